This is an optimization exercise on Yosys and OpenROAD, whose aim is small area, not a production implementation. Function was checked by simulation only, so behaviour that the tests miss may differ from the original. Runs are listed by start time; runs that overlapped did not see each other's results, and the first one shown may already differ from the original design. Not every run is shown, and edits may drop behaviour that the tests do not exercise. No activity file was given, so power comes from the tool's default toggle rates. No driver is modelled on the clock port, so clocking that relies on it looks cheaper here than on a real chip.

$ cat flow/run.sh
#!/bin/bash
# synth_recipe.tcl (not shown) runs the flow's synth.tcl, then flattens the netlist and writes it again
# the make line also repeats each setting of config.mk as NAME=value (left out here)
make -C /OpenROAD-flow-scripts/flow DESIGN_CONFIG=/design/flow/config.mk WORK_HOME=/design/flow/orfs CLKGATE_MAP_FILE= SYNTH_SCRIPT=/design/flow/synth_recipe.tcl finish
$ cat flow/config.mk
export PLATFORM = sky130hd
export DESIGN_NAME = led_matrix_pwm_scanner
export DESIGN_NICKNAME = led_matrix_pwm_scanner
export VERILOG_FILES = /design/flow/design.v
export SDC_FILE = /design/flow/constraint.sdc
export NUM_CORES = 4
export LEC_CHECK = 0
export CAP_MARGIN = 20
export CORE_MARGIN = 2
export CORE_UTILIZATION = 40
export SLEW_MARGIN = 20
$ cat flow/design.v
package lmps_pkg;
  localparam int COLUMNS_DEF  = 8;
  localparam int CHANNELS_DEF = 15;
  localparam int OP_W       = 2;
  localparam int COORD_W    = 3;
  localparam int BYTE_W     = 8;
  localparam int DRIVE_W    = 15;
  localparam int IN_DATA_W  = 32;
  localparam int OUT_DATA_W = 24;
  localparam logic [3:0] TICK_LAST = 4'd15;
  localparam logic [BYTE_W-1:0] PWM_MAX = 8'd15;
  typedef enum logic [OP_W-1:0] {
    OP_TICK  = 2'd0,
    OP_WRITE = 2'd1,
    OP_CLEAR = 2'd2,
    OP_NOP   = 2'd3
  } op_t;
  typedef enum logic [1:0] {
    ACT_NONE  = 2'd0,
    ACT_SHIFT = 2'd1,
    ACT_RESET = 2'd2
  } act_t;
  typedef enum logic [2:0] {
    ST_CLEAR,
    ST_IDLE,
    ST_WRITE,
    ST_TICK,
    ST_DRAIN,
    ST_FINISH
  } state_t;
endpackage
module lmps_ram #(
  parameter int DEPTH = 8,
  parameter int AW    = 3,
  parameter int DW    = 8
) (
  input  logic          clk,
  input  logic          we,
  input  logic [AW-1:0] waddr,
  input  logic [DW-1:0] wdata,
  input  logic          re,
  input  logic [AW-1:0] raddr,
  output logic [DW-1:0] rdata
);
  logic [DW-1:0] mem [DEPTH];
  always_ff @(posedge clk) begin
    if (we) begin
      mem[waddr] <= wdata;
    end
    if (re) begin
      rdata <= mem[raddr];
    end
  end
endmodule
module lmps_seq #(
  parameter int COLUMNS  = lmps_pkg::COLUMNS_DEF,
  parameter int CHANNELS = lmps_pkg::CHANNELS_DEF,
  parameter int AW       = $clog2(COLUMNS * CHANNELS),
  parameter int CW       = $clog2(CHANNELS)
) (
  input  logic                          clk,
  input  logic                          rst,
  input  logic                          in_valid,
  output logic                          in_ready,
  input  lmps_pkg::op_t                 in_op,
  input  logic [lmps_pkg::COORD_W-1:0]  in_column,
  input  logic [lmps_pkg::COORD_W-1:0]  in_row,
  input  logic [lmps_pkg::BYTE_W-1:0]   in_red,
  input  logic [lmps_pkg::BYTE_W-1:0]   in_blue,
  input  logic [lmps_pkg::BYTE_W-1:0]   in_green,
  output logic                          res_valid,
  input  logic                          res_ready,
  output logic [CHANNELS-1:0]           res_drive,
  output lmps_pkg::act_t                res_action,
  output logic                          fs_we,
  output logic [AW-1:0]                 fs_waddr,
  output logic [lmps_pkg::BYTE_W-1:0]   fs_wdata,
  output logic                          fs_re,
  output logic [AW-1:0]                 fs_raddr,
  input  logic [lmps_pkg::BYTE_W-1:0]   fs_rdata,
  output logic                          cnt_we,
  output logic [CW-1:0]                 cnt_waddr,
  output logic [lmps_pkg::BYTE_W-1:0]   cnt_wdata,
  output logic                          cnt_re,
  output logic [CW-1:0]                 cnt_raddr,
  input  logic [lmps_pkg::BYTE_W-1:0]   cnt_rdata
);
  localparam int DEPTH = COLUMNS * CHANNELS;
  localparam int COLW  = $clog2(COLUMNS);
  lmps_pkg::state_t state, state_next;
  logic [AW-1:0]                sweep;
  logic                         sweep_rst;
  logic                         sweep_last;
  logic [COLW-1:0]              col_idx;
  logic [AW-1:0]                frame_base;
  logic [AW-1:0]                rd_base;
  logic [3:0]                   tick_count;
  logic                         reload;
  logic [CW-1:0]                chan;
  logic                         p_valid;
  logic [CW-1:0]                p_idx;
  logic [CHANNELS-1:0]          drive;
  lmps_pkg::act_t               action;
  logic [AW-1:0]                wr_addr;
  logic [1:0]                   wr_k;
  logic [lmps_pkg::BYTE_W-1:0]  wr_red;
  logic [lmps_pkg::BYTE_W-1:0]  wr_blue;
  logic [lmps_pkg::BYTE_W-1:0]  wr_green;
  logic                         accept;
  logic                         wr_ok;
  logic [AW-1:0]                wr_base;
  logic [lmps_pkg::BYTE_W-1:0]  cur;
  assign accept     = in_valid && in_ready;
  assign sweep_last = (sweep == AW'(DEPTH - 1));
  assign wr_ok   = ({3'b000, in_column} < 6'(COLUMNS)) &&
                   ((7'(in_row) * 7'd3 + 7'd2) < 7'(CHANNELS));
  assign wr_base = AW'(AW'(in_column) * AW'(CHANNELS)) + AW'(AW'(in_row) * AW'(3));
  assign cur = reload ? fs_rdata : cnt_rdata;
  always_ff @(posedge clk) begin
    if (rst) begin
      state <= lmps_pkg::ST_CLEAR;
    end else begin
      state <= state_next;
    end
  end
  always_comb begin
    state_next = state;
    in_ready   = 1'b0;
    res_valid  = 1'b0;
    fs_we      = 1'b0;
    fs_waddr   = wr_addr;
    fs_wdata   = '0;
    fs_re      = 1'b0;
    fs_raddr   = rd_base + AW'(chan);
    cnt_re     = 1'b0;
    cnt_raddr  = chan;
    cnt_we     = p_valid;
    cnt_waddr  = p_idx;
    cnt_wdata  = cur - 8'd1;
    case (state)
      lmps_pkg::ST_CLEAR: begin
        fs_we     = 1'b1;
        fs_waddr  = sweep;
        cnt_we    = sweep_rst && (sweep < AW'(CHANNELS));
        cnt_waddr = sweep[CW-1:0];
        cnt_wdata = '0;
        if (sweep_last) begin
          state_next = sweep_rst ? lmps_pkg::ST_IDLE : lmps_pkg::ST_FINISH;
        end
      end
      lmps_pkg::ST_IDLE: begin
        in_ready = 1'b1;
        if (in_valid) begin
          case (in_op)
            lmps_pkg::OP_TICK:  state_next = lmps_pkg::ST_TICK;
            lmps_pkg::OP_WRITE: state_next = wr_ok ? lmps_pkg::ST_WRITE : lmps_pkg::ST_FINISH;
            lmps_pkg::OP_CLEAR: state_next = lmps_pkg::ST_CLEAR;
            default:            state_next = lmps_pkg::ST_FINISH;
          endcase
        end
      end
      lmps_pkg::ST_WRITE: begin
        fs_we = 1'b1;
        case (wr_k)
          2'd0:    fs_wdata = wr_blue;
          2'd1:    fs_wdata = wr_red;
          default: fs_wdata = wr_green;
        endcase
        if (wr_k == 2'd2) begin
          state_next = lmps_pkg::ST_FINISH;
        end
      end
      lmps_pkg::ST_TICK: begin
        fs_re  = reload;
        cnt_re = !reload;
        if (chan == CW'(CHANNELS - 1)) begin
          state_next = lmps_pkg::ST_DRAIN;
        end
      end
      lmps_pkg::ST_DRAIN: begin
        state_next = lmps_pkg::ST_FINISH;
      end
      lmps_pkg::ST_FINISH: begin
        res_valid = 1'b1;
        if (res_ready) begin
          state_next = lmps_pkg::ST_IDLE;
        end
      end
      default: begin
        state_next = lmps_pkg::ST_IDLE;
      end
    endcase
  end
  always_ff @(posedge clk) begin
    if (rst) begin
      sweep      <= '0;
      sweep_rst  <= 1'b1;
      col_idx    <= '0;
      frame_base <= '0;
      tick_count <= '0;
      reload     <= 1'b0;
      chan       <= '0;
      p_valid    <= 1'b0;
      drive      <= '0;
      action     <= lmps_pkg::ACT_NONE;
      wr_k       <= '0;
    end else begin
      p_valid <= (state == lmps_pkg::ST_TICK);
      p_idx   <= chan;
      if (p_valid) begin
        drive[p_idx] <= (cur != '0) && (cur <= lmps_pkg::PWM_MAX);
      end
      case (state)
        lmps_pkg::ST_CLEAR: begin
          sweep <= sweep_last ? '0 : sweep + AW'(1);
          if (sweep_last) begin
            sweep_rst <= 1'b0;
          end
        end
        lmps_pkg::ST_IDLE: begin
          if (accept) begin
            action <= lmps_pkg::ACT_NONE;
            chan   <= '0;
            wr_k   <= '0;
            wr_addr  <= wr_base;
            wr_red   <= in_red;
            wr_blue  <= in_blue;
            wr_green <= in_green;
            if (in_op == lmps_pkg::OP_TICK) begin
              if (tick_count == lmps_pkg::TICK_LAST) begin
                reload     <= 1'b1;
                rd_base    <= frame_base;
                tick_count <= 4'd1;
                if (col_idx == COLW'(COLUMNS - 1)) begin
                  col_idx    <= '0;
                  frame_base <= '0;
                  action     <= lmps_pkg::ACT_RESET;
                end else begin
                  col_idx    <= col_idx + COLW'(1);
                  frame_base <= frame_base + AW'(CHANNELS);
                  action     <= lmps_pkg::ACT_SHIFT;
                end
              end else begin
                reload     <= 1'b0;
                tick_count <= tick_count + 4'd1;
              end
            end
          end
        end
        lmps_pkg::ST_WRITE: begin
          wr_k    <= wr_k + 2'd1;
          wr_addr <= wr_addr + AW'(1);
        end
        lmps_pkg::ST_TICK: begin
          chan <= chan + CW'(1);
        end
        default: begin
        end
      endcase
    end
  end
  assign res_drive  = drive;
  assign res_action = action;
endmodule
module led_matrix_pwm_scanner #(
  parameter int COLUMNS  = lmps_pkg::COLUMNS_DEF,
  parameter int CHANNELS = lmps_pkg::CHANNELS_DEF
) (
  input  logic                              clk,
  input  logic                              rst,
  input  logic                              s_tvalid,
  output logic                              s_tready,
  input  logic [lmps_pkg::IN_DATA_W-1:0]    s_tdata,
  input  logic [lmps_pkg::OP_W-1:0]         s_tuser,
  output logic                              m_tvalid,
  input  logic                              m_tready,
  output logic [lmps_pkg::OUT_DATA_W-1:0]   m_tdata
);
  localparam int AW = $clog2(COLUMNS * CHANNELS);
  localparam int CW = $clog2(CHANNELS);
  localparam int DW = (CHANNELS < lmps_pkg::DRIVE_W) ? CHANNELS : lmps_pkg::DRIVE_W;
  logic                          res_valid;
  logic                          res_ready;
  logic [CHANNELS-1:0]           res_drive;
  lmps_pkg::act_t                res_action;
  logic                          fs_we;
  logic [AW-1:0]                 fs_waddr;
  logic [lmps_pkg::BYTE_W-1:0]   fs_wdata;
  logic                          fs_re;
  logic [AW-1:0]                 fs_raddr;
  logic [lmps_pkg::BYTE_W-1:0]   fs_rdata;
  logic                          cnt_we;
  logic [CW-1:0]                 cnt_waddr;
  logic [lmps_pkg::BYTE_W-1:0]   cnt_wdata;
  logic                          cnt_re;
  logic [CW-1:0]                 cnt_raddr;
  logic [lmps_pkg::BYTE_W-1:0]   cnt_rdata;
  logic [lmps_pkg::DRIVE_W-1:0]  row_drive;
  lmps_seq #(
    .COLUMNS  (COLUMNS),
    .CHANNELS (CHANNELS),
    .AW       (AW),
    .CW       (CW)
  ) u_seq (
    .clk        (clk),
    .rst        (rst),
    .in_valid   (s_tvalid),
    .in_ready   (s_tready),
    .in_op      (lmps_pkg::op_t'(s_tuser)),
    .in_column  (s_tdata[2:0]),
    .in_row     (s_tdata[5:3]),
    .in_red     (s_tdata[13:6]),
    .in_blue    (s_tdata[21:14]),
    .in_green   (s_tdata[29:22]),
    .res_valid  (res_valid),
    .res_ready  (res_ready),
    .res_drive  (res_drive),
    .res_action (res_action),
    .fs_we      (fs_we),
    .fs_waddr   (fs_waddr),
    .fs_wdata   (fs_wdata),
    .fs_re      (fs_re),
    .fs_raddr   (fs_raddr),
    .fs_rdata   (fs_rdata),
    .cnt_we     (cnt_we),
    .cnt_waddr  (cnt_waddr),
    .cnt_wdata  (cnt_wdata),
    .cnt_re     (cnt_re),
    .cnt_raddr  (cnt_raddr),
    .cnt_rdata  (cnt_rdata)
  );
  lmps_ram #(
    .DEPTH (COLUMNS * CHANNELS),
    .AW    (AW),
    .DW    (lmps_pkg::BYTE_W)
  ) u_frame (
    .clk   (clk),
    .we    (fs_we),
    .waddr (fs_waddr),
    .wdata (fs_wdata),
    .re    (fs_re),
    .raddr (fs_raddr),
    .rdata (fs_rdata)
  );
  lmps_ram #(
    .DEPTH (CHANNELS),
    .AW    (CW),
    .DW    (lmps_pkg::BYTE_W)
  ) u_counters (
    .clk   (clk),
    .we    (cnt_we),
    .waddr (cnt_waddr),
    .wdata (cnt_wdata),
    .re    (cnt_re),
    .raddr (cnt_raddr),
    .rdata (cnt_rdata)
  );
  assign row_drive = lmps_pkg::DRIVE_W'(res_drive[DW-1:0]);
  assign res_ready = !m_tvalid || m_tready;
  always_ff @(posedge clk) begin
    if (rst) begin
      m_tvalid <= 1'b0;
    end else if (res_valid && res_ready) begin
      m_tvalid <= 1'b1;
    end else if (m_tready) begin
      m_tvalid <= 1'b0;
    end
  end
  always_ff @(posedge clk) begin
    if (res_valid && res_ready) begin
      m_tdata <= {7'b0000000, res_action, row_drive};
    end
  end
endmodule
$ cat flow/constraint.sdc
create_clock -name core_clock -period 10.0 [get_ports {clk}]
set_input_delay 2.0000 -clock core_clock [delete_from_list [all_inputs] [get_ports {clk}]]
set_output_delay 2.0000 -clock core_clock [all_outputs]
set_load 0.01 [all_outputs]
==> results of run 1 <==
worst max-delay path by stage:
stage | from | to | slack (ns) | cells past startpoint
floorplan | u_seq.state[1] | u_frame.mem[0][0] | 4.72 | 5
global placement | s_tdata[3] | u_seq.wr_addr[6] | 4.76 | 14
detailed placement | s_tdata[3] | u_seq.wr_addr[6] | 4.75 | 14
CTS | u_seq.chan[2] | u_frame.rdata[5] | 4.86 | 9
global route | u_seq.chan[2] | u_frame.rdata[4] | 4.72 | 9
finish | u_seq.chan[2] | u_frame.rdata[4] | 4.93 | 9
metrics by stage:
| step | total power, mW | cell area [µm²] | setup slack, ns | util | cells |
|---|---|---|---|---|---|
| 2_1_floorplan | 5.69 | 48400 | 4.72 | - | 2555 |
| 3_3_place_gp | 5.77 | 50700 | 4.76 | 0.423 | 4125 |
| 3_5_place_dp | 5.77 | 50700 | 4.75 | 0.423 | 4126 |
| 4_1_cts | 10.2 | 54700 | 4.86 | 0.456 | 4345 |
| 5_1_grt | 10.5 | 54800 | 4.72 | 0.457 | 4347 |
| 6_report | 10.2 | 54800 | 4.93 | 0.457 | 4347 |
layout make-up:
cell class | instances | share of cell area
flip-flops and latches | 1206 | 0.652
multi-input cells | 1187 | 0.220
inverters | 26 | 0.00178
repair buffers | 97 | 0.0170
clock buffers | 137 | 0.0558
clock inverters | 82 | 0.0167
well taps | 1612 | 0.0368
registers in the layout (all words and copies together), names as in the netlist, 7 cells and up:
name              count
u_seq.rd_base         7
u_frame.rdata         8
u_seq.wr_red          8
u_counters.mem      120
u_counters.rdata      8
u_seq.sweep           7
u_seq.frame_base      7
u_frame.mem         960
m_tdata              17
u_seq.wr_addr         7
u_seq.wr_green        8
u_seq.wr_blue         8
u_seq.drive          15
routing by layer:
| layer | vias to the layer above | GRT usage | part of all wire |
|---|---|---|---|
| met5 | - | 0 | 0.00012 |
| met4 | 2 | 0.0467 | 0.022 |
| met3 | 148 | 0.0338 | 0.063 |
| met2 | 834 | 0.293 | 0.50 |
| met1 | 12700 | 0.232 | 0.42 |
| li1 | 10400 | - | - |
worst register-to-register path, delay by kind of cell (launching register included):
kind | cells | cell delay [ns]
AO/OA/AOI/OAI | 1 | 0.39
AND/OR/NAND/NOR | 4 | 1.20
flip-flops | 1 | 0.84
buffers and inverters | 1 | 0.75
multiplexers | 2 | 1.14
adder cells (fa/ha/maj) | 1 | 0.47
cell usage in the layout, fill, tap and decap left out, types with 18 or more instances in the layout:
master,count
inv_1,26
mux4_2,292
clkinv_1,18
clkinv_2,32
mux2i_1,62
xnor2_1,21
nand2_1,186
nand3_1,32
ha_1,33
edfxtp_1,1155
a22oi_1,22
dfxtp_1,49
o21ai_0,31
buf_4,36
a21oi_1,41
a32oi_1,26
clkdlybuf4s50_1,53
clkbuf_16,118
nor2_1,222
nor3_1,19
cell families (layout without fill, tap and decap cells):
group	Yosys count	after routing
multiplexers	360	360
buffers and inverters	162	342
flip-flops	1206	1206
other	1	7
adder cells (fa/ha/maj)	41	41
AO/OA/AOI/OAI	191	191
XOR/XNOR	36	36
AND/OR/NAND/NOR	552	552
power breakdown:
group,total (mW),internal (mW),switching (mW),leakage [nW]
Combinational,0.173,0.0668,0.106,3.85
Clock,4.50,2.61,1.89,1.94
Sequential,5.49,5.48,0.00745,10.2
Total,10.2,8.15,2.01,16.0
==> results by group, run 1 <==
Clocking
  • Clk buf depth: 3
  • Post-CTS Setup Inserts: 0
  • Num CTS Buffers: 117
  • Post-CTS resize count: 0
  • Root buf cell: clkbuf_16
  • H-tree Lvls: 3
  • Worst-skew pair later-pin latency: roughly 0.72 ns
  • CTS Hold Bufs: 0
  • Clock sinks: 1206
  • Clock-pin slew of the registers on the worst-case setup and hold paths: roughly 0.060 ns
  • CTS tree: built

Synth
  • Area share of the largest cell type after synthesis: 0.717
  • Synthesized area: 48400 µm²
  • Post-synthesis compound-gate area fraction: 0.0262
  • Most instantiated cells after synthesis: 1155 x edfxtp_1, 292 x mux4_2, 224 x nor2_1
  • Mux contribution to synthesized area: 0.150
  • Post-synth EDFFs: ~1200
  • Sequential area share after synthesis: 0.738
  • YS warnings: 4
  • Cell with the most instances after synthesis: edfxtp_1
  • Area leader, netlist: edfxtp_1
  • Post-synth cell types: 69
  • Largest family of logic cells by synthesized area: multiplexers
  • Adder-cell area share of the yosys netlist: 0.0117
  • Top_reg_cell synth: edfxtp_1
  • Area contributors post-synth: edfxtp_1 72%, mux4_2 14%, dfxtp_1 2.1%
  • Cells after Synth: 2549
  • Post-synthesis simple-gate area fraction: 0.0507
  • Xor/xnor cell area share of the yosys netlist: 0.00651
  • Syn Area/Cell: 19.0 µm²
  • Yosys reg bits: 1206
  • Async SR Flop Fraction: 0

Critical path
  • Cell Chain, Critical Path: ha_1, nand3_1, a21boi_2, or2_4, buf_4, mux4_2, mux2i_1, and2_1, nor4_2
  • R2r endpoint: u_frame.rdata[4]
  • CP Launch Type: flip-flop
  • Cell count of the worst reg-to-reg path: 9
  • CP max stage delay: between 0.8 and 0.9 ns
  • Highest-delay cell along the critical path: dfxtp_1
  • Top delay family on crit path: simple AND/OR/NAND/NOR gates
  • R2R Setup Slk: slightly below 5 ns
  • Crit path buffers/inverters: 1
  • Reg2Reg Launch Point: u_seq.chan[2]
  • Worst Setup End Kind: flip-flop
  • Max Fanout on Critical Path: 45
  • Critical Path RT: 10.43 ns
  • CP Data Arrival Time: 5.50 ns
  • Setup CP Type: flip-flop to flip-flop

Timing
  • Fin Hold WS: 0.426 ns
  • FMAX: 197 MHz
  • Max Transition Viols Final: 0
  • Final setup skew: 0.0435 ns
  • Fin. Hold Viols: 0
  • Max_slew headroom: 0.275
  • Worst Tran Pin Value: 1.08 ns
  • Tcrit/Tclk final: 0.507
  • RSZ-0062 raised after global routing: false
  • Setup TNS: 0 ns
  • Min Tclk post-route: 5.07 ns
  • Setup violators final: 0

Power
  • VDD IR max: approximately 0.17 mV
  • Pwr dens: 185 nW/µm²
  • Leak: 16.0 nW

Hold path
  • Hold Crit Start: u_seq.drive[3]
  • Worst Hold Class: flip-flop to flip-flop
  • Hold Crit Endpoint: m_tdata[3]
  • Worst hold stages: 0

Placed design
  • IO buf count: 54
  • Final RePlAce weighted congestion: 0.811
  • HPWL Detailed: 64.8 mm

Layout
  • Reg area: 35700 µm²
  • Layout area overhead: 13.2%
  • Ratio of cells with drive above 1 in the final layout: 0.205
  • Layout fillers: 9954
  • Final-stage net count: 2714
  • # diodes: 0
  • Area of the multi-input gates: 12100 µm²

GRT
  • Grt ovf: 0
  • Initial antenna violation count: 1
  • Total GRT Usage: 0.174
  • Largest net degree at the start of global routing: between 100 and 150
  • Vias in the first global route: 24800
  • First-pass GRT wire length: 160 mm

Floorplan
  • Die footprint: around 120000 µm²
  • Core area: 120000 µm²
  • Row cnt: 127
  • Die Wd: around 350 µm
  • I/O pin cnt: 64
  • Die height: 352 µm
  • Initial core utilization: 0.403

Detailed routing
  • Overall routed net length: 107 mm
  • Drt pass-1 iters: 5
  • WL/cell: 24.5 µm
  • Drt drc: 0
  • Number of vias per cell: 5.53
  • Number of DRC markers in iteration 0: roughly 2400
  • Total number of vias: roughly 24000
  • Post-route ant nets: 0

Run
  • Maxcap violations: 0

Outcome
  • Status: no timing/DRC/antenna violations
==> inputs of run 2 (changes only) <==
==> flow/design.v (replaced) <==
package lmps_pkg;
  localparam int COLUMNS_DEF  = 8;
  localparam int CHANNELS_DEF = 15;
  localparam int OP_W       = 2;
  localparam int COORD_W    = 3;
  localparam int BYTE_W     = 8;
  localparam int DRIVE_W    = 15;
  localparam int IN_DATA_W  = 32;
  localparam int OUT_DATA_W = 24;
  localparam logic [3:0] TICK_LAST = 4'd15;
  localparam logic [BYTE_W-1:0] PWM_MAX = 8'd15;
  typedef enum logic [OP_W-1:0] {
    OP_TICK  = 2'd0,
    OP_WRITE = 2'd1,
    OP_CLEAR = 2'd2,
    OP_NOP   = 2'd3
  } op_t;
  typedef enum logic [1:0] {
    ACT_NONE  = 2'd0,
    ACT_SHIFT = 2'd1,
    ACT_RESET = 2'd2
  } act_t;
  typedef enum logic [2:0] {
    ST_CLEAR,
    ST_IDLE,
    ST_WRITE,
    ST_TICK,
    ST_DRAIN,
    ST_FINISH
  } state_t;
endpackage
module led_matrix_pwm_scanner #(
  parameter int COLUMNS  = lmps_pkg::COLUMNS_DEF,
  parameter int CHANNELS = lmps_pkg::CHANNELS_DEF
) (
  input  logic                              clk,
  input  logic                              rst,
  input  logic                              s_tvalid,
  output logic                              s_tready,
  input  logic [lmps_pkg::IN_DATA_W-1:0]    s_tdata,
  input  logic [lmps_pkg::OP_W-1:0]         s_tuser,
  output logic                              m_tvalid,
  input  logic                              m_tready,
  output logic [lmps_pkg::OUT_DATA_W-1:0]   m_tdata
);
  localparam int LW = 5;
  localparam int FN = 120;
  localparam int LN = 15;
  logic [FN*LW-1:0] fr;
  logic [LN*LW-1:0] lr;
  logic [LW-1:0]    ftail, ltail, fin, lin, wdata;
  logic [7:0]       wbyte;
  logic [1:0] sub;
  logic [2:0] rowp;
  logic [2:0] colp;
  logic [3:0]  tcnt;
  logic [2:0]  pcol;
  logic [14:0] drive;
  logic        reloaded;
  logic        primed;
  logic        init;
  logic can_proc, k0, kend;
  logic is_tick, is_write, is_clear, is_nop, row_ok;
  logic wr_here, clr, tick_col, tick_win, reload, dbit, start, fin_end, accept;
  logic [3:0] j;
  assign ftail = fr[FN*LW-1 -: LW];
  assign ltail = lr[LN*LW-1 -: LW];
  assign is_tick  = (s_tuser == 2'd0);
  assign is_write = (s_tuser == 2'd1);
  assign is_clear = (s_tuser == 2'd2);
  assign is_nop   = (s_tuser == 2'd3);
  assign row_ok   = (s_tdata[5:3] < 3'd5);
  assign can_proc = s_tvalid && !m_tvalid && !init;
  assign k0       = (rowp == 3'd0) && (sub == 2'd0);
  assign kend     = (rowp == 3'd4) && (sub == 2'd2);
  assign wr_here = can_proc && is_write && row_ok &&
                   (colp == s_tdata[2:0]) && (rowp == s_tdata[5:3]);
  always_comb begin
    case (sub)
      2'd0:    wbyte = s_tdata[21:14];
      2'd1:    wbyte = s_tdata[13:6];
      default: wbyte = s_tdata[29:22];
    endcase
  end
  assign wdata = wbyte[4:0] | {LW{|wbyte[7:5]}};
  assign clr = init || (can_proc && is_clear);
  assign fin = wr_here ? wdata : (clr ? '0 : ftail);
  assign tick_col = can_proc && is_tick && (colp == pcol);
  assign tick_win = tick_col && (primed || k0);
  assign reload   = tick_win && (tcnt == 4'd15);
  assign lin      = init ? '0 : (reload ? ftail : ltail);
  assign j        = (tcnt == 4'd15) ? 4'd0 : tcnt;
  assign dbit     = !init && ({1'b0, j} < lin) && (lin <= ({1'b0, j} + 5'd15));
  always_comb begin
    start   = 1'b0;
    fin_end = 1'b0;
    case (s_tuser)
      2'd0: begin
        start   = tick_col && k0;
        fin_end = tick_col && kend;
      end
      2'd1: begin
        start   = wr_here && (sub == 2'd0);
        fin_end = wr_here && (sub == 2'd2);
      end
      2'd2: begin
        start   = (colp == 3'd0) && k0;
        fin_end = (colp == 3'd7) && kend;
      end
      default: begin
      end
    endcase
  end
  assign accept   = can_proc && (is_nop || (is_write && !row_ok) || (fin_end && primed));
  assign s_tready = accept;
  always_ff @(posedge clk) begin
    fr <= {fr[FN*LW-LW-1:0], fin};
    lr <= {lr[LN*LW-LW-1:0], lin};
    if (tick_win || init) begin
      drive <= {dbit, drive[14:1]};
    end
    if (accept) begin
      reloaded <= is_tick && (tcnt == 4'd15);
    end
  end
  always_ff @(posedge clk) begin
    if (rst) begin
      sub      <= '0;
      rowp     <= '0;
      colp     <= '0;
      tcnt     <= '0;
      pcol     <= '0;
      primed   <= 1'b0;
      init     <= 1'b1;
      m_tvalid <= 1'b0;
    end else begin
      if (sub == 2'd2) begin
        sub <= '0;
        if (rowp == 3'd4) begin
          rowp <= '0;
          colp <= colp + 3'd1;
        end else begin
          rowp <= rowp + 3'd1;
        end
      end else begin
        sub <= sub + 2'd1;
      end
      if (init && (colp == 3'd7) && kend) begin
        init <= 1'b0;
      end
      if (accept) begin
        primed <= 1'b0;
      end else if (can_proc && start) begin
        primed <= 1'b1;
      end
      if (accept && is_tick) begin
        if (tcnt == 4'd15) begin
          tcnt <= 4'd1;
          pcol <= pcol + 3'd1;
        end else begin
          tcnt <= tcnt + 4'd1;
        end
      end
      m_tvalid <= accept || (m_tvalid && !m_tready);
    end
  end
  assign m_tdata = {7'b0000000, reloaded && (pcol == 3'd0), reloaded && (pcol != 3'd0), drive};
endmodule
==> results by group, run 2 <==
Outcome
  • Status: no timing/DRC/antenna violations

Timing
  • Max_slew headroom: 0.491
  • Max Transition Viols Final: 0
  • Fin. Hold Viols: 0
  • Setup violators final: 0
  • Worst Tran Pin Value: 0.761 ns
  • Fin Hold WS: 0.313 ns
  • Tcrit/Tclk final: 0.660
  • Setup TNS: 0 ns
  • RSZ-0062 raised after global routing: false
  • Min Tclk post-route: 6.60 ns
  • FMAX: ~150 MHz
  • Final setup skew: 0.0158 ns

Synth
  • Yosys reg bits: 709
  • Post-synth cell types: 48
  • YS warnings: 1
  • Sequential area share after synthesis: 0.911
  • Async SR Flop Fraction: 0
  • Post-synthesis simple-gate area fraction: 0.0293
  • Top_reg_cell synth: dfxtp_1
  • Post-synth EDFFs: 16
  • Area share of the largest cell type after synthesis: 0.880
  • Mux contribution to synthesized area: 0.00841
  • Syn Area/Cell: 17.3 µm²
  • Area leader, netlist: dfxtp_1
  • Synthesized area: 15800 µm²
  • Adder-cell area share of the yosys netlist: 0.0159
  • Largest family of logic cells by synthesized area: simple AND/OR/NAND/NOR gates
  • Cell with the most instances after synthesis: dfxtp_1
  • Post-synthesis compound-gate area fraction: 0.0200
  • Most instantiated cells after synthesis: 693 x dfxtp_1, 24 x nor2_1, 20 x ha_1
  • Cells after Synth: 910
  • Area contributors post-synth: dfxtp_1 88%, edfxtp_1 3.0%, ha_1 1.6%
  • Xor/xnor cell area share of the yosys netlist: 0.00722

Layout
  • Largest register FFs: 600
  • Ratio of cells with drive above 1 in the final layout: 0.0964
  • Post-Layout Cell Count: 1576
  • # diodes: 0
  • Top Registers: fr (600), lr (75), drive (15)
  • Most common cell after layout, fill and taps aside: dfxtp_1
  • Final-stage net count: 1073
  • Highest-count cells in the layout ignoring fill and taps: 693 x dfxtp_1, 57 x clkbuf_16, 54 x clkdlybuf4s50_1
  • Top reg by flops: fr
  • Layout fillers: between 3000 and 4000
  • Layout area overhead: 19.4%

Clocking
  • Clk buf depth: 3
  • CTS Hold Bufs: 0
  • Post-CTS Setup Inserts: 0
  • CTS tree: built
  • Worst-skew pair later-pin latency: 0.58 ns
  • Root buf cell: clkbuf_16
  • H-tree Lvls: 2
  • Clock-pin slew of the registers on the worst-case setup and hold paths: 0.06 ns
  • Post-CTS resize count: 0
  • Num CTS Buffers: 57
  • Clock sinks: 709

Placed design
  • IO buf count: between 50 and 60
  • HPWL Detailed: 9.48 mm
  • Cell total after placement: 1474
  • Final RePlAce weighted congestion: 0.770

Power
  • Leak: 7.46 nW
  • Pwr dens: 273 nW/µm²
  • VDD IR max: 0.193 mV

Critical path
  • Crit-path most repeated cell: clkdlybuf4s50_1
  • CP Data Arrival Time: 4.60 ns
  • Critical Path RT: 8.00 ns
  • Setup CP Type: primary input to primary output
  • CP Launch Type: primary input
  • Max Fanout on Critical Path: 6
  • CP max stage delay: between 0.6 and 0.7 ns
  • Top delay family on crit path: buffers and inverters
  • R2R Setup Slk: about 6.6 ns
  • Cell Chain, Critical Path: clkdlybuf4s50_1, nor3b_1, nand4_1, o22a_1, a21oi_1, clkdlybuf4s50_1
  • Crit path buffers/inverters: 2
  • Worst Setup End Kind: primary output
  • Highest-delay cell along the critical path: clkdlybuf4s50_1

Floorplan
  • Row cnt: 72
  • Die height: 203 µm
  • Die Wd: a little over 200 µm
  • Core area: 38700 µm²
  • Initial core utilization: 0.407
  • I/O pin cnt: 64
  • Die footprint: 41000 µm²

Detailed routing
  • Drt drc: 0
  • Number of DRC markers in iteration 0: 183
  • WL/cell: 11.2 µm
  • Drt pass-1 iters: 4
  • Overall routed net length: 17.7 mm
  • Number of vias per cell: 3.87
  • Post-route ant nets: 0
  • Total number of vias: slightly above 6000

GRT
  • First-pass GRT wire length: 29.8 mm
  • Initial antenna violation count: 0
  • Grt ovf: 0
  • Total GRT Usage: 0.0892
  • Largest net degree at the start of global routing: 20
  • Vias in the first global route: slightly above 6000

Run
  • Maxcap violations: 0

Hold path
  • Worst Hold Class: flip-flop to flip-flop
-- run 2: routing by layer --
metal | track usage | vias to the layer above | part of all wire
li1 | - | 3127 | -
met1 | 0.137 | 2841 | 0.55
met2 | 0.111 | 92 | 0.37
met3 | 0.0283 | 42 | 0.051
met4 | 0.0425 | 0 | 0.029
met5 | 0 | - | 0
-- run 2: kinds of logic (layout without fill, tap and decap cells) --
logic type	Yosys count	in the layout
AOI/OAI and AO/OA	46	46
other	1	7
adders and majority gates	20	20
and+or+nand+nor	81	81
buffers and inverters	27	169
muxes	13	13
DFF	709	709
xor gates and xnor gates	13	13
-- run 2: worst paths after layout --
| kind | to | start | cells past startpoint |
|---|---|---|---|
| setup / recovery | s_tready | s_tvalid | 6 |
| hold / removal | lr[22] | lr[17] | 0 |
| setup reg to reg | drive[14] | init | 11 |
| hold reg to reg | lr[22] | lr[17] | 0 |
-- run 2: final cells by class --
cell class	instances	area [µm²]	area share
Sequential cell	709	14400	0.763
Clock buffer	79	1610	0.0855
Multi-Input combinational cell	180	1300	0.0691
Tap cell	518	648	0.0344
Timing Repair Buffer	54	541	0.0287
Clock inverter	23	314	0.0167
Inverter	13	48.8	0.00259
-- run 2: report_power, final --
group	internal (mW)	leakage [nW]	switching [mW]
combinational	0.0283	0.743	0.0277
clock	1.31	0.949	0.934
sequential	2.83	5.77	0.00225
total	4.17	7.46	0.964
-- run 2: stage by stage --
step                      total power, mW  area, µm²  worst slack [ns]  utilization
after floorplan                      2.94      15800              4.79            -
after global placement               2.96      16900              3.51        0.436
after detailed placement             2.96      16900              3.41        0.436
after CTS                            5.20      18800              3.40        0.486
after global routing                 5.32      18800              3.22        0.486
final                                5.13      18800              3.40        0.486
==> inputs of run 3 (changes only) <==
==> flow/flow/run.sh (new file) <==
#!/bin/bash
# Standard layout, with CTS told not to add dummy loads and the port buffers
# made with the smallest buffer. Each tool's output goes to standard.log.
set -euo pipefail
export CTS_ARGS="-sink_clustering_enable -repair_clock_nets -dont_use_dummy_load -buf_list {sky130_fd_sc_hd__clkbuf_8 sky130_fd_sc_hd__clkbuf_16} -sink_clustering_size 20 -sink_clustering_max_diameter 50"
export BUFFER_PORTS_ARGS="-buffer_cell sky130_fd_sc_hd__buf_1"
bash standard.sh finish > standard.log 2>&1
==> flow/standard.sh (new file) <==
#!/bin/bash
# synth_recipe.tcl (not shown) runs the flow's synth.tcl, then flattens the netlist and writes it again
# the make line also repeats each setting of config.mk as NAME=value (left out here)
make -C /OpenROAD-flow-scripts/flow DESIGN_CONFIG=/design/flow/config.mk WORK_HOME=/design/flow/orfs CLKGATE_MAP_FILE= SYNTH_SCRIPT=/design/flow/synth_recipe.tcl "${@:-finish}"
--- a/flow/config.mk
+++ b/flow/config.mk
@@ -7,5 +7,5 @@
 export LEC_CHECK = 0
 export CAP_MARGIN = 20
 export CORE_MARGIN = 2
-export CORE_UTILIZATION = 40
+export CORE_UTILIZATION = 70
 export SLEW_MARGIN = 20
removed: flow/run.sh
==> results by group, run 3 <==
Timing
  • Fin Hold WS: approximately 0.3 ns
  • Min Tclk post-route: 5.74 ns
  • Worst Tran Pin Value: 0.811 ns
  • FMAX: 174 MHz
  • Max_slew headroom: 0.460
  • Final setup skew: 0.0532 ns
  • Setup TNS: 0 ns
  • Setup violators final: 0
  • RSZ-0062 raised after global routing: false
  • Max Transition Viols Final: 0
  • Tcrit/Tclk final: 0.574
  • Fin. Hold Viols: 0

Clocking
  • Root buf cell: clkbuf_16
  • Clock sinks: slightly above 700
  • Clk buf depth: 3
  • Post-CTS resize count: 0
  • Post-CTS Setup Inserts: 0
  • Num CTS Buffers: 43
  • Clock-pin slew of the registers on the worst-case setup and hold paths: 0.08 ns
  • CTS tree: built
  • H-tree Lvls: 2
  • Worst-skew pair later-pin latency: 0.53 ns
  • CTS Hold Bufs: 0

Run
  • Maxcap violations: 0

Detailed routing
  • WL/cell: 16.0 µm
  • Overall routed net length: 20.5 mm
  • Number of vias per cell: 4.76
  • Number of DRC markers in iteration 0: 212
  • Drt pass-1 iters: 4
  • Total number of vias: 6087
  • Post-route ant nets: 0
  • Drt drc: 0

Critical path
  • Worst Setup SP: s_tvalid
  • Worst Setup End Kind: primary output
  • R2r endpoint: drive[14]
  • Setup CP Type: primary input to primary output
  • Reg2Reg Launch Point: init
  • Cell count of the worst reg-to-reg path: 11
  • CP Launch Type: primary input
  • Crit path to: s_tready
  • Critical Path RT: about 8.0 ns
  • CP Data Arrival Time: approximately 3.7 ns
  • R2R Setup Slk: roughly 6.6 ns
  • Max Fanout on Critical Path: 6

Floorplan
  • Core area: between 20000 and 25000 µm²
  • I/O pin cnt: 64
  • Initial core utilization: 0.718
  • Die Wd: 154 µm
  • Die footprint: approximately 24000 µm²
  • Row cnt: 54
  • Die height: between 150 and 200 µm

Synth
  • YS warnings: 1
  • Area leader, netlist: dfxtp_1
  • Yosys reg bits: 709
  • Most instantiated cells after synthesis: 693 x dfxtp_1, 24 x nor2_1, 20 x ha_1
  • Post-synth cell types: 48
  • Area share of the largest cell type after synthesis: 0.880
  • Sequential area share after synthesis: 0.911
  • Async SR Flop Fraction: 0
  • Syn Area/Cell: 17.3 µm²
  • Cell with the most instances after synthesis: dfxtp_1
  • Post-synth EDFFs: 16
  • Area contributors post-synth: dfxtp_1 88%, edfxtp_1 3.0%, ha_1 1.6%
  • Synthesized area: 15800 µm²
  • Cells after Synth: 910
  • Top_reg_cell synth: dfxtp_1

Power
  • Leak: 6.91 nW
  • Pwr dens: 257 nW/µm²
  • VDD IR max: 0.226 mV

GRT
  • Largest net degree at the start of global routing: 21
  • First-pass GRT wire length: 32.9 mm
  • Total GRT Usage: 0.178
  • Global-route met2 utilization: 0.295
  • Met1 usage: 0.239
  • Initial antenna violation count: 0
  • Grt ovf: 0
  • Busiest grt layer: met2
  • Vias in the first global route: 6433
  • Grt met3 use: 0.0335

Layout
  • Most common cell after layout, fill and taps aside: dfxtp_1
  • Layout fillers: about 1100
  • Highest-count cells in the layout ignoring fill and taps: 693 x dfxtp_1, 54 x buf_1, 43 x clkbuf_16
  • Largest register FFs: 600
  • Top Registers: fr (600), lr (75), drive (15)
  • Layout area overhead: 9.96%
  • Final-stage net count: 1059
  • # diodes: 0
  • Top reg by flops: fr
  • Fin util: 0.789
  • Ratio of cells with drive above 1 in the final layout: 0.0551
  • Post-Layout Cell Count: 1279

Hold path
  • Worst hold stages: 0
  • Worst Hold Class: flip-flop to flip-flop

Placed design
  • Final RePlAce weighted congestion: between 0.8 and 0.9
  • IO buf count: 54
  • Cell total after placement: 1236
  • HPWL Detailed: 10.1 mm

Outcome
  • Status: no timing/DRC/antenna violations
[run 3: worst min-delay path by stage]
stage / end / from
3_5_place_dp: fr[15] / fr[10]
2_1_floorplan: fr[100] / fr[95]
6_report: lr[54] / lr[49]
5_1_grt: lr[54] / lr[49]
3_3_place_gp: lr[8] / lr[3]
4_1_cts: lr[54] / lr[49]
[run 3: cells by family (layout without fill, tap and decap cells)]
group,count (synthesis),in the layout,synth area share
flip-flops,709,709,0.911
AND/OR/NAND/NOR,81,81,0.0293
AO/OA/AOI/OAI,46,46,0.0200
buffers and inverters,27,110,0.00826
adder cells (fa/ha/maj),20,20,0.0159
XOR/XNOR,13,13,0.00722
multiplexers,13,13,0.00841
other,1,7,0.000238
[run 3: layout make-up]
class	count	area, µm²	share of cell area
flip-flops and latches	709	14400	0.828
well taps	280	350	0.0202
inverters	13	48.8	0.00282
multi-input cells	180	1300	0.0750
repair buffers	54	203	0.0117
clock buffers	43	1080	0.0621
[run 3: metal layers]
metal / share of wire / routed length, µm
met1: 0.48 / 9730
met4: 0.019 / 387
met5: 0 / 0
met2: 0.47 / 9640
met3: 0.035 / 712
[run 3: report_power, final]
| part | internal [mW] | leakage, nW | switching (mW) | total [mW] |
|---|---|---|---|---|
| logic | 0.0196 | 0.605 | 0.0290 | 0.0486 |
| clock network | 0.763 | 0.530 | 0.808 | 1.57 |
| registers | 2.83 | 5.77 | 0.00242 | 2.83 |
| total | 3.61 | 6.91 | 0.839 | 4.45 |
[run 3: critical path: stages]
cell and delay, ns:
buf_1 0.10, nor3b_1 0.34, nand4_1 0.35, o22a_1 0.38, a21oi_1 0.36, buf_1 0.20
[run 3: per-stage QoR]
| stage | instance area (µm²) | total power, mW | worst slack [ns] |
|---|---|---|---|
| floorplan | 15800 | 2.94 | 4.79 |
| global placement | 16300 | 2.94 | 4.39 |
| detailed placement | 16300 | 2.95 | 4.33 |
| CTS | 17300 | 4.49 | 4.31 |
| global route | 17300 | 4.59 | 4.15 |
| finish | 17300 | 4.45 | 4.26 |
==> inputs of run 4 (changes only) <==
==> flow/flow/run.sh (replaced) <==
#!/bin/bash
# Standard layout, with CTS told not to add dummy loads and the port buffers
# made with the smallest buffer. Each tool's output goes to standard.log.
set -euo pipefail
export CTS_ARGS="-sink_clustering_enable -repair_clock_nets -dont_use_dummy_load -buf_list {sky130_fd_sc_hd__clkbuf_16} -sink_clustering_size 30 -sink_clustering_max_diameter 50"
export BUFFER_PORTS_ARGS="-buffer_cell sky130_fd_sc_hd__buf_1"
bash standard.sh finish > standard.log 2>&1
==> results by group, run 4 <==
Critical path
  • Setup CP Type: primary input to primary output
  • Cell Chain, Critical Path: buf_1, nor3b_1, nand4_1, o22a_1, a21oi_1, buf_1
  • Critical Path RT: approximately 8 ns
  • Highest-delay cell along the critical path: o22a_1
  • R2R Setup Slk: 6.56 ns
  • CP max stage delay: 0.38 ns
  • Worst Setup End Kind: primary output
  • Reg2Reg Launch Point: tcnt[1]
  • R2r endpoint: drive[14]
  • CP Data Arrival Time: 3.73 ns
  • Crit-path most repeated cell: buf_1
  • Cell count of the worst reg-to-reg path: 12
  • Max Fanout on Critical Path: 6
  • CP Launch Type: primary input

Detailed routing
  • Drt drc: 0
  • Uppermost routed layer: met4
  • Overall routed net length: 18.9 mm
  • Drt pass-1 iters: 4
  • Total number of vias: 5989
  • WL met2: ~8.3 mm
  • Number of DRC markers in iteration 0: between 200 and 250
  • Metal-1 WL: 9.49 mm
  • Routed wl met3: 645 µm
  • Post-route ant nets: 0
  • Number of vias per cell: 4.70
  • WL/cell: between 10 and 15 µm

Clocking
  • CTS tree: built
  • Post-CTS resize count: 0
  • Clock sinks: between 700 and 800
  • Clk buf depth: 3
  • H-tree Lvls: 2
  • Num CTS Buffers: 37
  • Root buf cell: clkbuf_16
  • Worst-skew pair later-pin latency: 0.53 ns
  • CTS Hold Bufs: 0
  • Post-CTS Setup Inserts: 0
  • Clock-pin slew of the registers on the worst-case setup and hold paths: 0.10 ns

Placed design
  • Final RePlAce weighted congestion: 0.854
  • IO buf count: 54
  • HPWL Detailed: 10.1 mm
  • Place WS: 4.33 ns

GRT
  • Initial antenna violation count: 0
  • Total GRT Usage: 0.165
  • Vias in the first global route: 6274
  • Largest net degree at the start of global routing: 31
  • First-pass GRT wire length: 31.3 mm
  • Grt ovf: 0

Timing
  • Max Transition Viols Final: 0
  • Fin. Hold Viols: 0
  • Setup violators final: 0
  • Setup slack after layout: ~4.3 ns
  • Max_slew headroom: 0.466
  • Min Tclk post-route: 5.73 ns
  • FMAX: approximately 170 MHz
  • Final setup skew: between 0.05 and 0.06 ns
  • RSZ-0062 raised after global routing: false
  • Worst Tran Pin Value: between 0.8 and 0.9 ns
  • Setup TNS: 0 ns
  • Tcrit/Tclk final: 0.573

Run
  • Maxcap violations: 0

Floorplan
  • Die height: approximately 150 µm
  • Core area: 22000 µm²
  • Die Wd: 154 µm
  • Die footprint: 23700 µm²
  • Row cnt: 54
  • Initial core utilization: 0.718
  • I/O pin cnt: 64

Synth
  • Area leader, netlist: dfxtp_1
  • Synthesized area: 15800 µm²
  • Yosys reg bits: 709
  • YS warnings: 1
  • Top_reg_cell synth: dfxtp_1
  • Async SR Flop Fraction: 0
  • Sequential area share after synthesis: 0.911
  • Post-synth EDFFs: 16
  • Post-synth cell types: 48
  • Cells after Synth: just over 900
  • Cell with the most instances after synthesis: dfxtp_1
  • Most instantiated cells after synthesis: 693 x dfxtp_1, 24 x nor2_1, 20 x ha_1
  • Syn Area/Cell: about 17 µm²
  • Area share of the largest cell type after synthesis: 0.880
  • Area contributors post-synth: dfxtp_1 88%, edfxtp_1 3.0%, ha_1 1.6%

Layout
  • # diodes: 0
  • Reg area: 14400 µm²
  • Largest register FFs: 600
  • Top Registers: fr (600), lr (75), drive (15)
  • Area of the multi-input gates: 1300 µm²
  • Layout area overhead: 9.01%
  • Ratio of cells with drive above 1 in the final layout: 0.0493
  • Most common cell after layout, fill and taps aside: dfxtp_1
  • Final-stage net count: 1053
  • Layout fillers: roughly 1200
  • Highest-count cells in the layout ignoring fill and taps: 693 x dfxtp_1, 54 x buf_1, 37 x clkbuf_16
  • Top reg by flops: fr

Power
  • Pwr dens: 252 nW/µm²
  • Leak: 6.83 nW
  • VDD IR max: 0.166 mV

Hold path
  • Worst Hold Class: flip-flop to flip-flop
  • Hold Crit Start: fr[19]
  • Hold Crit Endpoint: fr[24]
  • Worst hold stages: 0

Outcome
  • Status: no timing/DRC/antenna violations
-- run 4: changes by cell type in the layout (fill, tap and decap cells not counted), sizes merged --
cell | before | now
clkbuf | 43 | 37
-- run 4: metal layers --
layer / GRT usage / vias to the layer above
li1: - / 3036
met1: 0.235 / 2816
met2: 0.255 / 99
met3: 0.0330 / 38
met4: 0.0619 / 0
met5: 0 / -
-- run 4: cells by family (layout without fill, tap and decap cells) --
logic type                 count (synthesis)  count (layout)  synth area share
AOI/OAI and AO/OA                         46              46            0.0200
xor gates and xnor gates                  13              13           0.00722
adders and majority gates                 20              20            0.0159
buffers and inverters                     27             104           0.00826
DFF                                      709             709             0.911
muxes                                     13              13           0.00841
other                                      1               7          0.000238
and+or+nand+nor                           81              81            0.0293
-- run 4: cell type report --
type                       count  share of cell area
sequential                   709               0.835
tap                          280              0.0204
inverter                      13             0.00284
clock buffer                  37              0.0539
multi-input combinational    180              0.0757
timing repair buffer          54              0.0118
-- run 4: worst max path at each step --
stage / to / start / slack (ns) / cells after the start
global route: s_tready / s_tvalid / 4.15 / 6
finish: s_tready / s_tvalid / 4.27 / 6
detailed placement: s_tready / s_tvalid / 4.33 / 6
floorplan: s_tready / s_tvalid / 4.79 / 4
CTS: s_tready / s_tvalid / 4.31 / 6
global placement: s_tready / s_tvalid / 4.39 / 6
-- run 4: through the flow --
stage | total power [mW] | util | cells | cell area, µm² | hold slack (ns)
6_report | 4.32 | 0.782 | 1273 | 17200 | 0.261
5_1_grt | 4.46 | 0.782 | 1273 | 17200 | 0.259
4_1_cts | 4.35 | 0.782 | 1273 | 17200 | 0.261
3_5_place_dp | 2.95 | 0.740 | 1236 | 16300 | 0.312
3_3_place_gp | 2.94 | 0.740 | 1236 | 16300 | 0.312
2_1_floorplan | 2.94 | - | 916 | 15800 | 0.310
-- run 4: report_power, final --
group / leakage [nW] / internal (mW) / total, mW / switching [mW]
clock: 0.456 / 0.662 / 1.44 / 0.778
sequential: 5.77 / 2.83 / 2.84 / 0.00240
combinational: 0.605 / 0.0196 / 0.0476 / 0.0281
-- run 4: worst max-delay path: cells and delay by family --
family	cells	cell delay (ns)
AND/OR/NAND/NOR	2	0.69
buffers and inverters	2	0.30
AO/OA/AOI/OAI	2	0.74
==> inputs of run 5 (changes only) <==
==> flow/flow/run.sh (replaced) <==
#!/bin/bash
# Standard layout, with CTS told not to add dummy loads and the port buffers
# made with the smallest buffer. Each tool's output goes to standard.log.
set -euo pipefail
export CTS_ARGS="-sink_clustering_enable -repair_clock_nets -dont_use_dummy_load -buf_list {sky130_fd_sc_hd__clkbuf_16} -sink_clustering_size 45 -sink_clustering_max_diameter 60"
export BUFFER_PORTS_ARGS="-buffer_cell sky130_fd_sc_hd__buf_1"
bash standard.sh finish > standard.log 2>&1
--- a/flow/config.mk
+++ b/flow/config.mk
@@ -7,5 +7,5 @@
 export LEC_CHECK = 0
 export CAP_MARGIN = 20
 export CORE_MARGIN = 2
-export CORE_UTILIZATION = 70
+export CORE_UTILIZATION = 80
 export SLEW_MARGIN = 20
==> results by group, run 5 <==
Outcome
  • Status: stopped before the end
  • Failing step: clock tree synthesis (4_1_cts)
  • Error: [ERROR DPL-0033] detailed placement checks failed during check placement.

Clocking
  • H-tree Lvls: 1
  • Post-CTS resize count: 0
  • Root buf cell: clkbuf_16
  • Post-CTS Setup Inserts: 0
  • CTS Hold Bufs: 0
  • Clk buf depth: 3
  • Clock sinks: between 700 and 800
  • Num CTS Buffers: 25

Placed design
  • IO buf count: 54
  • Final RePlAce weighted congestion: ~0.86
  • HPWL Detailed: 15.9 mm
  • Place WS: 4.10 ns

Synth
  • Async SR Flop Fraction: 0
  • Cell with the most instances after synthesis: dfxtp_1
  • Sequential area share after synthesis: 0.911
  • Area contributors post-synth: dfxtp_1 88%, edfxtp_1 3.0%, ha_1 1.6%
  • Area leader, netlist: dfxtp_1
  • Area share of the largest cell type after synthesis: 0.880
  • YS warnings: 1
  • Cells after Synth: 910
  • Synthesized area: 15800 µm²
  • Top_reg_cell synth: dfxtp_1
  • Post-synth EDFFs: 16
  • Most instantiated cells after synthesis: 693 x dfxtp_1, 24 x nor2_1, 20 x ha_1
  • Syn Area/Cell: 17.3 µm²
  • Post-synth cell types: 48
  • Yosys reg bits: 709

Floorplan
  • Die height: 144 µm
  • Die Wd: about 140 µm
  • I/O pin cnt: 64
  • Row cnt: 51
  • Initial core utilization: 0.812
-- run 5: cell counts after synthesis --
No cell type changed its count.
-- run 5: cells by family after synthesis --
family | Yosys count | share of synthesized area
simple gates | 81 | 0.0293
other cells | 1 | 0.000238
flops | 709 | 0.911
fa+ha+maj | 20 | 0.0159
xor+xnor | 13 | 0.00722
mux | 13 | 0.00841
compound gates | 46 | 0.0200
buf+inv | 27 | 0.00826
-- run 5: per-stage QoR --
stage | instances | cell area, µm² | hold WS [ns]
floorplan | 916 | 15800 | 0.310
detailed placement | 1221 | 16200 | 0.312
global placement | 1221 | 16200 | 0.310
-- run 5: worst max path at each step --
| stage | slack, ns | endpoint | cells past startpoint |
|---|---|---|---|
| after detailed placement | 4.10 | s_tready | 6 |
| after global placement | 4.27 | s_tready | 6 |
| after floorplan | 4.79 | s_tready | 4 |
-- run 5: power by group through the flow --
stage / Clock (mW) / Combinational, mW / Sequential [mW]
2_1_floorplan: 0 / 0.0354 / 2.90
3_3_place_gp: 0 / 0.0434 / 2.90
3_5_place_dp: 0 / 0.0511 / 2.90
==> inputs of run 6 (changes only) <==
==> flow/design.v (replaced) <==
package lmps_pkg;
  localparam int COLUMNS_DEF  = 8;
  localparam int CHANNELS_DEF = 15;
  localparam int OP_W       = 2;
  localparam int COORD_W    = 3;
  localparam int BYTE_W     = 8;
  localparam int DRIVE_W    = 15;
  localparam int IN_DATA_W  = 32;
  localparam int OUT_DATA_W = 24;
  localparam logic [3:0] TICK_LAST = 4'd15;
  localparam logic [BYTE_W-1:0] PWM_MAX = 8'd15;
  typedef enum logic [OP_W-1:0] {
    OP_TICK  = 2'd0,
    OP_WRITE = 2'd1,
    OP_CLEAR = 2'd2,
    OP_NOP   = 2'd3
  } op_t;
  typedef enum logic [1:0] {
    ACT_NONE  = 2'd0,
    ACT_SHIFT = 2'd1,
    ACT_RESET = 2'd2
  } act_t;
  typedef enum logic [2:0] {
    ST_CLEAR,
    ST_IDLE,
    ST_WRITE,
    ST_TICK,
    ST_DRAIN,
    ST_FINISH
  } state_t;
endpackage
module led_matrix_pwm_scanner #(
  parameter int COLUMNS  = lmps_pkg::COLUMNS_DEF,
  parameter int CHANNELS = lmps_pkg::CHANNELS_DEF
) (
  input  logic                              clk,
  input  logic                              rst,
  input  logic                              s_tvalid,
  output logic                              s_tready,
  input  logic [lmps_pkg::IN_DATA_W-1:0]    s_tdata,
  input  logic [lmps_pkg::OP_W-1:0]         s_tuser,
  output logic                              m_tvalid,
  input  logic                              m_tready,
  output logic [lmps_pkg::OUT_DATA_W-1:0]   m_tdata
);
  localparam int LW = 5;
  localparam int FN = 120;
  localparam int LN = 15;
  logic [FN*LW-1:0] fr;
  logic [LN*LW-1:0] lr;
  logic [LW-1:0]    ftail, ltail, fin, lin, wdata;
  logic [7:0]       wbyte;
  logic [1:0] sub;
  logic [2:0] rowp;
  logic [2:0] colp;
  logic [3:0]  tcnt;
  logic [2:0]  pcol;
  logic [14:0] dsr;
  logic [14:0] drive;
  logic        reloaded;
  logic        primed;
  logic        init;
  logic can_proc, slot0, slot_last, active;
  logic is_tick, is_write, is_clear, is_nop, row_ok;
  logic wr_here, clr, reload, upd, dbit, accept;
  logic [LW-1:0] cur;
  assign ftail = fr[FN*LW-1 -: LW];
  assign ltail = lr[LN*LW-1 -: LW];
  assign is_tick  = (s_tuser == 2'd0);
  assign is_write = (s_tuser == 2'd1);
  assign is_clear = (s_tuser == 2'd2);
  assign is_nop   = (s_tuser == 2'd3);
  assign row_ok   = (s_tdata[5:3] < 3'd5);
  assign can_proc  = s_tvalid && !m_tvalid && !init;
  assign slot0     = (sub == 2'd0) && (rowp == 3'd0) && (colp == 3'd0);
  assign slot_last = (sub == 2'd2) && (rowp == 3'd4) && (colp == 3'd7);
  assign active    = can_proc && (primed || slot0);
  assign wr_here = can_proc && is_write && row_ok &&
                   (colp == s_tdata[2:0]) && (rowp == s_tdata[5:3]);
  always_comb begin
    case (sub)
      2'd0:    wbyte = s_tdata[21:14];
      2'd1:    wbyte = s_tdata[13:6];
      default: wbyte = s_tdata[29:22];
    endcase
  end
  assign wdata = wbyte[4:0] | {LW{|wbyte[7:5]}};
  assign clr = init || (can_proc && is_clear);
  assign fin = wr_here ? wdata : (clr ? '0 : ftail);
  assign upd    = active && is_tick && (colp == pcol);
  assign reload = (tcnt == 4'b1000);
  assign cur    = reload ? ftail : ltail;
  assign lin    = init ? '0 : (upd ? cur - 5'd1 : ltail);
  assign dbit   = !init && (upd ? ((cur != '0) && !cur[4]) : dsr[0]);
  assign accept   = can_proc && (is_nop || (is_write && !row_ok) || (primed && slot_last));
  assign s_tready = accept;
  always_ff @(posedge clk) begin
    fr <= {fr[FN*LW-LW-1:0], fin};
    lr <= {lr[LN*LW-LW-1:0], lin};
    if ((active && is_tick) || init) begin
      dsr <= {dbit, dsr[14:1]};
    end
    if (accept) begin
      reloaded <= is_tick && reload;
    end
  end
  always_ff @(posedge clk) begin
    if (rst) begin
      sub      <= '0;
      rowp     <= '0;
      colp     <= '0;
      tcnt     <= '0;
      pcol     <= '0;
      primed   <= 1'b0;
      init     <= 1'b1;
      m_tvalid <= 1'b0;
    end else begin
      sub  <= (sub == 2'd2) ? 2'd0 : sub + 2'd1;
      rowp <= (rowp == 3'd4) ? 3'd0 : rowp + 3'd1;
      colp <= colp + 3'd1;
      if (slot_last) begin
        init <= 1'b0;
      end
      if (accept) begin
        primed <= 1'b0;
      end else if (active) begin
        primed <= 1'b1;
      end
      if (accept && is_tick) begin
        tcnt <= {tcnt[2:0], (tcnt[3] ^ tcnt[2]) || (tcnt == 4'd0)};
        if (reload) begin
          pcol <= pcol + 3'd1;
        end
      end
      m_tvalid <= accept || (m_tvalid && !m_tready);
    end
  end
  for (genvar i = 0; i < 15; i++) begin : g_drive
    assign drive[3 * ((105 + i) % 5) + ((105 + i) % 3)] = dsr[i];
  end
  assign m_tdata = {7'b0000000, reloaded && (pcol == 3'd0), reloaded && (pcol != 3'd0), drive};
endmodule
==> flow/flow/run.sh (replaced) <==
#!/bin/bash
# Standard layout, with CTS told not to add dummy loads and the port buffers
# made with the smallest buffer. Each tool's output goes to standard.log.
set -euo pipefail
export CTS_ARGS="-sink_clustering_enable -repair_clock_nets -dont_use_dummy_load -buf_list {sky130_fd_sc_hd__clkbuf_16} -sink_clustering_size 36 -sink_clustering_max_diameter 60"
export BUFFER_PORTS_ARGS="-buffer_cell sky130_fd_sc_hd__buf_1"
bash standard.sh finish > standard.log 2>&1
--- a/flow/config.mk
+++ b/flow/config.mk
@@ -7,5 +7,6 @@
 export LEC_CHECK = 0
 export CAP_MARGIN = 20
 export CORE_MARGIN = 2
-export CORE_UTILIZATION = 80
+export CORE_UTILIZATION = 70
+export PLACE_DENSITY = 0.8
 export SLEW_MARGIN = 20
==> results by group, run 6 <==
Power
  • Leak: around 6.6 nW
  • VDD IR max: 0.177 mV
  • Pwr dens: 245 nW/µm²
  • Tot Pwr: 4.08 mW

GRT
  • Grt ovf: 0
  • Largest net degree at the start of global routing: 37
  • First-pass GRT wire length: 31.0 mm
  • Initial antenna violation count: 0
  • Vias in the first global route: just under 6000
  • Total GRT Usage: 0.168

Critical path
  • Setup CP Type: primary input to primary output
  • R2R Setup Slk: 7.47 ns
  • R2r endpoint: lr[4]
  • Crit path to: s_tready
  • Reg2Reg Launch Point: sub[0]
  • Worst Setup SP: s_tuser[1]
  • Max Fanout on Critical Path: 4
  • Worst Setup End Kind: primary output
  • Cell count of the worst reg-to-reg path: 6
  • CP Data Arrival Time: 2.88 ns
  • Highest-delay cell along the critical path: nor2_1
  • CP max stage delay: 0.26 ns
  • Crit-path most repeated cell: buf_1
  • Cell Chain, Critical Path: buf_1, nand2b_1, a22oi_1, nor2_1, buf_1
  • CP Launch Type: primary input
  • Critical Path RT: 8.00 ns

Layout
  • Fin util: 0.765
  • # diodes: 0
  • Most common cell after layout, fill and taps aside: dfxtp_1
  • Ratio of cells with drive above 1 in the final layout: 0.0340
  • Top Registers: fr (600), lr (75), dsr (15)
  • Final-stage net count: 1025
  • Layout area overhead: 7.28%
  • Largest register FFs: 600
  • Highest-count cells in the layout ignoring fill and taps: 693 x dfxtp_1, 54 x buf_1, 27 x nand2_1
  • Top reg by flops: fr
  • Post-Layout Cell Count: around 1300

Timing
  • Setup TNS: 0 ns
  • Worst Tran Pin Value: between 0.7 and 0.8 ns
  • FMAX: between 200 and 250 MHz
  • RSZ-0062 raised after global routing: false
  • Fin. Hold Viols: 0
  • Max Transition Viols Final: 0
  • Tcrit/Tclk final: 0.488
  • Final setup skew: approximately 0.034 ns
  • Setup violators final: 0
  • Min Tclk post-route: 4.88 ns
  • Max_slew headroom: 0.502

Synth
  • Cells after Synth: 897
  • Synthesized area: 15500 µm²
  • Largest family of logic cells by synthesized area: simple AND/OR/NAND/NOR gates
  • Async SR Flop Fraction: 0
  • Mux contribution to synthesized area: 0.00403
  • Post-synthesis compound-gate area fraction: 0.0183
  • Most instantiated cells after synthesis: 693 x dfxtp_1, 27 x nand2_1, 24 x nor2_1
  • Sequential area share after synthesis: 0.925
  • Post-synth cell types: 41
  • Adder-cell area share of the yosys netlist: 0.0113
  • Cell with the most instances after synthesis: dfxtp_1
  • Syn Area/Cell: ~17 µm²
  • Post-synthesis simple-gate area fraction: 0.0256
  • Area leader, netlist: dfxtp_1
  • Top_reg_cell synth: dfxtp_1
  • Yosys reg bits: 709
  • Post-synth EDFFs: 16
  • Area share of the largest cell type after synthesis: 0.894
  • YS warnings: 1
  • Area contributors post-synth: dfxtp_1 89%, edfxtp_1 3.1%, ha_1 1.1%
  • Xor/xnor cell area share of the yosys netlist: 0.00621

Clocking
  • CTS tree: built
  • Clk buf depth: 3
  • H-tree Lvls: 1
  • Post-CTS Setup Inserts: 0
  • Root buf cell: clkbuf_16
  • Clock-pin slew of the registers on the worst-case setup and hold paths: 0.11 ns
  • CTS Hold Bufs: 0
  • Post-CTS resize count: 0
  • Num CTS Buffers: 25
  • Clock sinks: 709
  • Worst-skew pair later-pin latency: 0.56 ns

Run
  • Maxcap violations: 0

Floorplan
  • I/O pin cnt: 64
  • Die height: 153 µm
  • Core area: 21800 µm²
  • Initial core utilization: 0.713
  • Die footprint: 23400 µm²
  • Row cnt: 54
  • Die Wd: between 150 and 200 µm

Detailed routing
  • Drt drc: 0
  • Overall routed net length: 19.6 mm
  • Number of vias per cell: approximately 4.7
  • WL/cell: 15.7 µm
  • Total number of vias: between 5000 and 6000
  • Number of DRC markers in iteration 0: 341
  • Drt pass-1 iters: 4
  • Post-route ant nets: 0

Hold path
  • Worst hold stages: 0
  • Worst Hold Class: flip-flop to flip-flop

Outcome
  • Status: no timing/DRC/antenna violations

Placed design
  • Cell total after placement: 1226
  • HPWL Detailed: 11.0 mm
  • IO buf count: 54
  • Final RePlAce weighted congestion: 0.797
==> run 6: cell types whose count changed after synthesis, sizes merged, moves of 7 or more <==
cell,previous run,this run
a211oi,7,0
a21oi,6,13
mux2i,11,4
nand2,8,27
or2,7,0
==> run 6: cell type report <==
class	count	area (µm²)
flip-flops and latches	709	14400
fillers	1231	5110
multi-input cells	166	1040
clock buffers	25	626
well taps	280	350
repair buffers	55	210
inverters	16	60.1
==> run 6: per-stage QoR <==
stage	hold WS [ns]	area, µm²	setup slack, ns
finish	0.300	16600	5.12
global route	0.299	16600	4.99
global placement	0.310	16000	5.16
floorplan	0.310	15500	5.48
detailed placement	0.312	16000	5.15
CTS	0.302	16600	5.14
==> run 6: how the worst min path moves through the flow <==
stage	from	to	slack (ns)
2_1_floorplan	fr[95]	fr[100]	0.31
3_3_place_gp	lr[21]	lr[26]	0.31
3_5_place_dp	fr[245]	fr[250]	0.31
4_1_cts	fr[189]	fr[194]	0.30
5_1_grt	fr[189]	fr[194]	0.30
6_report	lr[62]	lr[67]	0.30
==> run 6: cells by family (layout without fill, tap and decap cells) <==
family                   count (synthesis)  in the layout
other                                    1              7
flip-flops                             709            709
buffers and inverters                   28             96
multiplexers                             6              6
AO/OA/AOI/OAI                           46             46
XOR/XNOR                                11             11
AND/OR/NAND/NOR                         82             82
adder cells (fa/ha/maj)                 14             14
==> run 6: layer usage <==
| metal | routed length, µm | vias up | track usage |
|---|---|---|---|
| li1 | - | 2949 | - |
| met2 | 8990 | 104 | 0.273 |
| met3 | 661 | 27 | 0.0284 |
| met1 | 9580 | 2766 | 0.242 |
| met5 | 0 | - | 0 |
| met4 | 376 | 0 | 0.0388 |
==> run 6: critical path, delay by kind of cell <==
family                 cells  cell delay [ns]
AND/OR/NAND/NOR            2             0.43
buffers and inverters      2             0.36
AO/OA/AOI/OAI              1             0.09
==> run 6: power breakdown <==
| part | total [mW] | leakage, nW | internal, mW | switching [mW] |
|---|---|---|---|---|
| logic | 0.0492 | 0.486 | 0.0185 | 0.0306 |
| registers | 2.84 | 5.78 | 2.83 | 0.00411 |
| clock network | 1.19 | 0.308 | 0.454 | 0.735 |
| total | 4.08 | 6.57 | 3.31 | 0.769 |
==> inputs of run 7 (changes only) <==
--- a/flow/design.v
+++ b/flow/design.v
@@ -61,7 +61,7 @@
   logic        primed;
   logic        init;
   logic can_proc, slot0, slot_last, active;
-  logic is_tick, is_write, is_clear, is_nop, row_ok;
+  logic is_tick, is_write, is_clear, row_ok;
   logic wr_here, clr, reload, upd, dbit, accept;
   logic [LW-1:0] cur;
   assign ftail = fr[FN*LW-1 -: LW];
@@ -69,13 +69,12 @@
   assign is_tick  = (s_tuser == 2'd0);
   assign is_write = (s_tuser == 2'd1);
   assign is_clear = (s_tuser == 2'd2);
-  assign is_nop   = (s_tuser == 2'd3);
   assign row_ok   = (s_tdata[5:3] < 3'd5);
   assign can_proc  = s_tvalid && !m_tvalid && !init;
   assign slot0     = (sub == 2'd0) && (rowp == 3'd0) && (colp == 3'd0);
   assign slot_last = (sub == 2'd2) && (rowp == 3'd4) && (colp == 3'd7);
-  assign active    = can_proc && (primed || slot0);
-  assign wr_here = can_proc && is_write && row_ok &&
+  assign active    = primed || (can_proc && slot0);
+  assign wr_here = s_tvalid && is_write && row_ok &&
                    (colp == s_tdata[2:0]) && (rowp == s_tdata[5:3]);
   always_comb begin
     case (sub)
@@ -85,14 +84,14 @@
     endcase
   end
   assign wdata = wbyte[4:0] | {LW{|wbyte[7:5]}};
-  assign clr = init || (can_proc && is_clear);
+  assign clr = init || (s_tvalid && is_clear);
   assign fin = wr_here ? wdata : (clr ? '0 : ftail);
   assign upd    = active && is_tick && (colp == pcol);
   assign reload = (tcnt == 4'b1000);
   assign cur    = reload ? ftail : ltail;
   assign lin    = init ? '0 : (upd ? cur - 5'd1 : ltail);
   assign dbit   = !init && (upd ? ((cur != '0) && !cur[4]) : dsr[0]);
-  assign accept   = can_proc && (is_nop || (is_write && !row_ok) || (primed && slot_last));
+  assign accept   = primed && slot_last;
   assign s_tready = accept;
   always_ff @(posedge clk) begin
     fr <= {fr[FN*LW-LW-1:0], fin};
==> flow/flow/run.sh (replaced) <==
#!/bin/bash
# Standard ORFS layout with three changes:
#  - after the standard synthesis, the combinational cells are mapped again
#    for area by Yosys/ABC (flip-flops, their names and cell types untouched);
#  - CTS adds no dummy loads and uses clkbuf_16 clusters of at most 36 sinks;
#  - the port buffers are buf_1.
# Each tool's output goes to a log of its own in this folder.
set -euo pipefail
export CTS_ARGS="-sink_clustering_enable -repair_clock_nets -dont_use_dummy_load -buf_list {sky130_fd_sc_hd__clkbuf_16} -sink_clustering_size 36 -sink_clustering_max_diameter 60"
export BUFFER_PORTS_ARGS="-buffer_cell sky130_fd_sc_hd__buf_1"

bash standard.sh synth > synth.log 2>&1

RES=orfs/results/${FLOW_PLATFORM}/led_matrix_pwm_scanner/base
LIB=${FLOW_HOME}/platforms/${FLOW_PLATFORM}/lib/sky130_fd_sc_hd__tt_025C_1v80.lib
YOSYS=${FLOW_HOME}/../tools/install/yosys/bin/yosys
[[ -x $YOSYS ]] || YOSYS=yosys
cp ${RES}/1_2_yosys.v std_1_2_yosys.v
DU=""
for c in $(cat flow/dont_use.txt); do DU="$DU -dont_use $c"; done
cat > reopt.ys <<EOS
read_liberty -ignore_miss_func ${LIB}
blackbox sky130_fd_sc_hd__*df* sky130_fd_sc_hd__*dl* sky130_fd_sc_hd__conb*
read_verilog std_1_2_yosys.v
hierarchy -top ${FLOW_TOP}
flatten
opt -purge
abc -liberty ${LIB} ${DU} -script +strash;&get,-n;&st;&deepsyn,-T,30;&dch,-f;&nf,-R,1000;&put
opt_clean -purge
hilomap -singleton -hicell sky130_fd_sc_hd__conb_1 HI -locell sky130_fd_sc_hd__conb_1 LO
insbuf -buf sky130_fd_sc_hd__buf_1 A X
tee -o reopt_stat.txt stat -liberty ${LIB}
write_verilog -noattr -nohex -nodec reopt_1_2_yosys.v
EOS
cat > reopt_check.ys <<EOS
read_liberty -lib ${LIB}
read_verilog reopt_1_2_yosys.v
hierarchy -check -top ${FLOW_TOP}
check -assert -mapped
EOS
# Keep the standard netlist if the new mapping fails or does not check out.
if $YOSYS -s reopt.ys > reopt.log 2>&1 && $YOSYS -s reopt_check.ys > reopt_check.log 2>&1; then
  cp reopt_1_2_yosys.v ${RES}/1_2_yosys.v
  rm -f ${RES}/1_synth.odb ${RES}/1_synth.sdc
fi

bash standard.sh finish > finish.log 2>&1
==> flow/flow/dont_use.txt (new file) <==
sky130_fd_sc_hd__probe_p_8 sky130_fd_sc_hd__probec_p_8 sky130_fd_sc_hd__lpflow_bleeder_1 sky130_fd_sc_hd__lpflow_clkbufkapwr_1 sky130_fd_sc_hd__lpflow_clkbufkapwr_16 sky130_fd_sc_hd__lpflow_clkbufkapwr_2 sky130_fd_sc_hd__lpflow_clkbufkapwr_4 sky130_fd_sc_hd__lpflow_clkbufkapwr_8 sky130_fd_sc_hd__lpflow_clkinvkapwr_1 sky130_fd_sc_hd__lpflow_clkinvkapwr_16 sky130_fd_sc_hd__lpflow_clkinvkapwr_2 sky130_fd_sc_hd__lpflow_clkinvkapwr_4 sky130_fd_sc_hd__lpflow_clkinvkapwr_8 sky130_fd_sc_hd__lpflow_decapkapwr_12 sky130_fd_sc_hd__lpflow_decapkapwr_3 sky130_fd_sc_hd__lpflow_decapkapwr_4 sky130_fd_sc_hd__lpflow_decapkapwr_6 sky130_fd_sc_hd__lpflow_decapkapwr_8 sky130_fd_sc_hd__lpflow_inputiso0n_1 sky130_fd_sc_hd__lpflow_inputiso0p_1 sky130_fd_sc_hd__lpflow_inputiso1n_1 sky130_fd_sc_hd__lpflow_inputiso1p_1 sky130_fd_sc_hd__lpflow_inputisolatch_1 sky130_fd_sc_hd__lpflow_isobufsrc_1 sky130_fd_sc_hd__lpflow_isobufsrc_16 sky130_fd_sc_hd__lpflow_isobufsrc_2 sky130_fd_sc_hd__lpflow_isobufsrc_4 sky130_fd_sc_hd__lpflow_isobufsrc_8 sky130_fd_sc_hd__lpflow_isobufsrckapwr_16 sky130_fd_sc_hd__lpflow_lsbuf_lh_hl_isowell_tap_1 sky130_fd_sc_hd__lpflow_lsbuf_lh_hl_isowell_tap_2 sky130_fd_sc_hd__lpflow_lsbuf_lh_hl_isowell_tap_4 sky130_fd_sc_hd__lpflow_lsbuf_lh_isowell_4 sky130_fd_sc_hd__lpflow_lsbuf_lh_isowell_tap_1 sky130_fd_sc_hd__lpflow_lsbuf_lh_isowell_tap_2 sky130_fd_sc_hd__lpflow_lsbuf_lh_isowell_tap_4
==> results by group, run 7 <==
Layout
  • Layout fillers: roughly 1100
  • Reg area: 14400 µm²
  • Top reg by flops: fr
  • Largest register FFs: 600
  • Highest-count cells in the layout ignoring fill and taps: 693 x dfxtp_1, 54 x buf_1, 28 x clkbuf_16
  • Ratio of cells with drive above 1 in the final layout: 0.0300
  • Most common cell after layout, fill and taps aside: dfxtp_1
  • Final-stage net count: 974
  • Post-Layout Cell Count: 1209
  • Top Registers: fr (600), lr (75), dsr (15)
  • Area of the multi-input gates: 766 µm²
  • # diodes: 0
  • Layout area overhead: 8.18%

Critical path
  • CP max stage delay: 0.40 ns
  • Crit path to: s_tready
  • CP Launch Type: flip-flop
  • Worst Setup SP: rowp[0]
  • R2r endpoint: dsr[14]
  • Cell Chain, Critical Path: nor2_1, nand2_1, nor4_1, nand2_1, clkinv_1, buf_1
  • Reg2Reg Launch Point: colp[2]
  • CP Data Arrival Time: 2.03 ns
  • Cell count of the worst reg-to-reg path: 11
  • Worst Setup End Kind: primary output
  • Highest-delay cell along the critical path: dfxtp_1
  • Crit-path most repeated cell: nand2_1
  • Critical path depth: 6
  • Critical Path RT: 8.00 ns
  • Crit path buffers/inverters: 2
  • Top delay family on crit path: simple AND/OR/NAND/NOR gates
  • Setup CP Type: flip-flop to primary output
  • R2R Setup Slk: 7.09 ns
  • Max Fanout on Critical Path: 6

Timing
  • Fin Hold WS: a little under 0.3 ns
  • Tcrit/Tclk final: 0.403
  • Max Transition Viols Final: 0
  • Fin. Hold Viols: 0
  • RSZ-0062 raised after global routing: false
  • Setup TNS: 0 ns
  • Min Tclk post-route: ~4.0 ns
  • Max_slew headroom: 0.437
  • Worst Tran Pin Value: between 0.8 and 0.9 ns
  • Setup violators final: 0
  • FMAX: 248 MHz
  • Final setup skew: 0.0567 ns

Detailed routing
  • Drt pass-1 iters: 4
  • Number of DRC markers in iteration 0: 287
  • Post-route ant nets: 0
  • Overall routed net length: 18.7 mm
  • Total number of vias: 5610
  • Drt drc: 0
  • Number of vias per cell: 4.64
  • WL/cell: 15.5 µm

Floorplan
  • Die Wd: 151 µm
  • Die footprint: ~23000 µm²
  • Core area: approximately 21000 µm²
  • Die height: roughly 150 µm
  • Row cnt: 53
  • Initial core utilization: 0.716
  • I/O pin cnt: 64

Clocking
  • Post-CTS Setup Inserts: 0
  • Worst-skew pair later-pin latency: 0.57 ns
  • Clk buf depth: 3
  • H-tree Lvls: 1
  • Clock sinks: 709
  • CTS Hold Bufs: 0
  • Clock-pin slew of the registers on the worst-case setup and hold paths: approximately 0.12 ns
  • Root buf cell: clkbuf_16
  • CTS tree: built
  • Post-CTS resize count: 0
  • Num CTS Buffers: 28

Power
  • Sequential power share: 0.692
  • Combinational fraction of design power: 0.005
  • Int Pwr: 3.35 mW
  • VDD IR max: 0.184 mV
  • Clock Power Share: 0.303
  • Switching share of power: 0.185
  • Net switching power: 0.762 mW
  • Leak: 6.43 nW
  • Pwr dens: 251 nW/µm²

GRT
  • Vias in the first global route: 5725
  • First-pass GRT wire length: 29.7 mm
  • Largest net degree at the start of global routing: 37
  • Initial antenna violation count: 0
  • Grt ovf: 0
  • Total GRT Usage: 0.170

Synth
  • YS warnings: 1
  • Syn Area/Cell: around 18 µm²
  • Cells after Synth: 854
  • Synthesized area: between 15000 and 20000 µm²

Run
  • Maxcap violations: 0

Placed design
  • HPWL Detailed: 10.2 mm
  • Final RePlAce weighted congestion: 0.826
  • IO buf count: 54
  • Cell total after placement: around 1200

Hold path
  • Worst Hold Class: flip-flop to flip-flop

Outcome
  • Status: no timing/DRC/antenna violations
run 7: metrics by stage:
stage / worst slack [ns] / power (mW) / instance area (µm²) / utilization
2_1_floorplan: 6.07 / 2.92 / 15200 / -
3_3_place_gp: 5.65 / 2.93 / 15700 / 0.742
3_5_place_dp: 5.56 / 2.93 / 15700 / 0.742
4_1_cts: 5.98 / 4.14 / 16400 / 0.775
5_1_grt: 5.73 / 4.24 / 16400 / 0.775
6_report: 5.97 / 4.11 / 16400 / 0.775
run 7: worst min path at each step:
stage / start / cells after the start / end / slack [ns]
after floorplan: fr[95] / 0 / fr[100] / 0.31
after global placement: lr[0] / 0 / lr[5] / 0.31
after detailed placement: fr[439] / 0 / fr[444] / 0.31
after CTS: fr[413] / 0 / fr[418] / 0.29
after global routing: fr[53] / 0 / fr[58] / 0.30
final: fr[413] / 0 / fr[418] / 0.30
run 7: power by group through the flow:
| stage | combinational [mW] | sequential, mW | clock [mW] |
|---|---|---|---|
| final | 0.0196 | 2.84 | 1.25 |
| after CTS | 0.0192 | 2.84 | 1.28 |
| after global placement | 0.0180 | 2.91 | 0 |
| after detailed placement | 0.0187 | 2.91 | 0 |
| after floorplan | 0.0116 | 2.91 | 0 |
| after global routing | 0.0223 | 2.85 | 1.37 |
run 7: metal layers:
metal	wire length, µm	global-route usage	vias to the layer above
li1	-	-	2852
met3	715	0.0256	26
met1	9040	0.245	2643
met5	0	0	-
met2	8680	0.278	89
met4	281	0.0425	0
run 7: area by class of cell:
class	instances	area share
Sequential cell	709	0.876
Timing Repair Buffer	54	0.0124
Tap cell	275	0.0210
Clock buffer	28	0.0428
Multi-Input combinational cell	137	0.0467
Inverter	6	0.00137
==> inputs of run 8 (changes only) <==
--- a/flow/design.v
+++ b/flow/design.v
@@ -61,7 +61,7 @@
   logic        primed;
   logic        init;
   logic can_proc, slot0, slot_last, active;
-  logic is_tick, is_write, is_clear, row_ok;
+  logic is_tick, is_write, is_clear, is_nop, row_ok;
   logic wr_here, clr, reload, upd, dbit, accept;
   logic [LW-1:0] cur;
   assign ftail = fr[FN*LW-1 -: LW];
@@ -69,12 +69,13 @@
   assign is_tick  = (s_tuser == 2'd0);
   assign is_write = (s_tuser == 2'd1);
   assign is_clear = (s_tuser == 2'd2);
+  assign is_nop   = (s_tuser == 2'd3);
   assign row_ok   = (s_tdata[5:3] < 3'd5);
   assign can_proc  = s_tvalid && !m_tvalid && !init;
   assign slot0     = (sub == 2'd0) && (rowp == 3'd0) && (colp == 3'd0);
   assign slot_last = (sub == 2'd2) && (rowp == 3'd4) && (colp == 3'd7);
-  assign active    = primed || (can_proc && slot0);
-  assign wr_here = s_tvalid && is_write && row_ok &&
+  assign active    = can_proc && (primed || slot0);
+  assign wr_here = can_proc && is_write && row_ok &&
                    (colp == s_tdata[2:0]) && (rowp == s_tdata[5:3]);
   always_comb begin
     case (sub)
@@ -84,14 +85,14 @@
     endcase
   end
   assign wdata = wbyte[4:0] | {LW{|wbyte[7:5]}};
-  assign clr = init || (s_tvalid && is_clear);
+  assign clr = init || (can_proc && is_clear);
   assign fin = wr_here ? wdata : (clr ? '0 : ftail);
   assign upd    = active && is_tick && (colp == pcol);
   assign reload = (tcnt == 4'b1000);
   assign cur    = reload ? ftail : ltail;
   assign lin    = init ? '0 : (upd ? cur - 5'd1 : ltail);
   assign dbit   = !init && (upd ? ((cur != '0) && !cur[4]) : dsr[0]);
-  assign accept   = primed && slot_last;
+  assign accept   = can_proc && (is_nop || (is_write && !row_ok) || (primed && slot_last));
   assign s_tready = accept;
   always_ff @(posedge clk) begin
     fr <= {fr[FN*LW-LW-1:0], fin};
==> results by group, run 8 <==
Floorplan
  • Initial core utilization: 0.718
  • Row cnt: 53
  • Die Wd: 151 µm
  • Die height: 151 µm
  • Die footprint: approximately 23000 µm²
  • Core area: 21200 µm²
  • I/O pin cnt: 64

Clocking
  • Root buf cell: clkbuf_16
  • Clk buf depth: 3
  • Clock sinks: 709
  • Worst-skew pair later-pin latency: 0.57 ns
  • CTS Hold Bufs: 0
  • Clock-pin slew of the registers on the worst-case setup and hold paths: 0.12 ns
  • Post-CTS Setup Inserts: 0
  • Num CTS Buffers: 26
  • CTS tree: built
  • H-tree Lvls: 1
  • Post-CTS resize count: 0

GRT
  • Busiest grt layer: met2
  • Grt met3 use: 0.0322
  • Vias in the first global route: 5694
  • Grt ovf: 0
  • Largest net degree at the start of global routing: 37
  • Initial antenna violation count: 0
  • First-pass GRT wire length: 30.2 mm
  • Total GRT Usage: 0.175
  • Global-route met2 utilization: 0.295
  • Met1 usage: 0.237

Critical path
  • CP Launch Type: primary input
  • Reg2Reg Launch Point: tcnt[2]
  • R2r endpoint: lr[2]
  • Critical Path RT: ~8 ns
  • CP max stage delay: 0.27 ns
  • Highest-delay cell along the critical path: nor2_1
  • Max Fanout on Critical Path: 5
  • Cell Chain, Critical Path: buf_1, nand2b_1, nor2_1, o21ai_0, nor2_1, a31o_1, buf_1
  • Cell count of the worst reg-to-reg path: 6
  • CP Data Arrival Time: 3.14 ns
  • R2R Setup Slk: 7.54 ns
  • Worst Setup End Kind: primary output
  • Setup CP Type: primary input to primary output

Timing
  • Fin Hold WS: around 0.30 ns
  • Max_slew headroom: 0.228
  • FMAX: 195 MHz
  • Tcrit/Tclk final: 0.514
  • Max Transition Viols Final: 0
  • Fin. Hold Viols: 0
  • Setup violators final: 0
  • RSZ-0062 raised after global routing: false
  • Setup TNS: 0 ns
  • Worst Tran Pin Value: 1.14 ns
  • Min Tclk post-route: 5.14 ns
  • Final setup skew: 0.0402 ns

Layout
  • Top Registers: fr (600), lr (75), dsr (15)
  • # diodes: 0
  • Most common cell after layout, fill and taps aside: dfxtp_1
  • Highest-count cells in the layout ignoring fill and taps: 693 x dfxtp_1, 54 x buf_1, 29 x nor2_1
  • Final-stage net count: 970
  • Layout area overhead: 7.84%
  • Top reg by flops: fr
  • Layout fillers: 1083
  • Ratio of cells with drive above 1 in the final layout: 0.0280
  • Post-Layout Cell Count: 1205
  • Area of the multi-input gates: 810 µm²
  • Reg area: 14400 µm²
  • Largest register FFs: 600

Outcome
  • Status: no timing/DRC/antenna violations

Hold path
  • Hold Crit Endpoint: fr[14]
  • Worst Hold Class: flip-flop to flip-flop
  • Worst hold stages: 0
  • Hold Crit Start: fr[9]

Placed design
  • HPWL Detailed: 9.96 mm
  • Cell total after placement: roughly 1200
  • IO buf count: 54
  • Final RePlAce weighted congestion: 0.784

Power
  • Net switching power: 0.766 mW
  • Clock Power Share: 0.296
  • VDD IR max: 0.203 mV
  • Int Pwr: 3.32 mW
  • Combinational fraction of design power: 0.007
  • Leak: 6.42 nW
  • Tot Pwr: 4.09 mW
  • Switching share of power: 0.187
  • Pwr dens: 250 nW/µm²
  • Sequential power share: 0.697

Run
  • Maxcap violations: 0

Synth
  • Synthesized area: around 15000 µm²
  • Syn Area/Cell: roughly 18 µm²
  • YS warnings: 1
  • Cells after Synth: between 800 and 900

Detailed routing
  • Total number of vias: 5643
  • Number of DRC markers in iteration 0: 349
  • Drt drc: 0
  • Number of vias per cell: between 4 and 5
  • Drt pass-1 iters: 6
  • Overall routed net length: 19.6 mm
  • Post-route ant nets: 0
  • WL/cell: 16.2 µm
## run 8: critical path, delay by kind of cell
family	cells	cell delay, ns
AO/OA/AOI/OAI	2	0.40
buffers and inverters	2	0.23
AND/OR/NAND/NOR	3	0.51
## run 8: worst max-delay path by stage
| stage | start | to | slack (ns) | cells after the start |
|---|---|---|---|---|
| floorplan | s_tvalid | s_tready | 5.25 | 5 |
| finish | s_tvalid | s_tready | 4.86 | 7 |
| global route | s_tvalid | s_tready | 4.72 | 7 |
| CTS | s_tvalid | s_tready | 4.87 | 7 |
| global placement | s_tvalid | s_tready | 4.94 | 7 |
| detailed placement | s_tvalid | s_tready | 4.88 | 7 |
## run 8: metal layers
layer | part of all wire | routed length [µm]
met5 | 0 | 0
met4 | 0.022 | 436
met3 | 0.034 | 671
met2 | 0.47 | 9280
met1 | 0.47 | 9170
## run 8: through the flow
| step | util | worst slack (ns) | area (µm²) |
|---|---|---|---|
| detailed placement | 0.743 | 4.88 | 15700 |
| global route | 0.774 | 4.72 | 16400 |
| floorplan | - | 5.25 | 15200 |
| finish | 0.774 | 4.86 | 16400 |
| global placement | 0.743 | 4.94 | 15700 |
| CTS | 0.774 | 4.87 | 16400 |
## run 8: cell type report
cell class | instances | share of cell area
Tap cell | 275 | 0.0210
Inverter | 2 | 0.000459
Clock buffer | 26 | 0.0397
Sequential cell | 709 | 0.877
Timing Repair Buffer | 54 | 0.0124
Multi-Input combinational cell | 139 | 0.0495
## run 8: power groups by stage
stage          Sequential (mW)  Clock, mW  Combinational (mW)
3_5_place_dp              2.91          0              0.0286
2_1_floorplan             2.91          0              0.0200
6_report                  2.85       1.21              0.0296
4_1_cts                   2.85       1.24              0.0292
5_1_grt                   2.85       1.32              0.0335
3_3_place_gp              2.91          0              0.0274
==> inputs of run 9 (changes only) <==
--- a/flow/design.v
+++ b/flow/design.v
@@ -61,7 +61,7 @@
   logic        primed;
   logic        init;
   logic can_proc, slot0, slot_last, active;
-  logic is_tick, is_write, is_clear, is_nop, row_ok;
+  logic is_tick, is_write, is_clear, row_ok;
   logic wr_here, clr, reload, upd, dbit, accept;
   logic [LW-1:0] cur;
   assign ftail = fr[FN*LW-1 -: LW];
@@ -69,13 +69,12 @@
   assign is_tick  = (s_tuser == 2'd0);
   assign is_write = (s_tuser == 2'd1);
   assign is_clear = (s_tuser == 2'd2);
-  assign is_nop   = (s_tuser == 2'd3);
   assign row_ok   = (s_tdata[5:3] < 3'd5);
   assign can_proc  = s_tvalid && !m_tvalid && !init;
   assign slot0     = (sub == 2'd0) && (rowp == 3'd0) && (colp == 3'd0);
   assign slot_last = (sub == 2'd2) && (rowp == 3'd4) && (colp == 3'd7);
-  assign active    = can_proc && (primed || slot0);
-  assign wr_here = can_proc && is_write && row_ok &&
+  assign active    = primed || (can_proc && slot0);
+  assign wr_here = s_tvalid && is_write && row_ok &&
                    (colp == s_tdata[2:0]) && (rowp == s_tdata[5:3]);
   always_comb begin
     case (sub)
@@ -85,14 +84,14 @@
     endcase
   end
   assign wdata = wbyte[4:0] | {LW{|wbyte[7:5]}};
-  assign clr = init || (can_proc && is_clear);
+  assign clr = init || (s_tvalid && is_clear);
   assign fin = wr_here ? wdata : (clr ? '0 : ftail);
   assign upd    = active && is_tick && (colp == pcol);
   assign reload = (tcnt == 4'b1000);
   assign cur    = reload ? ftail : ltail;
   assign lin    = init ? '0 : (upd ? cur - 5'd1 : ltail);
   assign dbit   = !init && (upd ? ((cur != '0) && !cur[4]) : dsr[0]);
-  assign accept   = can_proc && (is_nop || (is_write && !row_ok) || (primed && slot_last));
+  assign accept   = primed && slot_last;
   assign s_tready = accept;
   always_ff @(posedge clk) begin
     fr <= {fr[FN*LW-LW-1:0], fin};
--- a/flow/flow/run.sh
+++ b/flow/flow/run.sh
@@ -2,12 +2,13 @@
 # Standard ORFS layout with three changes:
 #  - after the standard synthesis, the combinational cells are mapped again
 #    for area by Yosys/ABC (flip-flops, their names and cell types untouched);
-#  - CTS adds no dummy loads and uses clkbuf_16 clusters of at most 36 sinks;
-#  - the port buffers are buf_1.
+#  - CTS adds no dummy loads and uses buf_12 clusters of at most 36 sinks;
+#  - the port buffers are buf_1, and one tie cell drives all constant outputs.
 # Each tool's output goes to a log of its own in this folder.
 set -euo pipefail
-export CTS_ARGS="-sink_clustering_enable -repair_clock_nets -dont_use_dummy_load -buf_list {sky130_fd_sc_hd__clkbuf_16} -sink_clustering_size 36 -sink_clustering_max_diameter 60"
+export CTS_ARGS="-sink_clustering_enable -repair_clock_nets -dont_use_dummy_load -buf_list {sky130_fd_sc_hd__buf_12} -root_buf sky130_fd_sc_hd__clkbuf_16 -tree_buf sky130_fd_sc_hd__clkbuf_16 -sink_clustering_size 34 -sink_clustering_max_diameter 60"
 export BUFFER_PORTS_ARGS="-buffer_cell sky130_fd_sc_hd__buf_1"
+export SKIP_REPAIR_TIE_FANOUT=1
 
 bash standard.sh synth > synth.log 2>&1
 
==> results by group, run 9 <==
Placed design
  • Final RePlAce weighted congestion: 0.793
  • HPWL Detailed: 11.0 mm
  • Place WS: 5.58 ns
  • Cell total after placement: 1175
  • IO buf count: between 50 and 60

Detailed routing
  • Overall routed net length: 20.0 mm
  • Drt pass-1 iters: 4
  • Drt drc: 0
  • Number of vias per cell: about 4.8
  • WL/cell: around 17 µm
  • Post-route ant nets: 0
  • Total number of vias: 5727
  • Number of DRC markers in iteration 0: 283

Layout
  • # diodes: 0
  • Top reg by flops: fr
  • Most common cell after layout, fill and taps aside: dfxtp_1
  • Layout fillers: around 1100
  • Top Registers: fr (600), lr (75), dsr (15)
  • Highest-count cells in the layout ignoring fill and taps: 693 x dfxtp_1, 54 x buf_1, 25 x buf_12
  • Largest register FFs: 600
  • Ratio of cells with drive above 1 in the final layout: 0.0302
  • Layout area overhead: 7.21%
  • Post-Layout Cell Count: 1203
  • Final-stage net count: slightly below 1000

Critical path
  • CP Data Arrival Time: around 2.1 ns
  • Cell count of the worst reg-to-reg path: 11
  • Max Fanout on Critical Path: 6
  • Critical Path RT: 8.00 ns
  • R2R Setup Slk: 7.04 ns
  • Worst Setup End Kind: primary output
  • CP max stage delay: 0.39 ns
  • Crit path buffers/inverters: 2
  • Top delay family on crit path: simple AND/OR/NAND/NOR gates
  • CP Launch Type: flip-flop
  • Cell Chain, Critical Path: nor2_1, nand2_1, nor4_1, nand2_1, clkinv_1, buf_1
  • Crit-path most repeated cell: nand2_1
  • Highest-delay cell along the critical path: nor4_1
  • Reg2Reg Launch Point: colp[1]
  • R2r endpoint: dsr[14]
  • Setup CP Type: flip-flop to primary output

Synth
  • Cells after Synth: between 800 and 900
  • YS warnings: 1
  • Syn Area/Cell: 17.7 µm²
  • Synthesized area: 15100 µm²

Floorplan
  • Initial core utilization: 0.716
  • Core area: 21200 µm²
  • Die height: 151 µm
  • Die footprint: 22800 µm²
  • I/O pin cnt: 64
  • Die Wd: 151 µm
  • Row cnt: 53

Timing
  • Final setup skew: 0.0728 ns
  • Setup TNS: 0 ns
  • Max Transition Viols Final: 0
  • FMAX: 242 MHz
  • Min Tclk post-route: 4.14 ns
  • Fin Hold WS: 0.238 ns
  • Tcrit/Tclk final: 0.414
  • RSZ-0062 raised after global routing: false
  • Fin. Hold Viols: 0
  • Max_slew headroom: 0.458
  • Setup violators final: 0
  • Worst Tran Pin Value: 0.806 ns
  • Setup slack after layout: between 5 and 6 ns

Hold path
  • Worst hold stages: 0
  • Hold Crit Endpoint: fr[33]
  • Hold Crit Start: fr[28]
  • Worst Hold Class: flip-flop to flip-flop

GRT
  • Largest net degree at the start of global routing: 35
  • Initial antenna violation count: 0
  • Total GRT Usage: 0.183
  • Grt ovf: 0
  • Vias in the first global route: between 5000 and 6000
  • First-pass GRT wire length: 31.2 mm

Clocking
  • Worst-skew pair later-pin latency: 0.57 ns
  • Clk buf depth: 3
  • Clock-pin slew of the registers on the worst-case setup and hold paths: 0.11 ns
  • Clock sinks: 709
  • CTS tree: built
  • Post-CTS resize count: 0
  • Num CTS Buffers: 28
  • Post-CTS Setup Inserts: 0
  • H-tree Lvls: 1
  • CTS Hold Bufs: 0
  • Root buf cell: clkbuf_16

Power
  • Leak: 6.34 nW
  • VDD IR max: 0.182 mV
  • Pwr dens: ~250 nW/µm²

Run
  • Maxcap violations: 0

Outcome
  • Status: no timing/DRC/antenna violations
-- run 9: area by class of cell --
cell class,instances,area [µm²],share of cell area
Inverter,6,22.5,0.00139
Sequential cell,709,14400,0.884
Multi-Input combinational cell,131,743,0.0458
Tap cell,275,344,0.0212
Timing Repair Buffer,54,203,0.0125
Clock buffer,28,576,0.0354
-- run 9: metal layers --
metal / up-vias / part of all wire / track usage
li1: 2837 / - / -
met1: 2735 / 0.46 / 0.250
met2: 116 / 0.48 / 0.307
met3: 39 / 0.034 / 0.0298
met4: 0 / 0.025 / 0.0519
met5: - / 0 / 0
-- run 9: per-stage QoR --
step	total power, mW	instance area, µm²	util
floorplan	2.92	15100	-
global placement	2.93	15700	0.741
detailed placement	2.93	15700	0.741
CTS	4.10	16200	0.768
global route	4.19	16200	0.768
finish	4.07	16200	0.768
-- run 9: worst max path at each step --
stage,end,from,cells past startpoint,slack [ns]
2_1_floorplan,dsr[14],s_tvalid,11,6.07
3_3_place_gp,dsr[14],s_tvalid,12,5.67
3_5_place_dp,dsr[14],s_tvalid,12,5.58
4_1_cts,s_tready,rowp[0],6,5.87
5_1_grt,s_tready,rowp[0],6,5.74
6_report,s_tready,rowp[0],6,5.86
-- run 9: where the power goes --
group	total, mW	switching [mW]	internal [mW]
Sequential	2.85	0.00678	2.84
Clock	1.20	0.757	0.442
Combinational	0.0215	0.0130	0.00853
==> inputs of run 10 (changes only) <==
--- a/flow/flow/run.sh
+++ b/flow/flow/run.sh
@@ -6,7 +6,7 @@
 #  - the port buffers are buf_1, and one tie cell drives all constant outputs.
 # Each tool's output goes to a log of its own in this folder.
 set -euo pipefail
-export CTS_ARGS="-sink_clustering_enable -repair_clock_nets -dont_use_dummy_load -buf_list {sky130_fd_sc_hd__buf_12} -root_buf sky130_fd_sc_hd__clkbuf_16 -tree_buf sky130_fd_sc_hd__clkbuf_16 -sink_clustering_size 34 -sink_clustering_max_diameter 60"
+export CTS_ARGS="-sink_clustering_enable -repair_clock_nets -dont_use_dummy_load -buf_list {sky130_fd_sc_hd__buf_12} -sink_clustering_size 32 -sink_clustering_max_diameter 60"
 export BUFFER_PORTS_ARGS="-buffer_cell sky130_fd_sc_hd__buf_1"
 export SKIP_REPAIR_TIE_FANOUT=1
 
==> results by group, run 10 <==
Clocking
  • Clock sinks: roughly 710
  • CTS tree: built
  • Root buf cell: buf_12
  • Post-CTS Setup Inserts: 0
  • Clk buf depth: 3
  • CTS Hold Bufs: 0
  • Clock-pin slew of the registers on the worst-case setup and hold paths: 0.11 ns
  • Post-CTS resize count: 0
  • H-tree Lvls: 1
  • Num CTS Buffers: 29
  • Worst-skew pair later-pin latency: 0.52 ns

Detailed routing
  • Number of vias per cell: approximately 4.7
  • Drt drc: 0
  • WL/cell: 15.9 µm
  • Overall routed net length: 19.1 mm
  • Total number of vias: 5673
  • Post-route ant nets: 0
  • Drt pass-1 iters: 4
  • Number of DRC markers in iteration 0: 334

Timing
  • Setup violators final: 0
  • Worst Tran Pin Value: 0.830 ns
  • RSZ-0062 raised after global routing: false
  • Min Tclk post-route: 4.01 ns
  • Tcrit/Tclk final: 0.401
  • Fin. Hold Viols: 0
  • Final setup skew: about 0.049 ns
  • Max Transition Viols Final: 0
  • FMAX: around 250 MHz
  • Setup TNS: 0 ns
  • Max_slew headroom: 0.442

Hold path
  • Worst hold stages: 0
  • Hold Crit Endpoint: fr[168]
  • Hold Crit Start: fr[163]
  • Worst Hold Class: flip-flop to flip-flop

Layout
  • Post-Layout Cell Count: between 1000 and 1500
  • Layout fillers: 1113
  • Final-stage net count: 969
  • Area of the multi-input gates: between 700 and 800 µm²
  • # diodes: 0
  • Finished Cell Area: 16200 µm²
  • Ratio of cells with drive above 1 in the final layout: 0.0312
  • Top Registers: fr (600), lr (75), dsr (15)
  • Highest-count cells in the layout ignoring fill and taps: 693 x dfxtp_1, 54 x buf_1, 29 x buf_12
  • Layout area overhead: 7.24%
  • Reg area: 14400 µm²
  • Top reg by flops: fr
  • Most common cell after layout, fill and taps aside: dfxtp_1
  • Largest register FFs: 600

Outcome
  • Status: no timing/DRC/antenna violations

GRT
  • Largest net degree at the start of global routing: 33
  • Grt ovf: 0
  • Initial antenna violation count: 0
  • Total GRT Usage: 0.175
  • Vias in the first global route: 5851
  • First-pass GRT wire length: roughly 30 mm

Floorplan
  • Row cnt: 53
  • Initial core utilization: 0.716
  • Core area: ~21000 µm²
  • Die height: 151 µm
  • Die footprint: 22800 µm²
  • I/O pin cnt: 64
  • Die Wd: around 150 µm

Run
  • Maxcap violations: 0

Critical path
  • Cell count of the worst reg-to-reg path: 11
  • CP Data Arrival Time: 2.01 ns
  • Critical Path RT: 8.00 ns
  • Worst Setup SP: rowp[0]
  • Max Fanout on Critical Path: 6
  • R2r endpoint: dsr[14]
  • Reg2Reg Launch Point: colp[1]
  • Worst Setup End Kind: primary output
  • R2R Setup Slk: 7.17 ns
  • Setup CP Type: flip-flop to primary output
  • CP Launch Type: flip-flop

Synth
  • YS warnings: 1
  • Synthesized area: between 15000 and 20000 µm²
  • Cells after Synth: 854
  • Syn Area/Cell: 17.7 µm²

Power
  • Leak: between 6 and 7 nW
  • VDD IR max: 0.173 mV
  • Pwr dens: 251 nW/µm²
  • Tot Pwr: 4.07 mW

Placed design
  • HPWL Detailed: 11.0 mm
  • IO buf count: 54
  • Placed Area: 15700 µm²
  • Cell total after placement: 1175
  • Final RePlAce weighted congestion: between 0.7 and 0.8
run 10: power breakdown:
part	internal, mW	switching (mW)
sequential	2.84	0.00652
combinational	0.00852	0.0116
clock	0.450	0.756
total	3.30	0.774
run 10: area by class of cell:
class | instances | share of cell area
Inverter | 6 | 0.00139
Multi-Input combinational cell | 131 | 0.0457
Tap cell | 275 | 0.0212
Timing Repair Buffer | 54 | 0.0125
Sequential cell | 709 | 0.883
Clock buffer | 29 | 0.0357
run 10: how the worst max path moves through the flow:
stage | end | cells past startpoint
after floorplan | dsr[14] | 11
after CTS | s_tready | 6
after detailed placement | dsr[14] | 12
after global routing | s_tready | 6
after global placement | dsr[14] | 12
final | s_tready | 6
run 10: per-stage QoR:
stage	hold WS (ns)	utilization	setup slack, ns
6_report	0.277	0.768	5.99
5_1_grt	0.285	0.768	5.85
4_1_cts	0.281	0.768	6.01
3_5_place_dp	0.312	0.741	5.58
3_3_place_gp	0.311	0.741	5.67
2_1_floorplan	0.310	-	6.07
run 10: layer usage:
metal  global-route usage  up-vias  part of all wire
met3               0.0304       28             0.036
li1                     -     2843                 -
met5                    0        -                 0
met4               0.0458        0             0.017
met1                0.246     2703              0.47
met2                0.288       99              0.47
run 10: worst max-delay path: stages (launching register included):
cell and delay [ns]:
dfxtp_1 0.37, nor2_1 0.19, nand2_1 0.09, nor4_1 0.38
nand2_1 0.19, clkinv_1 0.12, buf_1 0.17
==> inputs of run 11 (changes only) <==
--- a/flow/design.v
+++ b/flow/design.v
@@ -61,7 +61,7 @@
   logic        primed;
   logic        init;
   logic can_proc, slot0, slot_last, active;
-  logic is_tick, is_write, is_clear, row_ok;
+  logic is_tick, is_write, is_clear;
   logic wr_here, clr, reload, upd, dbit, accept;
   logic [LW-1:0] cur;
   assign ftail = fr[FN*LW-1 -: LW];
@@ -69,12 +69,11 @@
   assign is_tick  = (s_tuser == 2'd0);
   assign is_write = (s_tuser == 2'd1);
   assign is_clear = (s_tuser == 2'd2);
-  assign row_ok   = (s_tdata[5:3] < 3'd5);
   assign can_proc  = s_tvalid && !m_tvalid && !init;
   assign slot0     = (sub == 2'd0) && (rowp == 3'd0) && (colp == 3'd0);
   assign slot_last = (sub == 2'd2) && (rowp == 3'd4) && (colp == 3'd7);
   assign active    = primed || (can_proc && slot0);
-  assign wr_here = s_tvalid && is_write && row_ok &&
+  assign wr_here = s_tvalid && is_write &&
                    (colp == s_tdata[2:0]) && (rowp == s_tdata[5:3]);
   always_comb begin
     case (sub)
--- a/flow/flow/run.sh
+++ b/flow/flow/run.sh
@@ -6,7 +6,7 @@
 #  - the port buffers are buf_1, and one tie cell drives all constant outputs.
 # Each tool's output goes to a log of its own in this folder.
 set -euo pipefail
-export CTS_ARGS="-sink_clustering_enable -repair_clock_nets -dont_use_dummy_load -buf_list {sky130_fd_sc_hd__buf_12} -sink_clustering_size 32 -sink_clustering_max_diameter 60"
+export CTS_ARGS="-sink_clustering_enable -repair_clock_nets -dont_use_dummy_load -buf_list {sky130_fd_sc_hd__buf_12} -sink_clustering_size 30 -sink_clustering_max_diameter 120"
 export BUFFER_PORTS_ARGS="-buffer_cell sky130_fd_sc_hd__buf_1"
 export SKIP_REPAIR_TIE_FANOUT=1
 
==> results by group, run 11 <==
Clocking
  • Worst-skew pair later-pin latency: 0.49 ns
  • Post-CTS Setup Inserts: 0
  • H-tree Lvls: 1
  • Clock sinks: between 700 and 800
  • Clock-pin slew of the registers on the worst-case setup and hold paths: 0.11 ns
  • Clk buf depth: 3
  • Post-CTS resize count: 0
  • CTS Hold Bufs: 0
  • Num CTS Buffers: 27
  • Root buf cell: buf_12
  • CTS tree: built

Critical path
  • Crit path to: fr[1]
  • R2R Setup Slk: 7.00 ns
  • Critical Path RT: 10.43 ns
  • Worst Setup End Kind: flip-flop
  • Worst Setup SP: s_tuser[0]
  • Reg2Reg Launch Point: colp[1]
  • R2r endpoint: fr[1]
  • CP Data Arrival Time: 4.63 ns
  • Setup CP Type: primary input to flip-flop
  • Cell count of the worst reg-to-reg path: 7
  • Max Fanout on Critical Path: 6
  • CP Launch Type: primary input

Timing
  • Tcrit/Tclk final: 0.420
  • Worst Tran Pin Value: around 1 ns
  • Setup TNS: 0 ns
  • Max Transition Viols Final: 0
  • Setup violators final: 0
  • Max_slew headroom: 0.332
  • Min Tclk post-route: about 4.2 ns
  • RSZ-0062 raised after global routing: false
  • FMAX: 238 MHz
  • Final setup skew: approximately 0.027 ns
  • Setup slack after layout: about 5.8 ns
  • Fin. Hold Viols: 0

Synth
  • Synthesized area: 15200 µm²
  • YS warnings: 1
  • Cells after Synth: 846
  • Syn Area/Cell: 17.9 µm²

Layout
  • Highest-count cells in the layout ignoring fill and taps: 693 x dfxtp_1, 54 x buf_1, 27 x buf_12
  • Ratio of cells with drive above 1 in the final layout: 0.0294
  • Layout fillers: between 1000 and 1500
  • Top Registers: fr (600), lr (75), dsr (15)
  • Layout area overhead: 6.98%
  • # diodes: 0
  • Largest register FFs: 600
  • Reg area: 14400 µm²
  • Most common cell after layout, fill and taps aside: dfxtp_1
  • Area of the multi-input gates: approximately 750 µm²
  • Top reg by flops: fr
  • Final-stage net count: 959
  • Finished Cell Area: ~16000 µm²
  • Fin util: 0.766

Outcome
  • Status: no timing/DRC/antenna violations

GRT
  • Grt ovf: 0
  • Initial antenna violation count: 1
  • Largest net degree at the start of global routing: 31
  • Total GRT Usage: 0.183
  • First-pass GRT wire length: 31.4 mm
  • Vias in the first global route: 5809

Floorplan
  • Core area: 21200 µm²
  • Initial core utilization: 0.716
  • I/O pin cnt: between 60 and 70
  • Die Wd: 151 µm
  • Row cnt: 53
  • Die footprint: 22800 µm²
  • Die height: 151 µm

Detailed routing
  • Number of DRC markers in iteration 0: 323
  • Number of vias per cell: 4.84
  • Post-route ant nets: 0
  • Overall routed net length: about 20 mm
  • WL/cell: 17.0 µm
  • Total number of vias: 5778
  • Drt drc: 0
  • Drt pass-1 iters: 5

Placed design
  • HPWL Detailed: 10.5 mm
  • IO buf count: 54
  • Final RePlAce weighted congestion: approximately 0.84
  • Placed Area: between 15000 and 20000 µm²
  • Place WS: 5.59 ns

Power
  • Pwr dens: 251 nW/µm²
  • Leak: 6.34 nW
  • VDD IR max: 0.180 mV

Hold path
  • Hold Crit Start: fr[87]
  • Worst Hold Class: flip-flop to flip-flop

Run
  • Maxcap violations: 0
==> run 11: area by class of cell <==
cell class,count,share of cell area
Timing Repair Buffer,54,0.0125
Inverter,5,0.00116
Multi-Input combinational cell,124,0.0462
Sequential cell,709,0.886
Clock buffer,27,0.0333
Tap cell,275,0.0212
==> run 11: worst max-delay path, stage by stage <==
cell and delay (ns):
buf_1 0.22, nand2_1 0.08, a2111oi_0 0.38, o2111ai_1 0.17, nor4_1 0.49, nor3b_1 0.73, a222oi_1 0.37, nand3_1 0.19
==> run 11: worst min-delay path by stage <==
stage | end | slack (ns) | depth (start not counted)
finish | fr[92] | 0.30 | 0
global route | fr[37] | 0.31 | 0
detailed placement | fr[523] | 0.31 | 0
global placement | lr[74] | 0.31 | 0
CTS | fr[37] | 0.30 | 0
floorplan | fr[100] | 0.31 | 0
==> run 11: report_power, final <==
group | total, mW | internal (mW) | switching [mW]
clock | 1.18 | 0.422 | 0.757
combinational | 0.0301 | 0.0125 | 0.0176
sequential | 2.86 | 2.85 | 0.0153
==> run 11: metal layers <==
metal	track usage	wire (µm)	up-vias
li1	-	-	2818
met1	0.251	9350	2749
met2	0.299	9460	147
met3	0.0331	750	62
met4	0.0631	712	2
met5	0	13	-
==> run 11: through the flow <==
stage	hold slack [ns]	instances	power, mW
detailed placement	0.312	1167	2.95
floorplan	0.310	846	2.94
CTS	0.303	1194	4.10
finish	0.302	1194	4.07
global placement	0.311	1167	2.95
global route	0.305	1194	4.19
==> inputs of run 12 (changes only) <==
--- a/flow/flow/run.sh
+++ b/flow/flow/run.sh
@@ -6,7 +6,7 @@
 #  - the port buffers are buf_1, and one tie cell drives all constant outputs.
 # Each tool's output goes to a log of its own in this folder.
 set -euo pipefail
-export CTS_ARGS="-sink_clustering_enable -repair_clock_nets -dont_use_dummy_load -buf_list {sky130_fd_sc_hd__buf_12} -sink_clustering_size 30 -sink_clustering_max_diameter 120"
+export CTS_ARGS="-sink_clustering_enable -repair_clock_nets -dont_use_dummy_load -buf_list {sky130_fd_sc_hd__buf_12} -sink_clustering_size 32 -sink_clustering_max_diameter 90"
 export BUFFER_PORTS_ARGS="-buffer_cell sky130_fd_sc_hd__buf_1"
 export SKIP_REPAIR_TIE_FANOUT=1
 
==> results by group, run 12 <==
Outcome
  • Status: no timing/DRC/antenna violations

Critical path
  • Setup CP Type: primary input to flip-flop
  • Worst Setup End Kind: flip-flop
  • Max Fanout on Critical Path: 6
  • Critical Path RT: between 10 and 15 ns
  • Cell Chain, Critical Path: buf_1, nand2_1, a2111oi_0, o2111ai_1, nor4_1, nor3b_1, a222oi_1, nand3_1
  • CP Data Arrival Time: 4.43 ns
  • Top delay family on crit path: simple AND/OR/NAND/NOR gates
  • Crit path buffers/inverters: 1
  • CP max stage delay: ~0.64 ns
  • Highest-delay cell along the critical path: nor3b_1
  • CP Launch Type: primary input

Clocking
  • Clock sinks: 709
  • CTS tree: built
  • Worst-skew pair later-pin latency: 0.50 ns
  • Num CTS Buffers: 26
  • Clk buf depth: 3
  • Root buf cell: buf_12
  • Post-CTS resize count: 0
  • Clock-pin slew of the registers on the worst-case setup and hold paths: 0.12 ns
  • CTS Hold Bufs: 0
  • Post-CTS Setup Inserts: 0
  • H-tree Lvls: 1

Floorplan
  • Die Wd: between 150 and 200 µm
  • Row cnt: 53
  • Die footprint: 22800 µm²
  • Die height: 151 µm
  • Initial core utilization: 0.716
  • I/O pin cnt: 64
  • Core area: ~21000 µm²

Detailed routing
  • Uppermost routed layer: met4
  • WL/cell: roughly 17 µm
  • Overall routed net length: 19.8 mm
  • Metal-1 WL: around 9 mm
  • Number of DRC markers in iteration 0: around 310
  • Drt drc: 0
  • Drt pass-1 iters: 5
  • Total number of vias: 5673
  • WL met2: 9.41 mm
  • Number of vias per cell: approximately 4.8
  • Routed wl met3: ~760 µm
  • Post-route ant nets: 0

Layout
  • Top reg by flops: fr
  • Highest-count cells in the layout ignoring fill and taps: 693 x dfxtp_1, 54 x buf_1, 26 x buf_12
  • Most common cell after layout, fill and taps aside: dfxtp_1
  • Area of the multi-input gates: 748 µm²
  • Largest register FFs: 600
  • Final-stage net count: roughly 960
  • # diodes: 0
  • Top Registers: fr (600), lr (75), dsr (15)
  • Layout fillers: 1145
  • Reg area: 14400 µm²
  • Finished Cell Area: 16200 µm²
  • Ratio of cells with drive above 1 in the final layout: 0.0283
  • Layout area overhead: 6.85%

Placed design
  • HPWL Detailed: 10.5 mm
  • Placed Area: 15700 µm²
  • Place WS: ~5.6 ns
  • IO buf count: between 50 and 60
  • Final RePlAce weighted congestion: 0.837

Timing
  • Setup violators final: 0
  • Max Transition Viols Final: 0
  • Max_slew headroom: 0.325
  • Setup TNS: 0 ns
  • RSZ-0062 raised after global routing: false
  • Fin Hold WS: 0.243 ns
  • Setup slack after layout: 6.00 ns
  • FMAX: 250 MHz
  • Min Tclk post-route: 4.00 ns
  • Final setup skew: ~0.068 ns
  • Worst Tran Pin Value: ~1 ns
  • Fin. Hold Viols: 0
  • Tcrit/Tclk final: 0.400

Power
  • Leak: roughly 6.3 nW
  • Pwr dens: ~250 nW/µm²
  • VDD IR max: 0.237 mV

Synth
  • Syn Area/Cell: about 18 µm²
  • Synthesized area: 15200 µm²
  • Cells after Synth: roughly 850
  • YS warnings: 1

GRT
  • Largest net degree at the start of global routing: 33
  • Initial antenna violation count: 0
  • First-pass GRT wire length: 30.6 mm
  • Grt ovf: 0
  • Total GRT Usage: 0.177
  • Vias in the first global route: 5796

Hold path
  • Worst Hold Class: flip-flop to flip-flop

Run
  • Maxcap violations: 0
==> run 12: final cells by class <==
class	count	area share
sequential	709	0.887
multi-input combinational	124	0.0462
tap	275	0.0213
inverter	5	0.00116
clock buffer	26	0.0322
timing repair buffer	54	0.0125
==> run 12: per-layer routing <==
layer / up-vias / GRT usage
met2: 94 / 0.295
met3: 49 / 0.0352
met5: - / 0
li1: 2814 / -
met1: 2716 / 0.236
met4: 0 / 0.0593
==> run 12: report_power, final <==
| group | switching [mW] | internal [mW] |
|---|---|---|
| Clock | 0.751 | 0.406 |
| Sequential | 0.0147 | 2.85 |
| Combinational | 0.0163 | 0.0125 |
==> run 12: stage by stage <==
stage	util	power, mW	std cells
final	0.765	4.05	1193
after global routing	0.765	4.17	1193
after CTS	0.765	4.08	1193
after detailed placement	0.741	2.95	1167
after global placement	0.741	2.95	1167
after floorplan	-	2.94	846
==> run 12: worst paths after layout <==
path	end	from	slack (ns)	cells after the start
setup / recovery	fr[1]	s_tuser[0]	6.00	8
hold / removal	fr[99]	fr[94]	0.24	0
setup reg to reg	dsr[14]	init	7.17	11
hold reg to reg	fr[99]	fr[94]	0.24	0
==> inputs of run 13 (changes only) <==
--- a/flow/flow/run.sh
+++ b/flow/flow/run.sh
@@ -6,7 +6,7 @@
 #  - the port buffers are buf_1, and one tie cell drives all constant outputs.
 # Each tool's output goes to a log of its own in this folder.
 set -euo pipefail
-export CTS_ARGS="-sink_clustering_enable -repair_clock_nets -dont_use_dummy_load -buf_list {sky130_fd_sc_hd__buf_12} -sink_clustering_size 32 -sink_clustering_max_diameter 90"
+export CTS_ARGS="-sink_clustering_enable -repair_clock_nets -dont_use_dummy_load -buf_list {sky130_fd_sc_hd__buf_12} -root_buf sky130_fd_sc_hd__buf_8 -tree_buf sky130_fd_sc_hd__buf_8 -sink_clustering_size 32 -sink_clustering_max_diameter 90"
 export BUFFER_PORTS_ARGS="-buffer_cell sky130_fd_sc_hd__buf_1"
 export SKIP_REPAIR_TIE_FANOUT=1
 
==> results by group, run 13 <==
Timing
  • Tcrit/Tclk final: 0.396
  • Setup violators final: 0
  • Final setup skew: around 0.07 ns
  • Min Tclk post-route: 3.96 ns
  • Fin. Hold Viols: 0
  • Worst Tran Pin Value: 1.01 ns
  • Max Transition Viols Final: 0
  • RSZ-0062 raised after global routing: false
  • Setup TNS: 0 ns
  • Max_slew headroom: 0.329
  • FMAX: ~250 MHz

Critical path
  • CP Launch Type: primary input
  • CP Data Arrival Time: 4.46 ns
  • Setup CP Type: primary input to flip-flop
  • Max Fanout on Critical Path: 6
  • Critical Path RT: 10.50 ns
  • Worst Setup End Kind: flip-flop

Placed design
  • Cell total after placement: 1167
  • IO buf count: between 50 and 60
  • Final RePlAce weighted congestion: 0.837
  • HPWL Detailed: 10.5 mm

Clocking
  • Worst-skew pair later-pin latency: around 0.57 ns
  • Root buf cell: buf_8
  • Post-CTS Setup Inserts: 0
  • CTS Hold Bufs: 0
  • H-tree Lvls: 1
  • Post-CTS resize count: 0
  • Clock-pin slew of the registers on the worst-case setup and hold paths: approximately 0.12 ns
  • Clk buf depth: 3
  • CTS tree: built
  • Num CTS Buffers: 26
  • Clock sinks: about 710

Detailed routing
  • Post-route ant nets: 0
  • Number of vias per cell: 4.79
  • WL/cell: 16.9 µm
  • Number of DRC markers in iteration 0: around 250
  • Overall routed net length: 20.1 mm
  • Total number of vias: 5711
  • Drt pass-1 iters: 4
  • Drt drc: 0

Synth
  • YS warnings: 1
  • Cells after Synth: roughly 850
  • Syn Area/Cell: 17.9 µm²
  • Synthesized area: 15200 µm²

Power
  • Clock Power Share: 0.283
  • Combinational fraction of design power: 0.007
  • Switching share of power: 0.194
  • Pwr dens: around 250 nW/µm²
  • VDD IR max: 0.207 mV
  • Int Pwr: between 3 and 4 mW
  • Sequential power share: 0.710
  • Net switching power: 0.784 mW
  • Leak: 6.32 nW
  • Tot Pwr: between 4 and 5 mW

Floorplan
  • Die height: around 150 µm
  • Core area: roughly 21000 µm²
  • Initial core utilization: 0.716
  • Die Wd: roughly 150 µm
  • Row cnt: 53
  • I/O pin cnt: 64
  • Die footprint: 22800 µm²

GRT
  • First-pass GRT wire length: 31.4 mm
  • Largest net degree at the start of global routing: 33
  • Grt ovf: 0
  • Initial antenna violation count: 0
  • Vias in the first global route: 5853
  • Total GRT Usage: 0.183

Run
  • Maxcap violations: 0

Layout
  • Ratio of cells with drive above 1 in the final layout: 0.0283
  • Final-stage net count: 958
  • Reg area: 14400 µm²
  • Post-Layout Cell Count: 1193
  • Top reg by flops: fr
  • Fin util: 0.765
  • Area of the multi-input gates: 748 µm²
  • Layout fillers: 1123
  • Layout area overhead: 6.75%
  • Largest register FFs: 600
  • Most common cell after layout, fill and taps aside: dfxtp_1
  • Highest-count cells in the layout ignoring fill and taps: 693 x dfxtp_1, 54 x buf_1, 23 x buf_12
  • # diodes: 0
  • Top Registers: fr (600), lr (75), dsr (15)

Hold path
  • Worst Hold Class: flip-flop to flip-flop

Outcome
  • Status: no timing/DRC/antenna violations
run 13: power groups by stage:
| stage | clock network (mW) | logic (mW) | registers (mW) |
|---|---|---|---|
| after floorplan | 0 | 0.0180 | 2.92 |
| after global placement | 0 | 0.0256 | 2.93 |
| after detailed placement | 0 | 0.0268 | 2.93 |
| after CTS | 1.17 | 0.0290 | 2.86 |
| after global routing | 1.25 | 0.0326 | 2.87 |
| final | 1.14 | 0.0296 | 2.86 |
run 13: critical path, cell delays in order:
cell	delay, ns
buf_1	0.23
nand2_1	0.09
a2111oi_0	0.38
o2111ai_1	0.17
nor4_1	0.38
nor3b_1	0.67
a222oi_1	0.35
nand3_1	0.20
run 13: path summary, 6_finish.rpt:
kind,from,to,slack (ns),cells after the start
worst max register to register,init,dsr[14],7.15,11
worst min register to register,fr[94],fr[99],0.24,0
worst min-delay path,fr[94],fr[99],0.24,0
worst max-delay path,s_tuser[0],fr[1],6.04,8
run 13: cell type report:
class                      instances  share of cell area
clock buffer                      26              0.0313
inverter                           5             0.00116
multi-input combinational        124              0.0463
sequential                       709               0.888
tap                              275              0.0213
timing repair buffer              54              0.0125
run 13: stage by stage:
stage | instance area [µm²] | setup slack, ns | hold WS, ns
floorplan | 15200 | 6.12 | 0.310
global placement | 15700 | 5.65 | 0.311
detailed placement | 15700 | 5.59 | 0.312
CTS | 16200 | 6.12 | 0.243
global route | 16200 | 5.73 | 0.237
finish | 16200 | 6.04 | 0.243
run 13: metal layers:
metal | vias to the layer above | part of all wire | GRT usage
li1 | 2810 | - | -
met4 | 0 | 0.040 | 0.0710
met2 | 99 | 0.47 | 0.303
met3 | 57 | 0.038 | 0.0325
met1 | 2745 | 0.46 | 0.245
met5 | - | 0 | 0
==> inputs of run 14 (changes only) <==
--- a/flow/flow/run.sh
+++ b/flow/flow/run.sh
@@ -2,7 +2,8 @@
 # Standard ORFS layout with three changes:
 #  - after the standard synthesis, the combinational cells are mapped again
 #    for area by Yosys/ABC (flip-flops, their names and cell types untouched);
-#  - CTS adds no dummy loads and uses buf_12 clusters of at most 36 sinks;
+#  - CTS adds no dummy loads, drives clusters of at most 32 sinks with buf_12
+#    and uses buf_8 above them;
 #  - the port buffers are buf_1, and one tie cell drives all constant outputs.
 # Each tool's output goes to a log of its own in this folder.
 set -euo pipefail
==> results by group, run 14 <==
Floorplan
  • Die Wd: 151 µm
  • I/O pin cnt: between 60 and 70
  • Die footprint: 22800 µm²
  • Row cnt: 53
  • Core area: 21200 µm²
  • Die height: 151 µm
  • Initial core utilization: 0.716

Critical path
  • Max Fanout on Critical Path: 6
  • Cell Chain, Critical Path: buf_1, nand2_1, a2111oi_0, o2111ai_1, nor4_1, nor3b_1, a222oi_1, nand3_1
  • Critical Path RT: about 11 ns
  • CP max stage delay: 0.67 ns
  • Setup CP Type: primary input to flip-flop
  • CP Launch Type: primary input
  • Crit path buffers/inverters: 1
  • CP Data Arrival Time: 4.46 ns
  • Worst Setup End Kind: flip-flop
  • Highest-delay cell along the critical path: nor3b_1
  • Top delay family on crit path: simple AND/OR/NAND/NOR gates

Power
  • Net switching power: approximately 0.78 mW
  • Clock Power Share: 0.283
  • Leak: 6.32 nW
  • Int Pwr: between 3 and 4 mW
  • VDD IR max: ~0.21 mV
  • Sequential power share: 0.710
  • Pwr dens: 249 nW/µm²
  • Combinational fraction of design power: 0.007
  • Tot Pwr: 4.03 mW
  • Switching share of power: 0.194

GRT
  • Total GRT Usage: 0.183
  • Initial antenna violation count: 0
  • Vias in the first global route: 5853
  • Grt ovf: 0
  • Largest net degree at the start of global routing: 33
  • First-pass GRT wire length: 31.4 mm

Placed design
  • Place WS: 5.59 ns
  • IO buf count: 54
  • Placed Area: 15700 µm²
  • Final RePlAce weighted congestion: 0.837
  • Cell total after placement: 1167
  • HPWL Detailed: 10.5 mm

Run
  • Maxcap violations: 0

Timing
  • RSZ-0062 raised after global routing: false
  • Setup slack after layout: between 6 and 7 ns
  • Max_slew headroom: 0.329
  • Fin. Hold Viols: 0
  • Worst Tran Pin Value: 1.01 ns
  • Final setup skew: 0.0699 ns
  • Setup TNS: 0 ns
  • Fin Hold WS: 0.243 ns
  • Setup violators final: 0
  • FMAX: 252 MHz
  • Min Tclk post-route: between 3 and 4 ns
  • Tcrit/Tclk final: 0.396
  • Max Transition Viols Final: 0

Layout
  • Top reg by flops: fr
  • Most common cell after layout, fill and taps aside: dfxtp_1
  • Ratio of cells with drive above 1 in the final layout: 0.0283
  • Highest-count cells in the layout ignoring fill and taps: 693 x dfxtp_1, 54 x buf_1, 23 x buf_12
  • Largest register FFs: 600
  • Final-stage net count: 958
  • Post-Layout Cell Count: 1193
  • # diodes: 0
  • Layout area overhead: 6.75%
  • Fin util: 0.765
  • Finished Cell Area: around 16000 µm²
  • Top Registers: fr (600), lr (75), dsr (15)

Detailed routing
  • Drt pass-1 iters: 4
  • Overall routed net length: 20.1 mm
  • Number of DRC markers in iteration 0: 254
  • Drt drc: 0
  • Total number of vias: ~5700
  • Post-route ant nets: 0
  • WL/cell: 16.9 µm
  • Number of vias per cell: 4.79

Clocking
  • Num CTS Buffers: 26
  • Clock-pin slew of the registers on the worst-case setup and hold paths: ~0.12 ns
  • H-tree Lvls: 1
  • Worst-skew pair later-pin latency: between 0.5 and 0.6 ns
  • CTS Hold Bufs: 0
  • Root buf cell: buf_8
  • Clock sinks: ~710
  • Clk buf depth: 3
  • CTS tree: built
  • Post-CTS Setup Inserts: 0
  • Post-CTS resize count: 0

Synth
  • Syn Area/Cell: 17.9 µm²
  • YS warnings: 1
  • Synthesized area: approximately 15000 µm²
  • Cells after Synth: 846

Outcome
  • Status: no timing/DRC/antenna violations

Hold path
  • Worst Hold Class: flip-flop to flip-flop
[run 14: cell counts in the layout (fill, tap and decap cells not counted)]
No cell type changed its count.
[run 14: final cells by class]
cell class	instances	area, µm²
Sequential cell	709	14400
Fill cell	1123	4980
Multi-Input combinational cell	124	748
Clock buffer	26	505
Tap cell	275	344
Timing Repair Buffer	54	203
Inverter	5	18.8
[run 14: path summary, 6_finish.rpt]
| path | start | to | slack (ns) | cells after the start |
|---|---|---|---|---|
| setup / recovery | s_tuser[0] | fr[1] | 6.04 | 8 |
| hold / removal | fr[94] | fr[99] | 0.24 | 0 |
| setup reg to reg | init | dsr[14] | 7.15 | 11 |
| hold reg to reg | fr[94] | fr[99] | 0.24 | 0 |
[run 14: power by group through the flow]
| stage | clock (mW) | sequential, mW | combinational [mW] |
|---|---|---|---|
| floorplan | 0 | 2.92 | 0.0180 |
| finish | 1.14 | 2.86 | 0.0296 |
| detailed placement | 0 | 2.93 | 0.0268 |
| global route | 1.25 | 2.87 | 0.0326 |
| CTS | 1.17 | 2.86 | 0.0290 |
| global placement | 0 | 2.93 | 0.0256 |
[run 14: layer usage]
layer / share of wire / global-route usage
met1: 0.46 / 0.245
met4: 0.040 / 0.0710
met3: 0.038 / 0.0325
met5: 0 / 0
met2: 0.47 / 0.303

-- static timing again, ports no longer ideal --
No port has a modelled driver above. Below, the same layouts with a new extraction and two added sets of constraints. Step 1 sets driving cells, clkbuf_16 on the clock port and buf_2 on the other inputs (assumed; they add their load-dependent delay and slew). Step 2 moves the port delays by t, midway between the first and last clock arrival at a register: inputs arrive t later, outputs are due t later. That takes back most of the time a late clock gives input paths. a / b / c = ideal ports / drivers / drivers and shift; a / b = the first two.
run | shift t [ns] | setup slack, ns | slew at the worst register clock pin (ns)
run 1 | 0.756 | 4.934 / 4.934 / 4.735 | 0.07 / 0.07
run 2 | 0.613 | 3.397 / 3.369 / 3.369 | 0.07 / 0.07
run 3 | 0.556 | 4.264 / 4.229 / 4.229 | 0.09 / 0.09
run 4 | 0.549 | 4.275 / 4.240 / 4.240 | 0.10 / 0.10
run 6 | 0.585 | 5.121 / 5.096 / 5.096 | 0.12 / 0.12
run 7 | 0.591 | 5.966 / 5.922 / 5.476 | 0.12 / 0.12
run 8 | 0.593 | 4.864 / 4.836 / 4.836 | 0.12 / 0.12
run 9 | 0.587 | 5.865 / 5.815 / 5.454 | 0.13 / 0.13
run 10 | 0.547 | 5.992 / 5.945 / 5.542 | 0.11 / 0.11
run 11 | 0.533 | 5.796 / 5.823 / 5.290 | 0.11 / 0.11
run 12 | 0.516 | 6.000 / 6.027 / 5.511 | 0.12 / 0.12
run 13 | 0.581 | 6.036 / 6.060 / 5.479 | 0.12 / 0.12
run 14 | 0.581 | 6.036 / 6.060 / 5.479 | 0.12 / 0.12
After both steps setup and hold are still met in every run listed.
